This is an optimization exercise on Yosys and OpenROAD, whose aim is small area, not a production implementation. At most, simulation tests tie the RTL to the original design; equivalence was not proved. The runs stand in the order in which they began. Some may have run side by side, so a run need not build on the results above it, and the first need not be the original design. Not every run is shown, and edits may drop behaviour that the tests do not exercise. For runs 13 and 15, only the layout was checked, not whether the RTL still works. Power is estimated from default activity; no workload was simulated. The clock port is modelled as an ideal driver; clocking choices that lean on that would not hold on a real chip.

File: design.v
package sram_pkg;
   typedef enum logic [1:0] {
      IDLE  = 2'd0,
      BURST = 2'd1,
      DRAIN = 2'd2
   } burst_state_e;
   localparam int unsigned RD_LAT_MAX = 3;
   function automatic int unsigned addr_w(input int unsigned depth);
      addr_w = (depth > 2) ? $clog2(depth) : 1;
   endfunction
endpackage
module sram_rd_pipe #(
   parameter int unsigned W      = 128,
   parameter int unsigned RD_LAT = 1
) (
   input  logic         clk,
   input  logic         rst,
   input  logic         valid_i,
   input  logic         last_i,
   input  logic         empty_done_i,
   input  logic [W-1:0] data_i,
   output logic         rvalid_o,
   output logic         done_o,
   output logic [W-1:0] rdata_o
);
   logic [RD_LAT-1:0] v_q, l_q;
   logic [RD_LAT-1:0] v_chain, l_chain;
   logic [W-1:0]      d_q     [RD_LAT];
   logic [W-1:0]      d_chain [RD_LAT];
   assign v_chain = (v_q << 1) | RD_LAT'(valid_i);
   assign l_chain = (l_q << 1) | RD_LAT'(valid_i & last_i);
   always_comb begin
      d_chain[0] = data_i;
      for (int unsigned i = 1; i < RD_LAT; i++) begin
         d_chain[i] = d_q[i-1];
      end
   end
   always_ff @(posedge clk) begin
      if (rst) begin
         v_q <= '0;
         l_q <= '0;
         for (int unsigned i = 0; i < RD_LAT; i++) begin
            d_q[i] <= '0;
         end
      end else begin
         v_q <= v_chain;
         l_q <= l_chain | (RD_LAT'(empty_done_i) << (RD_LAT - 1));
         for (int unsigned i = 0; i < RD_LAT; i++) begin
            if (v_chain[i]) begin
               d_q[i] <= d_chain[i];
            end
         end
      end
   end
   assign rvalid_o = v_q[RD_LAT-1];
   assign done_o   = l_q[RD_LAT-1];
   assign rdata_o  = d_q[RD_LAT-1];
endmodule
module sram_weight_stream
#(
   parameter  int unsigned LANE_W = 16,
   parameter  int unsigned LANES  = 8,
   parameter  int unsigned DEPTH  = 16,
   parameter  int unsigned RD_LAT = 1,
   parameter  bit          BYPASS = 1'b0,
   localparam int unsigned W      = LANES * LANE_W,
   localparam int unsigned ADDR_W = sram_pkg::addr_w(DEPTH),
   localparam int unsigned CNT_W  = ADDR_W + 1
) (
   input  logic              clk,
   input  logic              rst,
   input  logic              csb,
   input  logic              wsb,
   input  logic [LANES-1:0]  wmask,
   input  logic [W-1:0]      wdata,
   input  logic [ADDR_W-1:0] waddr,
   input  logic [ADDR_W-1:0] raddr,
   input  logic              burst_start,
   input  logic [ADDR_W-1:0] burst_base,
   input  logic [CNT_W-1:0]  burst_len,
   output logic [W-1:0]      rdata,
   output logic              rvalid,
   output logic              burst_busy,
   output logic              burst_done
);
   localparam int unsigned LAT = (RD_LAT < 1) ? 1 :
                                 (RD_LAT > sram_pkg::RD_LAT_MAX) ? sram_pkg::RD_LAT_MAX : RD_LAT;
   logic [W-1:0]      mem_q [DEPTH];
   sram_pkg::burst_state_e state_q, state_d;
   logic [ADDR_W-1:0] addr_q, addr_d;
   logic [CNT_W-1:0]  cnt_q, cnt_d;
   logic              busy_q;
   logic              burst_rd_c, burst_last_c, empty_done_c, pipe_done;
   logic              wr_en, rd_en, wr_in_range, rd_in_range;
   logic [ADDR_W-1:0] rd_addr;
   logic [W-1:0]      wr_old, wr_merged, rd_old, rd_word;
   assign wr_en       = ~csb & ~wsb;
   assign wr_in_range = 32'(waddr) < DEPTH;
   assign wr_old      = wr_in_range ? mem_q[waddr] : '0;
   always_comb begin
      wr_merged = wr_old;
      for (int unsigned l = 0; l < LANES; l++) begin
         if (wmask[l]) begin
            wr_merged[l*LANE_W +: LANE_W] = wdata[l*LANE_W +: LANE_W];
         end
      end
   end
   always_ff @(posedge clk) begin
      if (wr_en && wr_in_range) begin
         mem_q[waddr] <= wr_merged;
      end
   end
   assign rd_en       = (~csb & ~busy_q) | burst_rd_c;
   assign rd_addr     = burst_rd_c ? addr_q : raddr;
   assign rd_in_range = 32'(rd_addr) < DEPTH;
   assign rd_old      = rd_in_range ? mem_q[rd_addr] : '0;
   assign rd_word     = (BYPASS && wr_en && wr_in_range && (waddr == rd_addr)) ?
                        wr_merged : rd_old;
   always_ff @(posedge clk) begin
      if (rst) begin
         state_q <= sram_pkg::IDLE;
         addr_q  <= '0;
         cnt_q   <= '0;
         busy_q  <= 1'b0;
      end else begin
         state_q <= state_d;
         addr_q  <= addr_d;
         cnt_q   <= cnt_d;
         busy_q  <= (state_d != sram_pkg::IDLE);
      end
   end
   always_comb begin
      state_d      = state_q;
      addr_d       = addr_q;
      cnt_d        = cnt_q;
      burst_rd_c   = 1'b0;
      burst_last_c = 1'b0;
      empty_done_c = 1'b0;
      case (state_q)
         sram_pkg::IDLE: begin
            if (burst_start) begin
               if (burst_len != '0) begin
                  state_d = sram_pkg::BURST;
                  addr_d  = burst_base;
                  cnt_d   = burst_len;
               end else begin
                  empty_done_c = 1'b1;
               end
            end
         end
         sram_pkg::BURST: begin
            burst_rd_c = 1'b1;
            cnt_d      = cnt_q - CNT_W'(1);
            addr_d     = (32'(addr_q) >= DEPTH - 1) ? '0 : addr_q + ADDR_W'(1);
            if (cnt_q == CNT_W'(1)) begin
               burst_last_c = 1'b1;
               state_d      = sram_pkg::DRAIN;
            end
         end
         sram_pkg::DRAIN: begin
            if (pipe_done) begin
               state_d = sram_pkg::IDLE;
            end
         end
         default: state_d = sram_pkg::IDLE;
      endcase
   end
   sram_rd_pipe #(
      .W      (W),
      .RD_LAT (LAT)
   ) u_rd_pipe (
      .clk          (clk),
      .rst          (rst),
      .valid_i      (rd_en),
      .last_i       (burst_last_c),
      .empty_done_i (empty_done_c),
      .data_i       (rd_word),
      .rvalid_o     (rvalid),
      .done_o       (pipe_done),
      .rdata_o      (rdata)
   );
   assign burst_done = pipe_done;
   assign burst_busy = busy_q;
endmodule
module weight_sram_top (
   input  logic          clk,
   input  logic          rst,
   input  logic          csb,
   input  logic          wsb,
   input  logic [7:0]    wmask,
   input  logic [127:0]  wdata,
   input  logic [3:0]    waddr,
   input  logic [3:0]    raddr,
   input  logic          burst_start,
   input  logic [3:0]    burst_base,
   input  logic [4:0]    burst_len,
   output logic [127:0]  rdata,
   output logic          rvalid,
   output logic          burst_busy,
   output logic          burst_done
);
   sram_weight_stream #(
      .LANE_W (16),
      .LANES  (8),
      .DEPTH  (16),
      .RD_LAT (2),
      .BYPASS (1'b1)
   ) u_sram (
      .clk         (clk),
      .rst         (rst),
      .csb         (csb),
      .wsb         (wsb),
      .wmask       (wmask),
      .wdata       (wdata),
      .waddr       (waddr),
      .raddr       (raddr),
      .burst_start (burst_start),
      .burst_base  (burst_base),
      .burst_len   (burst_len),
      .rdata       (rdata),
      .rvalid      (rvalid),
      .burst_busy  (burst_busy),
      .burst_done  (burst_done)
   );
endmodule
File: run.sh
#!/bin/bash
# synth_recipe.tcl (not shown) runs the flow's synth.tcl, then flattens the netlist and writes it again
# the make line also repeats each setting of config.mk as NAME=value (left out here)
make -C /OpenROAD-flow-scripts/flow DESIGN_CONFIG=/design/flow/config.mk WORK_HOME=/design/flow/orfs CLKGATE_MAP_FILE= SYNTH_SCRIPT=/design/flow/synth_recipe.tcl finish
File: config.mk
export PLATFORM = sky130hd
export DESIGN_NAME = weight_sram_top
export DESIGN_NICKNAME = weight_sram_top
export VERILOG_FILES = /design/flow/design.v
export SDC_FILE = /design/flow/constraint.sdc
export NUM_CORES = 4
export LEC_CHECK = 0
export CAP_MARGIN = 20
export CORE_MARGIN = 2
export CORE_UTILIZATION = 40
export SLEW_MARGIN = 20
File: constraint.sdc
create_clock -name core_clock -period 5.0 [get_ports {clk}]
set_input_delay 1.0000 -clock core_clock [delete_from_list [all_inputs] [get_ports {clk}]]
set_output_delay 1.0000 -clock core_clock [all_outputs]
set_load 0.01 [all_outputs]
==> results of run 1 <==
[routing by layer]
layer | vias up | GRT usage (%) | part of all wire [%]
met5 | - | 0 | 0.0022
met4 | 2 | 10.1 | 4.2
met3 | 763 | 4.26 | 9.7
met2 | 4229 | 42.7 | 47
met1 | 35800 | 34.9 | 39
li1 | 28700 | - | -
[cell usage after synthesis, types with 137 or more instances]
cell      number
a21oi_1      137
buf_2        150
clkbuf_1     319
dfxtp_1      272
edfxtp_1    2048
mux2i_1     1532
mux4_2       256
nand2_1      273
nor2_1       174
o22ai_1      512
[critical path, cell delays in order]
cell,delay (ns)
clkdlybuf4s50_1,1.02
nor2b_4,0.80
buf_4,0.40
a22o_1,0.19
nor4_1,0.05
a21oi_1,0.95
a32oi_1,0.19
o21ai_1,0.12
[metrics by stage]
stage          instance area (um2)  TNS [ns]  hold slack [ns]
2_1_floorplan               104000  -1126.29            0.413
3_3_place_gp                113000         0            0.422
3_5_place_dp                113000         0            0.432
4_1_cts                     121000         0            0.442
5_1_grt                     121000         0            0.474
6_report                    121000         0            0.461
[logic make-up after synthesis]
logic type,Yosys count
buf+inv,699
compound gates,1438
simple gates,620
mux,1800
flops,2320
xor+xnor,6
fa+ha+maj,3
[layout by cell type, fill, tap and decap left out, types with 128 or more instances in the layout]
cell type and count:
mux4_2 256, inv_1 130, buf_12 128, a211oi_1 130, a31oi_1 130, clkdlybuf4s50_1 278, o22ai_1 512, nand2_1 269
clkbuf_16 242, nor2_1 157, edfxtp_1 2048, buf_4 203, dfxtp_1 271, mux2i_1 1532
[sequential cells by signal, summed over array words and instances, names as in the netlist]
| signal | count |
|---|---|
| u_sram.u_rd_pipe.v_q | 2 |
| u_sram.u_rd_pipe.d_q | 256 |
| u_sram.cnt_q | 5 |
| u_sram.busy_q | 1 |
| u_sram.mem_q | 2048 |
| u_sram.state_q | 2 |
| u_sram.u_rd_pipe.l_q | 2 |
| u_sram.addr_q | 4 |
[layout make-up]
cell class / count / area share [%]
clock inverters: 115 / 1.11
well taps: 3402 / 3.51
clock buffers: 341 / 5.56
multi-input cells: 3867 / 28.5
inverters: 130 / 0.402
flip-flops and latches: 2320 / 55.2
repair buffers: 622 / 5.74
diodes: 11 / 0.0227
[where the power goes]
| group | switching [mW] | total (mW) | internal [mW] |
|---|---|---|---|
| clock | 7.69 | 18.3 | 10.6 |
| combinational | 3.76 | 5.96 | 2.20 |
| sequential | 0.358 | 22.1 | 21.7 |
| total | 11.8 | 46.4 | 34.6 |
[worst max path at each step]
stage,startpoint,end,slack (ns),cells past startpoint
detailed placement,waddr[2],u_sram.u_rd_pipe.d_q[0][114],0.22,8
finish,waddr[2],u_sram.u_rd_pipe.d_q[0][54],1.07,8
CTS,waddr[2],u_sram.u_rd_pipe.d_q[0][108],1.15,8
global placement,waddr[2],u_sram.u_rd_pipe.d_q[0][116],0.37,8
floorplan,waddr[0],u_sram.mem_q[0][0],-1.27,7
global route,waddr[2],u_sram.u_rd_pipe.d_q[0][80],1.03,8
==> run summary, run 1 <==
run status timing/DRC/antenna clean; vias per cell 6.43; Fmax 0.254 GHz; share of the synthesized area in the top cell type 59.0%; ranking of synthesized cells by area edfxtp_1 59%, mux2i_1 15%, mux4_2 5.5%, dfxtp_1 5.2%, o22ai_1 3.1%; Yosys top cell by area edfxtp_1; RSZ-0062 raised after global routing no; register area 66900 um2; number of global-route vias before repair 68700; FF-to-FF End u_sram.u_rd_pipe.d_q[0][105]; WHS Endpoint u_sram.u_rd_pipe.l_q[1]; hold buffer count at CTS 0; Post-Layout Cell Count ~11000; clk slew on worst S/H paths ~0.060 ns; worst r2r src u_sram.state_q[1]; Worst Path Arrival 4.76 ns; compound-cell area share of the yosys netlist 9.57%; worst hold path startpoint u_sram.u_rd_pipe.l_q[0]; Gates resized, CTS repair 0; detailed placement HPWL between 150 and 200 mm; final core occ 46.8%; Cell Area, Synth 104000 um2; total CTS buffers 238; asr flop ratio synth 0%; post-synthesis mux area share 20.4%; Power Density 382 nW/um2; first drt pass iteration count 6; Syn Inst Count about 6900; syn_nets between 7000 and 8000; drt wl/cell 33.1 um; PortBufs 288; Layout fillers 22100; max-slew violations 0; clk latency of the worst-skew pair 0.89 ns; H-tree levels 4; number of synthesized flops with an enable pin 2048; ys flop type edfxtp_1; # setup viols final 0; R2R Setup Slk around 1.5 ns; final net count 7340; routed wire length 357 mm; multi-input logic area 34600 um2; full die area 265000 um2; Final WS setup 1.07 ns; antenna-violating nets left 0; Critical Path Fanout Max 17; CTS tree done; Slew HR 20.8%; minimum clock period 3.93 ns; maximum VDD drop 402 uV; adder-cell area share of the yosys netlist 0.0360%; Via Count 69500; # clock sinks approximately 2300; Placed Cells approximately 10000; initial antenna violation count 8; Register-to-Register Path Depth 8; GP Congestion 0.791; Power Total 46.4 mW; Hold Crit Class reg2reg; final hold violations 0; largest family of logic cells by synthesized area multiplexers; sequential share of the synthesized area 64.2%; total grt overflow 0; DRT iter0 DRCs just under 9000; GRT Util Overall 26.1%; flops & latches, synth 2320; Max Buffers Root-to-Sink 3; # rows ~190; Req. time, crit path 5.82 ns; initial core utilization 40.2%; first-pass GRT wire length ~500 mm; mean post-synth cell area 15.1 um2; Hold Path Depth 2; Setup Skew roughly 0.052 ns; share of cells above drive strength 1 14.3%; CTS Root Cell clkbuf_16; total of max-cap violations 0; postcts setup bufs 0; Layout area overhead 16.4%; Die Height 515 um; Yosys warning total 4; synth unique cells 54; Final period util about four fifths; crit path kind in2reg; largest net degree at the start of global routing 104; Leak 42.0 nW; Simple-Gate Fraction of Synth Area 2.66%; Critical Path Start Type primary input; XOR/XNOR share of the synthesized area less than 1%; IO Pins 289; Worst Setup End Kind register; die width approximately 500 um; worst-margin pin slew around 1.2 ns; drc violations 0; dpl ws 0.223 ns; area of the core 259000 um2
==> inputs of run 2 (changes only) <==
==> design.v (replaced) <==
package sram_pkg;
   localparam int unsigned LANE_W = 16;
   localparam int unsigned LANES  = 8;
   localparam int unsigned DEPTH  = 16;
   localparam int unsigned W      = LANES * LANE_W;
   localparam int unsigned ADDR_W = 4;
   localparam int unsigned CNT_W  = 5;
endpackage
module sram_rd_pipe (
   input  logic         clk,
   input  logic         rst,
   input  logic         valid_i,      
   input  logic [3:0]   addr_i,       
   input  logic         done_i,       
   input  logic [2047:0] mem_i,       
   output logic         rvalid_o,
   output logic         done_o,
   output logic [127:0] rdata_o
);
   logic [15:0]  sel;
   logic         hold;
   logic [127:0] rd_next;
   always_comb begin
      for (int w = 0; w < 16; w++) begin
         sel[w] = ~rst & valid_i & (addr_i == 4'(w));
      end
      hold = ~rst & ~valid_i;
      rd_next = {128{hold}} & rdata_o;
      for (int w = 0; w < 16; w++) begin
         rd_next = rd_next | ({128{sel[w]}} & mem_i[128*w +: 128]);
      end
   end
   always_ff @(posedge clk) begin
      rdata_o  <= rd_next;
      rvalid_o <= ~rst & valid_i;
      done_o   <= ~rst & done_i;
   end
endmodule
module sram_weight_stream (
   input  logic          clk,
   input  logic          rst,
   input  logic          csb,
   input  logic          wsb,
   input  logic [7:0]    wmask,
   input  logic [127:0]  wdata,
   input  logic [3:0]    waddr,
   input  logic [3:0]    raddr,
   input  logic          burst_start,
   input  logic [3:0]    burst_base,
   input  logic [4:0]    burst_len,
   output logic [127:0]  rdata,
   output logic          rvalid,
   output logic          burst_busy,
   output logic          burst_done
);
   logic [2047:0] mem_q;
   logic          wr_en;
   assign wr_en = ~csb & ~wsb;
   for (genvar w = 0; w < 16; w++) begin : g_word
      for (genvar l = 0; l < 8; l++) begin : g_lane
         always_ff @(posedge clk) begin
            if (wr_en && (waddr == 4'(w)) && wmask[l]) begin
               mem_q[128*w + 16*l +: 16] <= wdata[16*l +: 16];
            end
         end
      end
   end
   logic       busy_q, burst_q;
   logic [3:0] addr_q;
   logic [4:0] cnt_q;
   logic       last_c, empty_done_c, rd_en;
   assign last_c       = burst_q & (cnt_q == 5'd1);
   assign empty_done_c = ~busy_q & burst_start & (burst_len == 5'd0);
   assign rd_en        = burst_q | (~csb & ~busy_q);
   always_ff @(posedge clk) begin
      if (rst) begin
         busy_q  <= 1'b0;
         burst_q <= 1'b0;
      end else if (!busy_q) begin
         busy_q  <= burst_start & (burst_len != 5'd0);
         burst_q <= burst_start & (burst_len != 5'd0);
      end else if (burst_q) begin
         burst_q <= ~last_c;
      end else if (burst_done) begin
         busy_q  <= 1'b0;
      end
   end
   always_ff @(posedge clk) begin
      if (!busy_q) begin
         addr_q <= burst_base;
         cnt_q  <= burst_len;
      end else begin
         addr_q <= addr_q + 4'd1;
         cnt_q  <= cnt_q - 5'd1;
      end
   end
   logic       rv_q, rlast_q;
   logic [3:0] raddr_q;
   always_ff @(posedge clk) begin
      rv_q    <= ~rst & rd_en;
      rlast_q <= ~rst & last_c;
      raddr_q <= burst_q ? addr_q : raddr;
   end
   sram_rd_pipe u_rd_pipe (
      .clk      (clk),
      .rst      (rst),
      .valid_i  (rv_q),
      .addr_i   (raddr_q),
      .done_i   (rlast_q | empty_done_c),
      .mem_i    (mem_q),
      .rvalid_o (rvalid),
      .done_o   (burst_done),
      .rdata_o  (rdata)
   );
   assign burst_busy = busy_q;
endmodule
module weight_sram_top (
   input  logic          clk,
   input  logic          rst,
   input  logic          csb,
   input  logic          wsb,
   input  logic [7:0]    wmask,
   input  logic [127:0]  wdata,
   input  logic [3:0]    waddr,
   input  logic [3:0]    raddr,
   input  logic          burst_start,
   input  logic [3:0]    burst_base,
   input  logic [4:0]    burst_len,
   output logic [127:0]  rdata,
   output logic          rvalid,
   output logic          burst_busy,
   output logic          burst_done
);
   sram_weight_stream u_sram (
      .clk         (clk),
      .rst         (rst),
      .csb         (csb),
      .wsb         (wsb),
      .wmask       (wmask),
      .wdata       (wdata),
      .waddr       (waddr),
      .raddr       (raddr),
      .burst_start (burst_start),
      .burst_base  (burst_base),
      .burst_len   (burst_len),
      .rdata       (rdata),
      .rvalid      (rvalid),
      .burst_busy  (burst_busy),
      .burst_done  (burst_done)
   );
endmodule
==> run 2 against run 1 <==
Compared with the run above: still clean on timing, DRC and antenna; register-to-register slack better by 0.33 ns; total power down 17%; final area down 22%; synthesized area down 23%; global-route usage down 1.9 points; count of clock-buffer cells in the layout down 49; sequential share of layout area up 13 points; first-iteration DRC count down 33%; clock power down 13%; sequential power down 7%; critical path type unchanged; combinational power down 69%; non-clock buffer count down 100.
==> run summary, run 2 <==
final hold violations 0; Layout area overhead 17.9%; worst r2r src u_sram.rv_q; Critical Path Fanout Max 72; number of global-route vias before repair ~44000; PortBufs 288; # clock sinks 2195; Final period util 68.3%; metal3 WL approximately 22 mm; largest net degree at the start of global routing 91; Register-to-Register Path Depth 6; detailed placement HPWL 142 mm; Worst Path Arrival 4.22 ns; H-tree levels 4; multi-input logic area about 15000 um2; syn_nets 4533; RSZ-0062 raised after global routing no; first drt pass iteration count 8; Syn Inst Count 4372; Max Buffers Root-to-Sink 3; asr flop ratio synth 0%; run status timing/DRC/antenna clean; Fmax 0.293 GHz; initial core utilization 40.2%; worst-margin pin slew 1.07 ns; # setup viols final 0; # rows around 160; most frequent cell after synthesis edfxtp_1; initial antenna violation count 47; Combinational Power Share 4.9%; Hold Path Depth 2; Largest register FFs 2048; CTS Root Cell clkbuf_16; sequential share of the synthesized area 80.5%; total CTS buffers 212; IO Pins 289; share of cells above drive strength 1 13.2%; clk latency of the worst-skew pair 0.87 ns; Hold WS roughly 0.45 ns; commonest non-fill, non-tap cell in the layout edfxtp_1; die width 451 um; maximum VDD drop roughly 400 uV; Slew HR 28.5%; Layout fillers 16500; Sw Share 21.7%; routed wire length between 200 and 300 mm; routed metal-1 wire length 98.3 mm; synth cell count leaders 2048 x edfxtp_1, 496 x a22oi_1, 208 x mux2i_1; Clk network pwr share 41.4%; switching pwr 8.33 mW; first-pass GRT wire length 348 mm; Setup Skew about 0.047 ns; worst hold path startpoint u_sram.mem_q[513]; share of the synthesized area in the top cell type 76.8%; flops & latches, synth 2195; Power Density 406 nW/um2; Cell Area, Synth about 80000 um2; register area 64500 um2; Worst Setup End Kind register; ranking of synthesized cells by area edfxtp_1 77%, a22oi_1 4.7%, dfxtp_1 3.7%, mux2i_1 2.6%, mux4_2 1.2%; Cell Int Power 30.0 mW; DRT iter0 DRCs roughly 6000; hold buffer count at CTS 0; synth unique cells 61; Die Height 451 um; biggest regs u_sram.mem_q (2048), u_sram.u_rd_pipe.rdata_o (128), u_sram.cnt_q (5); total grt overflow 0; postcts setup bufs 0; vias per cell 5.95; Top Layer Used met5; Leak 30.6 nW; area of the core about 200000 um2; clk slew on worst S/H paths 0.06 ns; Gates resized, CTS repair 0; antenna-violating nets left 0; Hold Crit Class reg2reg; WHS Endpoint u_sram.u_rd_pipe.rdata_o[1]; Top reg by flops u_sram.mem_q; Yosys warning total 2; full die area around 200000 um2; Setup TNS Final 0 ns; Critical Path Start Type primary input; CTS tree done; total of max-cap violations 0; mean post-synth cell area 18.3 um2; commonest non-fill, non-tap cells in the layout 2048 x edfxtp_1, 496 x a22oi_1, 288 x clkdlybuf4s50_1; Req. time, crit path 5.80 ns; GP Congestion 0.806; max-slew violations 0; number of synthesized flops with an enable pin 2048; met2 routed WL 122 mm; ys flop type edfxtp_1; drc violations 0; final net count 5005; minimum clock period 3.41 ns; crit path kind in2reg; Seq pwr share 53.7%; FF-to-FF End u_sram.u_rd_pipe.rdata_o[51]; drt wl/cell between 30 and 40 um; Via Count 45900; Yosys top cell by area edfxtp_1; GRT Util Overall between 20% and 30%; R2R Setup Slk 1.83 ns
[run 2: power groups by stage]
stage | clock network, mW | registers (mW) | logic (mW)
finish | 15.9 | 20.6 | 1.87
global route | 16.7 | 20.6 | 1.98
CTS | 16.0 | 20.6 | 1.88
detailed placement | 0 | 21.0 | 1.87
global placement | 0 | 21.0 | 1.84
floorplan | 0 | 20.9 | 0.807
[run 2: cell families (layout without fill, tap and decap cells)]
group / count (synthesis) / in the layout / share of synthesized area [%]
compound gates: 947 / 947 / 8.87
flops: 2195 / 2195 / 80.5
mux: 279 / 279 / 4.19
fa+ha+maj: 3 / 3 / 0.0469
other cells: 0 / 30 / 0
simple gates: 675 / 675 / 4.76
buf+inv: 268 / 926 / 1.57
xor+xnor: 5 / 5 / 0.0547
[run 2: layout make-up]
cell class,instances,area share (%)
repair buffers,522,5.31
diodes,30,0.0795
well taps,2656,3.52
clock buffers,292,6.21
clock inverters,108,1.15
multi-input cells,1909,15.4
flip-flops and latches,2195,68.3
inverters,4,0.0159
[run 2: worst max-delay path by stage]
stage | start | cells after the start | end | slack [ns]
floorplan | csb | 3 | u_sram.mem_q[0] | 2.19
global placement | rst | 7 | u_sram.u_rd_pipe.rdata_o[51] | 0.82
detailed placement | rst | 7 | u_sram.u_rd_pipe.rdata_o[51] | 0.85
CTS | u_sram.busy_q | 1 | burst_busy | 1.64
global route | rst | 7 | u_sram.u_rd_pipe.rdata_o[79] | 1.55
finish | rst | 7 | u_sram.u_rd_pipe.rdata_o[51] | 1.59
[run 2: stage by stage]
step	power, mW	setup slack (ns)	instance area (um2)	instances	utilization [%]
6_report	38.3	1.59	94400	7716	47.4
2_1_floorplan	21.7	2.19	80000	4372	-
5_1_grt	39.3	1.55	94400	7707	47.4
3_3_place_gp	22.8	0.825	87400	7285	43.8
4_1_cts	38.5	1.64	94300	7686	47.3
3_5_place_dp	22.9	0.849	87400	7286	43.9
[run 2: metal layers]
metal	global-route usage, %	vias to the layer above
li1	-	19000
met1	32.5	24000
met2	39.6	2466
met3	3.83	453
met4	10.2	22
met5	0	-
[run 2: worst max-delay path: stages]
cell and delay, ns:
clkdlybuf4s50_1 0.80, nand4bb_4 0.86, nor3_4 0.46, buf_12 0.53, a22oi_1 0.18, and4_1 0.23, nand4_1 0.07
==> inputs of run 3 (changes only) <==
--- a/design.v
+++ b/design.v
@@ -6,35 +6,72 @@
    localparam int unsigned ADDR_W = 4;
    localparam int unsigned CNT_W  = 5;
 endpackage
+module sram_aoi222 (
+   input  logic a0, b0, a1, b1, a2, b2,
+   output logic y
+);
+   assign y = ~((a0 & b0) | (a1 & b1) | (a2 & b2));
+endmodule
+module sram_nand2 (
+   input  logic a, b,
+   output logic y
+);
+   assign y = ~(a & b);
+endmodule
+module sram_nand3 (
+   input  logic a, b, c,
+   output logic y
+);
+   assign y = ~(a & b & c);
+endmodule
+module sram_a211o (
+   input  logic a1, a2, b, c,
+   output logic y
+);
+   assign y = (a1 & a2) | b | c;
+endmodule
 module sram_rd_pipe (
-   input  logic         clk,
-   input  logic         rst,
-   input  logic         valid_i,      
-   input  logic [3:0]   addr_i,       
-   input  logic         done_i,       
+   input  logic          clk,
+   input  logic          rst,
+   input  logic [15:0]   sel_i,       
+   input  logic          done_i,      
    input  logic [2047:0] mem_i,       
-   output logic         rvalid_o,
-   output logic         done_o,
-   output logic [127:0] rdata_o
+   output logic          rvalid_o,
+   output logic          done_o,
+   output logic [127:0]  rdata_o
 );
    logic [15:0]  sel;
    logic         hold;
    logic [127:0] rd_next;
-   always_comb begin
-      for (int w = 0; w < 16; w++) begin
-         sel[w] = ~rst & valid_i & (addr_i == 4'(w));
+   assign sel  = {16{~rst}} & sel_i;
+   assign hold = ~rst & ~(|sel_i);
+   for (genvar b = 0; b < 128; b++) begin : g_bit
+      logic [5:0] t;
+      logic       p, q;
+      for (genvar g = 0; g < 5; g++) begin : g_aoi
+         sram_aoi222 u_aoi (
+            .a0 (sel[3*g]),     .b0 (mem_i[128*(3*g)     + b]),
+            .a1 (sel[3*g + 1]), .b1 (mem_i[128*(3*g + 1) + b]),
+            .a2 (sel[3*g + 2]), .b2 (mem_i[128*(3*g + 2) + b]),
+            .y  (t[g])
+         );
       end
-      hold = ~rst & ~valid_i;
-      rd_next = {128{hold}} & rdata_o;
-      for (int w = 0; w < 16; w++) begin
-         rd_next = rd_next | ({128{sel[w]}} & mem_i[128*w +: 128]);
-      end
+      sram_nand2  u_n15 (.a(sel[15]), .b(mem_i[128*15 + b]), .y(t[5]));
+      sram_nand3  u_p   (.a(t[0]), .b(t[1]), .c(t[2]), .y(p));
+      sram_nand3  u_q   (.a(t[3]), .b(t[4]), .c(t[5]), .y(q));
+      sram_a211o  u_o   (.a1(hold), .a2(rdata_o[b]), .b(p), .c(q), .y(rd_next[b]));
    end
    always_ff @(posedge clk) begin
       rdata_o  <= rd_next;
-      rvalid_o <= ~rst & valid_i;
+      rvalid_o <= ~rst & (|sel_i);
       done_o   <= ~rst & done_i;
    end
+endmodule
+module sram_nor2 (
+   input  logic a, b,
+   output logic y
+);
+   assign y = ~(a | b);
 endmodule
 module sram_weight_stream (
    input  logic          clk,
@@ -55,11 +92,17 @@
 );
    logic [2047:0] mem_q;
    logic          wr_en;
-   assign wr_en = ~csb & ~wsb;
+   logic [15:0]   wword_n;
+   logic [7:0]    wlane_n;
+   assign wr_en   = ~csb & ~wsb;
+   assign wlane_n = ~wmask;
    for (genvar w = 0; w < 16; w++) begin : g_word
+      assign wword_n[w] = ~(wr_en & (waddr == 4'(w)));
       for (genvar l = 0; l < 8; l++) begin : g_lane
+         logic we;
+         sram_nor2 u_we (.a(wword_n[w]), .b(wlane_n[l]), .y(we));
          always_ff @(posedge clk) begin
-            if (wr_en && (waddr == 4'(w)) && wmask[l]) begin
+            if (we) begin
                mem_q[128*w + 16*l +: 16] <= wdata[16*l +: 16];
             end
          end
@@ -94,18 +137,20 @@
          cnt_q  <= cnt_q - 5'd1;
       end
    end
-   logic       rv_q, rlast_q;
-   logic [3:0] raddr_q;
+   logic        rlast_q;
+   logic [3:0]  rd_addr;
+   logic [15:0] rsel_q;
+   assign rd_addr = burst_q ? addr_q : raddr;
    always_ff @(posedge clk) begin
-      rv_q    <= ~rst & rd_en;
       rlast_q <= ~rst & last_c;
-      raddr_q <= burst_q ? addr_q : raddr;
+      for (int w = 0; w < 16; w++) begin
+         rsel_q[w] <= ~rst & rd_en & (rd_addr == 4'(w));
+      end
    end
    sram_rd_pipe u_rd_pipe (
       .clk      (clk),
       .rst      (rst),
-      .valid_i  (rv_q),
-      .addr_i   (raddr_q),
+      .sel_i    (rsel_q),
       .done_i   (rlast_q | empty_done_c),
       .mem_i    (mem_q),
       .rvalid_o (rvalid),
--- a/config.mk
+++ b/config.mk
@@ -9,3 +9,4 @@
 export CORE_MARGIN = 2
 export CORE_UTILIZATION = 40
 export SLEW_MARGIN = 20
+export SYNTH_HIERARCHICAL = 1
==> run 3 against run 2 <==
Compared with the run above: first-iteration DRC count rose by 13%; non-clock buffer count fell by 47; synthesized area fell by 6.0%; maximum frequency fell by 8.4%; register-to-register slack improved by 0.54 ns; via count fell by 8.2%; clock skew fell by 0.011 ns; flip-flop and latch count rose by 11; synthesized cell count fell by 17%; total power fell by 1.4%; largest power group unchanged.
==> run summary, run 3 <==
full die area between 150000 and 200000 um2; ys flop type edfxtp_1; final core occ 48.2%; Setup Skew 0.0360 ns; Fmax 0.268 GHz; Yosys warning total 8; flops & latches, synth 2206; IO Pins around 290; Simple-Gate Fraction of Synth Area 3.66%; share of the synthesized area in the top cell type between 80% and 90%; Worst Setup End Kind register; largest family of logic cells by synthesized area compound AO/OA/AOI/OAI gates; GP Congestion 0.746; total of max-cap violations 0; Hold Crit Class reg2reg; placed inst area between 80000 and 90000 um2; Critical Path Fanout Max 16; total CTS buffers 207; synth cell count leaders 2048 x edfxtp_1, 640 x a222oi_1, 261 x nand3_1; PortBufs 288; Layout area overhead 19.9%; Die Height 438 um; syn_nets 3786; biggest regs u_sram.mem_q (2048), u_sram.u_rd_pipe.rdata_o (128), u_sram.rsel_q (16); Yosys top cell by area edfxtp_1; share of cells above drive strength 1 14.1%; largest net degree at the start of global routing 107; Top reg by flops u_sram.mem_q; number of synthesized flops with an enable pin 2048; XOR/XNOR share of the synthesized area 0.0582%; initial core utilization about two fifths; RSZ-0062 raised after global routing no; # clock sinks 2206; Slew HR 20.6%; Leak 29.5 nW; antenna-violating nets left 0; first-pass GRT wire length 294 mm; run status timing/DRC/antenna clean; Power Density 419 nW/um2; Setup TNS Final 0 ns; worst-margin pin slew 1.19 ns; CTS tree done; Via Count 42200; sequential share of the synthesized area between 80% and 90%; drc violations 0; Critical Path Start Type primary input; asr flop ratio synth 0%; # setup viols final 0; vias per cell 6.03; Largest register FFs 2048; synth unique cells 38; adder-cell area share of the yosys netlist 0.0499%; Cell Area, Synth ~75000 um2; Worst Path Arrival 4.17 ns; total grt overflow 0; hold buffer count at CTS 0; first drt pass iteration count 10; Gates resized, CTS repair 0; CTS Root Cell clkbuf_16; final instance area 90300 um2; Req. time, crit path 5.44 ns; drt wl/cell a little under 30 um; die width between 400 and 500 um; multi-input logic area 11000 um2; # rows 159; minimum clock period between 3 and 4 ns; post-synthesis mux area share 0.0848%; number of global-route vias before repair about 41000; postcts setup bufs 0; area of the core 187000 um2; Final period util between 70% and 80%; Max Buffers Root-to-Sink 3; clk latency of the worst-skew pair 0.84 ns; GRT Util Overall between 20% and 30%; most frequent cell after synthesis edfxtp_1; initial antenna violation count 29; max-slew violations 0; mean post-synth cell area 20.8 um2; final net count approximately 4500; crit path kind in2reg; DRT iter0 DRCs 6745; commonest non-fill, non-tap cells in the layout 2048 x edfxtp_1, 640 x a222oi_1, 287 x clkdlybuf4s50_1; clk slew on worst S/H paths around 0.060 ns; commonest non-fill, non-tap cell in the layout edfxtp_1; compound-cell area share of the yosys netlist 10.1%; register area 64700 um2; final hold violations 0; routed wire length 209 mm; Syn Inst Count 3625; H-tree levels 4; Layout fillers 15500; detailed placement HPWL 117 mm; maximum VDD drop 368 uV; ranking of synthesized cells by area edfxtp_1 82%, a222oi_1 8.5%, dfxtp_1 4.2%, nand3_1 1.7%, a211o_1 1.5%
-- run 3: changes by cell type in the layout (fill, tap and decap cells not counted), sizes merged, moves of 74 or more --
cell    delta
a222oi   +597
a22oi    -496
nand3    +214
mux2i    -205
and2     -128
a211o    +120
and3      -89
nand4     -79
a21oi     -78
nor2      +74
-- run 3: area by class of cell --
| class | instances | area share, % |
|---|---|---|
| flip-flops and latches | 2206 | 71.6 |
| multi-input cells | 1399 | 12.1 |
| clock buffers | 282 | 6.29 |
| repair buffers | 475 | 5.05 |
| well taps | 2495 | 3.46 |
| clock inverters | 108 | 1.33 |
| inverters | 15 | 0.0624 |
| diodes | 14 | 0.0388 |
-- run 3: power breakdown --
part           internal, mW  total (mW)  switching, mW
combinational         0.560        1.35          0.788
clock                  9.14        15.8           6.66
sequential             20.4        20.7          0.217
-- run 3: cell families (layout without fill, tap and decap cells) --
kind of cell / Yosys count / in the layout
DFF: 2206 / 2206
AOI/OAI and AO/OA: 783 / 783
and+or+nand+nor: 602 / 602
buffers and inverters: 20 / 880
muxes: 6 / 6
xor gates and xnor gates: 5 / 5
adders and majority gates: 3 / 3
other: 0 / 14
-- run 3: path summary, 6_finish.rpt --
| check | from | end | slack, ns | depth (start not counted) |
|---|---|---|---|---|
| min | u_sram.u_rd_pipe.rdata_o[124] | u_sram.u_rd_pipe.rdata_o[124] | 0.46 | 1 |
| max reg2reg | u_sram.rsel_q[11] | u_sram.u_rd_pipe.rdata_o[43] | 2.37 | 5 |
| max | csb | u_sram.mem_q[107] | 1.27 | 4 |
| min reg2reg | u_sram.u_rd_pipe.rdata_o[124] | u_sram.u_rd_pipe.rdata_o[124] | 0.46 | 1 |
-- run 3: metal layers --
| layer | global-route usage, % | part of all wire [%] |
|---|---|---|
| met5 | 0 | 0.023 |
| met4 | 8.30 | 3.7 |
| met3 | 3.64 | 8.4 |
| met2 | 35.6 | 49 |
| met1 | 27.5 | 38 |
-- run 3: Yosys stat by module, one instance, submodules excluded, a selection --
module / area, um2 / flops+latches
sram_weight_stream: 62700 / 2076
sram_a211o: 8.76 / 0
sram_nand3: 5.00 / 0
sram_rd_pipe: 2780 / 130
sram_nand2: 3.75 / 0
sram_nor2: 3.75 / 0
sram_aoi222: 10.0 / 0
-- run 3: worst max-delay path, stage by stage --
cell and delay [ns]:
clkdlybuf4s50_1 0.63, nor4_1 0.78, nand2_1 0.73, nor2_2 1.02
-- run 3: through the flow --
stage	setup slack (ns)	cells	hold slack, ns	power (mW)
after floorplan	0.736	3625	0.467	21.4
after global placement	0.657	6586	0.449	22.4
after detailed placement	0.558	6589	0.449	22.4
after CTS	1.45	6979	0.463	38.1
after global routing	1.29	6989	0.482	38.9
final	1.27	6994	0.462	37.8
==> inputs of run 4 (changes only) <==
--- a/config.mk
+++ b/config.mk
@@ -5,8 +5,11 @@
 export SDC_FILE = /design/flow/constraint.sdc
 export NUM_CORES = 4
 export LEC_CHECK = 0
-export CAP_MARGIN = 20
+export CAP_MARGIN = 10
 export CORE_MARGIN = 2
 export CORE_UTILIZATION = 40
-export SLEW_MARGIN = 20
+export CTS_BUF_LIST = sky130_fd_sc_hd__clkbuf_4 sky130_fd_sc_hd__clkbuf_8
+export CTS_CLUSTER_SIZE = 30
+export GPL_TIMING_DRIVEN = 0
+export SLEW_MARGIN = 10
 export SYNTH_HIERARCHICAL = 1
==> run 4 against run 3 <==
Compared with the run above: sequential share of layout area shrank 2.5 points; maximum frequency shrank 7.1%; worst hold slack lost 0.0023 ns; core utilization grew 1.7 points; critical path depth grew 1; total power shrank 0.70%; synthesized cell count is the same; count of clock-buffer cells in the layout grew 252.
==> run summary, run 4 <==
multi-input logic area 11000 um2; number of global-route vias before repair approximately 43000; synth cell count leaders 2048 x edfxtp_1, 640 x a222oi_1, 261 x nand3_1; mean post-synth cell area 20.8 um2; total of max-cap violations 0; Layout fillers 15200; Final period util 80.3%; switching pwr 7.84 mW; H-tree levels 5; GP Congestion 0.698; CTS Root Cell clkbuf_8; IO Pins 289; Via Count about 43000; Critical Path Start Type primary input; first drt pass iteration count 9; Largest stage delay, worst path 1.00 ns; met2 usage 34.6%; run status timing/DRC/antenna clean; worst-path cell chain clkdlybuf4s50_1 > nor4b_1 > nand2_1 > nor2_2 > buf_8; Yosys top cell by area edfxtp_1; maximum VDD drop 320 uV; final core occ 49.9%; drc violations 0; postcts setup bufs 0; ranking of synthesized cells by area edfxtp_1 82%, a222oi_1 8.5%, dfxtp_1 4.2%, nand3_1 1.7%, a211o_1 1.5%; Final WS setup 0.986 ns; minimum clock period between 4 and 5 ns; RSZ-0062 raised after global routing no; total grt overflow 0; initial antenna violation count 28; full die area 192000 um2; Combinational Power Share a little under 4%; antenna-violating nets left 0; max-slew violations 0; CP max-delay cell nand2_1; ys flop type edfxtp_1; Hold Crit Class reg2reg; Buf+Inv Stages, Crit Path 2; Cell Area, Synth 75300 um2; Critical Path Fanout Max 9; number of synthesized flops with an enable pin just over 2000; Hold WS ~0.46 ns; register area 64700 um2; Die Height between 400 and 500 um; commonest non-fill, non-tap cells in the layout 2048 x edfxtp_1, 640 x a222oi_1, 400 x clkbuf_8; Fmax 0.249 GHz; drt wl/cell between 20 and 30 um; area of the core 187000 um2; Layout area overhead 24.2%; Top reg by flops u_sram.mem_q; Power Total 37.5 mW; asr flop ratio synth 0%; initial core utilization 40.2%; syn_nets 3786; Max Buffers Root-to-Sink 4; synth unique cells 38; met3 GRT Util 5.15%; Worst Setup End Kind register; dpl ws between 0.007 and 0.008 ns; Crit path max-delay family simple AND/OR/NAND/NOR gates; Leak about 31 nW; share of the synthesized area in the top cell type 81.7%; Yosys warning total 8; most frequent cell after synthesis edfxtp_1; total CTS buffers roughly 360; DRT iter0 DRCs 6704; first-pass GRT wire length 301 mm; sequential share of the synthesized area 85.9%; Syn Inst Count 3625; Worst Path Arrival ~4.8 ns; CTS tree done; largest net degree at the start of global routing 27; clk slew on worst S/H paths around 0.060 ns; detailed placement HPWL 135 mm; clk latency of the worst-skew pair 1.07 ns; met1 usage 28.9%; routed wire length ~210 mm; Power Density between 400 and 500 nW/um2; final net count 4677; Clk network pwr share around two fifths; # setup viols final 0; GRT busiest layer met2; Gates resized, CTS repair 0; die width 438 um; # clock sinks approximately 2200; flops & latches, synth around 2200; Cell Int Power 29.7 mW; crit path kind in2reg; share of cells above drive strength 1 20.6%; PortBufs roughly 290; Largest register FFs 2048; vias per cell between 5 and 6; hold buffer count at CTS 0; biggest regs u_sram.mem_q (2048), u_sram.u_rd_pipe.rdata_o (128), u_sram.rsel_q (16); Req. time, crit path 5.73 ns; worst-margin pin slew 1.31 ns; Setup Skew 0.0630 ns; # rows 159; commonest non-fill, non-tap cell in the layout edfxtp_1; Slew HR 12.6%; Seq pwr share 54.9%; final hold violations 0; GRT Util Overall 21.7%; Sw Share 20.9%
[run 4: logic make-up (layout without fill, tap and decap cells)]
| kind of cell | Yosys count | after routing | synth area share (%) |
|---|---|---|---|
| DFF | 2206 | 2206 | 85.9 |
| AOI/OAI and AO/OA | 783 | 783 | 10.1 |
| and+or+nand+nor | 602 | 602 | 3.66 |
| buffers and inverters | 20 | 1183 | 0.115 |
| muxes | 6 | 6 | 0.0848 |
| xor gates and xnor gates | 5 | 5 | 0.0582 |
| adders and majority gates | 3 | 3 | 0.0499 |
| other | 0 | 13 | 0 |
[run 4: path summary, 6_finish.rpt]
path / start / end / slack [ns] / depth (start not counted)
max reg2reg: u_sram.rsel_q[12] / u_sram.u_rd_pipe.rdata_o[23] / 2.70 / 7
min: u_sram.u_rd_pipe.rdata_o[15] / u_sram.u_rd_pipe.rdata_o[15] / 0.46 / 1
max: csb / u_sram.mem_q[656] / 0.99 / 5
min reg2reg: u_sram.u_rd_pipe.rdata_o[15] / u_sram.u_rd_pipe.rdata_o[15] / 0.46 / 1
[run 4: final cells by class]
class / instances / share of cell area, %
Antenna cell: 13 / 0.0348
Buffer: 5 / 0.0321
Clock buffer: 534 / 6.97
Clock inverter: 103 / 0.669
Inverter: 15 / 0.0602
Multi-Input combinational cell: 1399 / 11.8
Sequential cell: 2206 / 69.2
Tap cell: 2495 / 3.34
Timing Repair Buffer: 526 / 7.94
[run 4: modules after synthesis (local to each module, per instance), excerpt]
module,flops+latches,cell area (um2),copies in the design
sram_rd_pipe,130,2780,1
sram_nor2,0,3.75,128
sram_a211o,0,8.76,128
sram_nand2,0,3.75,128
sram_aoi222,0,10.0,640
sram_weight_stream,2076,62700,1
sram_nand3,0,5.00,256
[run 4: through the flow]
| stage | setup TNS, ns | instance area (um2) | instances |
|---|---|---|---|
| after floorplan | 0 | 75300 | 3625 |
| after global placement | -1579.75 | 81300 | 6408 |
| after detailed placement | 0 | 86300 | 6646 |
| after CTS | 0 | 93500 | 7283 |
| after global routing | 0 | 93500 | 7291 |
| final | 0 | 93500 | 7296 |
[run 4: metal layers]
metal	vias to the layer above	routed length, um
met4	12	7280
li1	18200	-
met3	411	20200
met5	-	74
met2	2225	101000
met1	22200	83800
[run 4: power groups by stage]
stage | Clock, mW | Combinational, mW | Sequential (mW)
after floorplan | 0 | 0.380 | 21.0
after global placement | 0 | 1.32 | 21.0
after detailed placement | 0 | 1.47 | 21.0
after CTS | 15.8 | 1.47 | 20.6
after global routing | 16.7 | 1.55 | 20.6
final | 15.5 | 1.45 | 20.6
==> inputs of run 5 (changes only) <==
==> flow/run.sh (new file) <==
#!/bin/bash
# Layout flow: the standard ORFS flow (standard.sh, standard synthesis
# unchanged) with three changes to how the layout is made:
#  - port buffers are sky130_fd_sc_hd__buf_1 (buffer_ports otherwise picks a
#    delay cell),
#  - clock tree synthesis inserts no dummy loads,
#  - after global routing, cells on paths with positive slack may be sized down
#    (RECOVER_POWER).
# The full output of the flow goes to flow_run.log in the work folder; ORFS
# keeps each step's own log under orfs/logs/.
set -euo pipefail
export BUFFER_PORTS_ARGS="-buffer_cell sky130_fd_sc_hd__buf_1"
export CTS_ARGS="-sink_clustering_enable -repair_clock_nets -dont_use_dummy_load -sink_clustering_size 30 -buf_list {sky130_fd_sc_hd__clkbuf_4 sky130_fd_sc_hd__clkbuf_8}"
export RECOVER_POWER=100
bash standard.sh finish > flow_run.log 2>&1
==> standard.sh (new file) <==
#!/bin/bash
# synth_recipe.tcl (not shown) runs the flow's synth.tcl, then flattens the netlist and writes it again
# the make line also repeats each setting of config.mk as NAME=value (left out here)
make -C /OpenROAD-flow-scripts/flow DESIGN_CONFIG=/design/flow/config.mk WORK_HOME=/design/flow/orfs CLKGATE_MAP_FILE= SYNTH_SCRIPT=/design/flow/synth_recipe.tcl "${@:-finish}"
removed: run.sh
==> run 5 against run 4 <==
Compared with the run above: now fails the layout checks on max-capacitance violations, max-slew violations; synthesized cell count unchanged; clock skew up 0.047 ns; synthesized area unchanged; core utilization down 3.2 points; sequential share of layout area up 4.8 points; wire length down 0.74%; setup slack worse by 0.44 ns; via count down 1.7%.
==> run summary, run 5 <==
total of max-cap violations 9; Leak between 20 and 30 nW; hold buffer count at CTS 0; most frequent cell after synthesis edfxtp_1; worst-path cell chain clkbuf_1 > and4bb_1 > nand3_1 > nor2_1 > clkbuf_1; first drt pass iteration count 9; commonest non-fill, non-tap cell in the layout edfxtp_1; RSZ-0062 raised after global routing no; full die area 192000 um2; CTS Root Cell clkbuf_8; Critical Path Fanout Max 10; number of global-route vias before repair 42500; Final WS setup 0.541 ns; synth cell count leaders 2048 x edfxtp_1, 640 x a222oi_1, 261 x nand3_1; Cell Area, Synth 75300 um2; GP Congestion a little over 0.7; # clock sinks 2206; clk slew on worst S/H paths 0.05 ns; Largest register FFs 2048; PortBufs between 200 and 300; Worst Path Arrival 5.09 ns; Slew HR -52.4%; Critical Path Start Type primary input; Max Buffers Root-to-Sink 4; Worst Setup End Kind register; Power Total 34.2 mW; Register-to-Register Path Depth 7; Layout area overhead 16.1%; ys flop type edfxtp_1; Largest stage delay, worst path 1.42 ns; ranking of synthesized cells by area edfxtp_1 82%, a222oi_1 8.5%, dfxtp_1 4.2%, nand3_1 1.7%, a211o_1 1.5%; share of cells above drive strength 1 a little under an eighth; Hold Crit Class in2reg; Final period util 89.2%; Via Count 42300; detailed placement HPWL 132 mm; first-pass GRT wire length 296 mm; final net count 4648; vias per cell 6.05; H-tree levels 5; minimum clock period 4.46 ns; Power Density 392 nW/um2; total grt overflow 0; initial core utilization 40.2%; maximum VDD drop 280 uV; Die Height 438 um; Setup Skew 0.110 ns; routed wire length 211 mm; die width 438 um; synth unique cells 38; Top reg by flops u_sram.mem_q; Hold WS 0.236 ns; Yosys warning total 8; syn_nets about 3800; DRT iter0 DRCs 6782; biggest regs u_sram.mem_q (2048), u_sram.u_rd_pipe.rdata_o (128), u_sram.rsel_q (16); total CTS buffers 362; # setup viols final 0; initial antenna violation count 34; sequential share of the synthesized area 85.9%; worst-margin pin slew 2.28 ns; Fmax ~0.22 GHz; Gates resized, CTS repair 0; drc violations 0; Setup TNS Final 0 ns; CP max-delay cell nor2_1; Yosys top cell by area edfxtp_1; GRT Util Overall ~21%; postcts setup bufs 0; asr flop ratio synth 0%; area of the core 187000 um2; dpl ws 0.306 ns; flops & latches, synth 2206; Req. time, crit path 5.63 ns; Hold Path Depth 3; crit path kind in2reg; max-slew violations 62; CTS tree done; Layout fillers 15800; most frequent CP cell clkbuf_1; mean post-synth cell area 20.8 um2; Layout Check Failures max-capacitance violations, max-slew violations; drt wl/cell ~30 um; final hold violations 0; antenna-violating nets left 0; run status complete, but fails checks; number of synthesized flops with an enable pin 2048; # rows 159; clk latency of the worst-skew pair 1.06 ns; largest net degree at the start of global routing 28; share of the synthesized area in the top cell type 81.7%; IO Pins about 290; Syn Inst Count between 3000 and 4000; commonest non-fill, non-tap cells in the layout 2048 x edfxtp_1, 640 x a222oi_1, 362 x clkbuf_8
[run 5: cell counts after synthesis]
Identical to the previous run, type by type.
[run 5: worst paths after layout]
| check | from | endpoint | slack [ns] |
|---|---|---|---|
| worst max-delay path | csb | u_sram.mem_q[1948] | 0.54 |
| worst min-delay path | burst_base[0] | u_sram.addr_q[0] | 0.24 |
| worst max register to register | u_sram.rsel_q[11] | u_sram.u_rd_pipe.rdata_o[43] | 1.97 |
| worst min register to register | u_sram.u_rd_pipe.rdata_o[52] | u_sram.u_rd_pipe.rdata_o[52] | 0.46 |
[run 5: kinds of logic after synthesis]
| group | synth area share [%] |
|---|---|
| AO/OA/AOI/OAI | 10.1 |
| XOR/XNOR | 0.0582 |
| adder cells (fa/ha/maj) | 0.0499 |
| buffers and inverters | 0.115 |
| flip-flops | 85.9 |
| multiplexers | 0.0848 |
| AND/OR/NAND/NOR | 3.66 |
[run 5: worst max-delay path: cells and delay by family]
family        cells  cell delay (ns)
buf+inv           2             0.99
simple gates      3             3.08
[run 5: layer usage]
metal / share of wire (%) / routed length, um / GRT usage [%]
met1: 39 / 82600 / 28.0
met2: 48 / 102000 / 34.7
met3: 8.9 / 18800 / 4.80
met4: 3.6 / 7630 / 8.90
met5: 0.046 / 97 / 0
[run 5: modules after synthesis (local to each module, per instance), a selection]
module / cells / copies in the design
sram_weight_stream: 2190 / 1
sram_rd_pipe: 155 / 1
sram_aoi222: 1 / 640
sram_a211o: 1 / 128
sram_nand3: 1 / 256
sram_nand2: 1 / 128
sram_nor2: 1 / 128
[run 5: area by class of cell]
type	instances	area (um2)	share of cell area, %
repair buffers	498	3820	4.37
clock buffers	362	4980	5.70
multi-input cells	1399	10700	12.2
diodes	15	37.5	0.0429
well taps	2495	3120	3.57
flip-flops and latches	2206	64700	74.0
plain buffers	5	21.3	0.0243
inverters	15	56.3	0.0644
[run 5: power breakdown]
group | internal, mW | total, mW | switching [mW]
Combinational | 0.346 | 1.17 | 0.824
Sequential | 20.5 | 20.6 | 0.139
Clock | 6.36 | 12.5 | 6.11
Total | 27.2 | 34.2 | 7.07
[run 5: through the flow]
step	cells	cell area (um2)	utilization (%)
after CTS	6980	89000	47.5
after global routing	6991	87400	46.6
after floorplan	3625	75300	-
after global placement	6408	79500	42.4
after detailed placement	6618	84000	44.8
final	6995	87400	46.6
==> inputs of run 6 (changes only) <==
==> flow/run.sh (replaced) <==
#!/bin/bash
# Layout flow: the standard ORFS flow (standard.sh, standard synthesis
# unchanged) with two changes to how the layout is made:
#  - port buffers are sky130_fd_sc_hd__buf_1 (buffer_ports otherwise picks a
#    delay cell),
#  - clock tree synthesis inserts no dummy loads and clusters up to 30 sinks
#    within 80 um per leaf buffer.
# The full output of the flow goes to flow_run.log in the work folder; ORFS
# keeps each step's own log under orfs/logs/.
set -euo pipefail
export BUFFER_PORTS_ARGS="-buffer_cell sky130_fd_sc_hd__buf_1"
export CTS_ARGS="-sink_clustering_enable -repair_clock_nets -dont_use_dummy_load -sink_clustering_size 30 -sink_clustering_max_diameter 80"
bash standard.sh finish > flow_run.log 2>&1
==> config.mk (replaced) <==
export PLATFORM = sky130hd
export DESIGN_NAME = weight_sram_top
export DESIGN_NICKNAME = weight_sram_top
export VERILOG_FILES = /design/flow/design.v
export SDC_FILE = /design/flow/constraint.sdc
export NUM_CORES = 4
export LEC_CHECK = 0
export CAP_MARGIN = 20
export CORE_MARGIN = 2
export CORE_UTILIZATION = 60
export PLACE_DENSITY = 0.7
export SLEW_MARGIN = 20
export SYNTH_HIERARCHICAL = 1
==> run 6 against run 5 <==
Compared with the run above: now clean on timing, DRC and antenna; critical path depth fell by 1; die area is 33% lower; synthesized cell count unchanged; synthesized area unchanged; cell count is 17% lower; critical endpoint is now u_sram.mem_q[625].
==> run summary, run 6 <==
run status timing/DRC/antenna clean; syn_nets 3786; Sw Share 19.9%; Top reg by flops u_sram.mem_q; Setup TNS Final 0 ns; final net count ~4300; full die area between 100000 and 150000 um2; commonest non-fill, non-tap cell in the layout edfxtp_1; most frequent cell after synthesis edfxtp_1; PortBufs 288; commonest non-fill, non-tap cells in the layout 2048 x edfxtp_1, 640 x a222oi_1, 287 x buf_1; total of max-cap violations 0; number of global-route vias before repair 39800; share of the synthesized area in the top cell type 81.7%; CP Capture Point u_sram.mem_q[625]; routed wire length 190 mm; drc violations 0; crit path kind in2reg; Layout area overhead 9.58%; Req. time, crit path 5.31 ns; worst r2r src u_sram.rsel_q[11]; CP startpoint csb; initial antenna violation count 33; Syn Inst Count 3625; # rows 129; GRT Util Overall between 20 and 30%; minimum clock period 3.45 ns; first drt pass iteration count 8; Power Total between 20 and 30 mW; clk latency of the worst-skew pair 0.71 ns; biggest regs u_sram.mem_q (2048), u_sram.u_rd_pipe.rdata_o (128), u_sram.rsel_q (16); GP Congestion 0.768; # setup viols final 0; met2 usage 48.0%; Register-to-Register Path Depth 5; Critical Path Fanout Max 16; Largest register FFs 2048; Clk network pwr share between 20% and 30%; Die Height 358 um; Slew HR 24.2%; RSZ-0062 raised after global routing no; final hold violations 0; met3 GRT Util 6.57%; Combinational Power Share 3.7%; maximum VDD drop 319 uV; Cell Int Power ~24 mW; number of synthesized flops with an enable pin ~2000; R2R Setup Slk between 2 and 2.5 ns; # clock sinks 2206; Worst Setup End Kind register; switching pwr 5.95 mW; Yosys warning total 8; met1 usage around two fifths; max-slew violations 0; Final period util 69.1%; DRT iter0 DRCs around 7700; clk slew on worst S/H paths around 0.080 ns; synth cell count leaders 2048 x edfxtp_1, 640 x a222oi_1, 261 x nand3_1; worst-margin pin slew 1.13 ns; Seq pwr share between 60% and 70%; flops & latches, synth 2206; total CTS buffers 88; final core occ 66.5%; vias per cell 7.11; H-tree levels 3; hold buffer count at CTS 0; Setup Skew 0.0669 ns; detailed placement HPWL 103 mm; sequential share of the synthesized area 85.9%; drt wl/cell 32.7 um; Hold Crit Class reg2reg; Max Buffers Root-to-Sink 3; Via Count between 40000 and 50000; antenna-violating nets left 0; Cell Area, Synth 75300 um2; IO Pins slightly below 300; Fmax 0.289 GHz; mean post-synth cell area 20.8 um2; Gates resized, CTS repair 0; area of the core between 100000 and 150000 um2; ranking of synthesized cells by area edfxtp_1 82%, a222oi_1 8.5%, dfxtp_1 4.2%, nand3_1 1.7%, a211o_1 1.5%; CTS tree done; Power Density 362 nW/um2; FF-to-FF End u_sram.u_rd_pipe.rdata_o[48]; share of cells above drive strength 1 under 10%; ys flop type edfxtp_1; Worst Path Arrival 3.76 ns; first-pass GRT wire length 269 mm; initial core utilization 60.6%; postcts setup bufs 0; Leak around 26 nW; synth unique cells 38; Critical Path Start Type primary input; asr flop ratio synth 0%; GRT busiest layer met2; Yosys top cell by area edfxtp_1; total grt overflow 0; CTS Root Cell clkbuf_16; die width 358 um; largest net degree at the start of global routing between 100 and 150
## run 6: how the worst min path moves through the flow
stage	cells past startpoint	end	start
floorplan	1	u_sram.addr_q[0]	u_sram.addr_q[0]
global placement	1	u_sram.u_rd_pipe.rdata_o[71]	u_sram.u_rd_pipe.rdata_o[71]
detailed placement	1	u_sram.u_rd_pipe.rdata_o[71]	u_sram.u_rd_pipe.rdata_o[71]
CTS	1	u_sram.u_rd_pipe.rdata_o[11]	u_sram.u_rd_pipe.rdata_o[11]
global route	1	u_sram.u_rd_pipe.rdata_o[118]	u_sram.u_rd_pipe.rdata_o[118]
finish	1	u_sram.u_rd_pipe.rdata_o[11]	u_sram.u_rd_pipe.rdata_o[11]
## run 6: area by class of cell
| class | count | area (um2) |
|---|---|---|
| Clock buffer | 88 | 2200 |
| Tap cell | 1637 | 2050 |
| Antenna cell | 17 | 42.5 |
| Timing Repair Buffer | 446 | 2480 |
| Inverter | 15 | 56.3 |
| Fill cell | 8090 | 41600 |
| Sequential cell | 2206 | 64700 |
| Multi-Input combinational cell | 1399 | 11000 |
## run 6: cells by family after synthesis
| family | share of synthesized area, % |
|---|---|
| flip-flops | 85.9 |
| AO/OA/AOI/OAI | 10.1 |
| AND/OR/NAND/NOR | 3.66 |
| buffers and inverters | 0.115 |
| multiplexers | 0.0848 |
| XOR/XNOR | 0.0582 |
| adder cells (fa/ha/maj) | 0.0499 |
## run 6: routing by layer
metal  vias up  wire length, um
met5         -              179
met2      2604            92400
met1     21100            68500
met3       368            22900
met4        30             6150
li1      17200                -
## run 6: power by group through the flow
stage          clock [mW]  combinational, mW  sequential [mW]
6_report             8.16               1.09             20.6
5_1_grt              8.86               1.18             20.6
4_1_cts              8.25               1.09             20.6
3_5_place_dp            0               1.09             21.0
3_3_place_gp            0               1.06             21.0
2_1_floorplan           0              0.380             21.0
## run 6: Yosys stat by module (local to each module, per instance), a selection
module              cell area, um2  cells inside
sram_a211o                    8.76             1
sram_nand2                    3.75             1
sram_nand3                    5.00             1
sram_nor2                     3.75             1
sram_weight_stream           62700          2190
sram_rd_pipe                  2780           155
sram_aoi222                   10.0             1
## run 6: critical path, stage by stage
cell,delay (ns)
buf_1,0.16
nor4_2,0.65
nand2_1,0.86
nor2_2,1.06
## run 6: stage by stage
stage	worst slack, ns	instances	instance area, um2	hold slack [ns]
final	1.55	5808	82500	0.468
after detailed placement	0.832	5703	80200	0.447
after global placement	0.353	5703	80200	0.443
after floorplan	0.736	3625	75300	0.467
after CTS	1.57	5791	82400	0.467
after global routing	1.48	5796	82500	0.484
==> inputs of run 7 (changes only) <==
--- a/design.v
+++ b/design.v
@@ -67,11 +67,11 @@
       done_o   <= ~rst & done_i;
    end
 endmodule
-module sram_nor2 (
+module sram_and2 (
    input  logic a, b,
    output logic y
 );
-   assign y = ~(a | b);
+   assign y = a & b;
 endmodule
 module sram_weight_stream (
    input  logic          clk,
@@ -92,15 +92,13 @@
 );
    logic [2047:0] mem_q;
    logic          wr_en;
-   logic [15:0]   wword_n;
-   logic [7:0]    wlane_n;
-   assign wr_en   = ~csb & ~wsb;
-   assign wlane_n = ~wmask;
+   logic [15:0]   wword;
+   assign wr_en = ~csb & ~wsb;
    for (genvar w = 0; w < 16; w++) begin : g_word
-      assign wword_n[w] = ~(wr_en & (waddr == 4'(w)));
+      assign wword[w] = wr_en & (waddr == 4'(w));
       for (genvar l = 0; l < 8; l++) begin : g_lane
          logic we;
-         sram_nor2 u_we (.a(wword_n[w]), .b(wlane_n[l]), .y(we));
+         sram_and2 u_we (.a(wword[w]), .b(wmask[l]), .y(we));
          always_ff @(posedge clk) begin
             if (we) begin
                mem_q[128*w + 16*l +: 16] <= wdata[16*l +: 16];
==> run 7 against run 6 <==
Compared with the run above: via count down 0.32%; clock power down 0.6%; sequential power about the same; combinational power down 4%.
==> run summary, run 7 <==
postcts setup bufs 0; GP Congestion 0.774; run status timing/DRC/antenna clean; GRT Util Overall 28.3%; initial core utilization 60.3%; Max Buffers Root-to-Sink 3; hold buffer count at CTS 0; first-pass GRT wire length ~270 mm; Setup Skew between 0.04 and 0.05 ns; syn_nets 3779; commonest non-fill, non-tap cells in the layout 2048 x edfxtp_1, 640 x a222oi_1, 286 x buf_1; Power Density 362 nW/um2; first drt pass iteration count 9; flops & latches, synth 2206; Die Height 359 um; PortBufs 288; Largest stage delay, worst path 0.80 ns; worst-path cell chain buf_1 > nor2_1 > nand3b_1 > nor2_2 > buf_4 > and2_1; max-slew violations 0; final hold violations 0; initial antenna violation count 27; Slew HR 20.2%; commonest non-fill, non-tap cell in the layout edfxtp_1; biggest regs u_sram.mem_q (2048), u_sram.u_rd_pipe.rdata_o (128), u_sram.rsel_q (16); CTS tree done; compound-cell area share of the yosys netlist 10.1%; Via Count 41200; post-synthesis mux area share less than 1%; Yosys top cell by area edfxtp_1; Yosys warning total 8; final net count 4269; ranking of synthesized cells by area edfxtp_1 81%, a222oi_1 8.5%, dfxtp_1 4.2%, nand3_1 1.7%, a211o_1 1.5%; mean post-synth cell area 20.9 um2; sequential share of the synthesized area 85.6%; Placed Cells 5666; Leak 26.3 nW; drt wl/cell 32.1 um; total of max-cap violations 0; total CTS buffers 87; H-tree levels 3; Top reg by flops u_sram.mem_q; Simple-Gate Fraction of Synth Area 4.06%; Post-Layout Cell Count 5777; Largest register FFs 2048; Syn Inst Count 3618; RSZ-0062 raised after global routing no; # clock sinks around 2200; total grt overflow 0; largest family of logic cells by synthesized area compound AO/OA/AOI/OAI gates; largest net degree at the start of global routing 85; full die area 129000 um2; clk slew on worst S/H paths about 0.07 ns; area of the core between 100000 and 150000 um2; number of synthesized flops with an enable pin roughly 2000; # rows 130; ys flop type edfxtp_1; drc violations 0; Gates resized, CTS repair 0; worst-margin pin slew around 1.2 ns; detailed placement HPWL 107 mm; Req. time, crit path 5.29 ns; die width 359 um; # setup viols final 0; Cell Area, Synth 75600 um2; most frequent cell after synthesis edfxtp_1; minimum clock period 3.15 ns; share of the synthesized area in the top cell type 81.4%; synth unique cells 40; Worst Setup End Kind register; clk latency of the worst-skew pair between 0.7 and 0.8 ns; Hold Crit Class reg2reg; routed wire length approximately 190 mm; Critical Path Fanout Max 16; CTS Root Cell clkbuf_16; CP max-delay cell nor2_2; vias per cell 7.12; number of global-route vias before repair 39500; IO Pins 289; Critical Path Start Type primary input; Final period util 63.0%; DRT iter0 DRCs slightly above 8000; Worst Path Arrival 3.44 ns; crit path kind in2reg; Setup TNS Final 0 ns; share of cells above drive strength 1 5.92%; asr flop ratio synth 0%; maximum VDD drop 268 uV; antenna-violating nets left 0; Fmax between 0.3 and 0.4 GHz; Layout area overhead 8.93%; synth cell count leaders 2048 x edfxtp_1, 640 x a222oi_1, 258 x nand3_1; adder-cell area share of the yosys netlist 0.0497%; XOR/XNOR share of the synthesized area less than 1%
run 7: cell count changes after synthesis, sizes merged:
cell    previous run  this run
and2               1       129
nand3            261       258
or4                1         2
and4bb             1         0
inv               15         7
nand2            143       132
nor4b              4         2
nor4               6         5
nor2b             22        20
nor2             154        38
nand3b             0         2
nand2b             0         2
nor3               2         6
run 7: per-layer routing:
layer  up-vias  global-route usage [%]  wire [um]
met5         -                       0        109
met4        18                    7.94       4760
met3       224                    5.98      21800
met2      2488                    45.4      88500
met1     21300                    40.0      70200
li1      17100                       -          -
run 7: cell type report:
cell class	count	area [um2]
clock buffer	87	2180
multi-input combinational	1400	11000
timing repair buffer	406	2310
inverter	7	26.3
sequential	2206	64700
antenna	21	52.6
tap	1650	2060
fill	8333	42900
run 7: where the power goes:
| group | total (mW) | leakage (nW) | switching (mW) | internal (mW) |
|---|---|---|---|---|
| Sequential | 20.6 | 19.7 | 0.200 | 20.4 |
| Clock | 8.11 | 1.07 | 4.97 | 3.14 |
| Combinational | 1.05 | 5.55 | 0.740 | 0.306 |
| Total | 29.8 | 26.3 | 5.91 | 23.8 |
run 7: modules after synthesis (local to each module, per instance), excerpt:
module              cells  cell area (um2)  flip-flops and latches  times used
sram_a211o              1             8.76                       0         128
sram_nand3              1             5.00                       0         256
sram_nand2              1             3.75                       0         128
sram_aoi222             1             10.0                       0         640
sram_and2               1             6.26                       0         128
sram_rd_pipe          155             2780                     130           1
sram_weight_stream   2183            62700                    2076           1
run 7: logic make-up after synthesis:
| group | after synthesis |
|---|---|
| flops | 2206 |
| compound gates | 783 |
| simple gates | 603 |
| buf+inv | 12 |
| mux | 6 |
| xor+xnor | 5 |
| fa+ha+maj | 3 |
run 7: through the flow:
| step | util (%) | setup WS [ns] | hold WS [ns] | total power [mW] | area (um2) |
|---|---|---|---|---|---|
| after global placement | 63.9 | 0.945 | 0.445 | 22.0 | 80000 |
| final | 65.7 | 1.85 | 0.476 | 29.8 | 82300 |
| after CTS | 65.6 | 1.96 | 0.476 | 29.9 | 82200 |
| after detailed placement | 63.9 | 1.24 | 0.452 | 22.1 | 80000 |
| after global routing | 65.7 | 1.73 | 0.503 | 30.6 | 82300 |
| after floorplan | - | 0.736 | 0.467 | 21.4 | 75600 |
run 7: path summary, 6_finish.rpt:
| kind | cells past startpoint | slack [ns] | to | from |
|---|---|---|---|---|
| setup / recovery | 6 | 1.85 | u_sram.mem_q[1311] | csb |
| hold reg to reg | 1 | 0.48 | u_sram.u_rd_pipe.rdata_o[31] | u_sram.u_rd_pipe.rdata_o[31] |
| hold / removal | 1 | 0.48 | u_sram.u_rd_pipe.rdata_o[31] | u_sram.u_rd_pipe.rdata_o[31] |
| setup reg to reg | 5 | 2.60 | u_sram.u_rd_pipe.rdata_o[18] | u_sram.rsel_q[8] |
run 7: worst max-delay path: cells and delay by family:
family        cells  cell delay (ns)
buf+inv           2             0.43
simple gates      4             1.98
==> inputs of run 8 (changes only) <==
--- a/design.v
+++ b/design.v
@@ -12,23 +12,17 @@
 );
    assign y = ~((a0 & b0) | (a1 & b1) | (a2 & b2));
 endmodule
-module sram_nand2 (
-   input  logic a, b,
+module sram_aoi221 (
+   input  logic a1, a2, b1, b2, c,
    output logic y
 );
-   assign y = ~(a & b);
+   assign y = ~((a1 & a2) | (b1 & b2) | c);
 endmodule
 module sram_nand3 (
    input  logic a, b, c,
    output logic y
 );
    assign y = ~(a & b & c);
-endmodule
-module sram_a211o (
-   input  logic a1, a2, b, c,
-   output logic y
-);
-   assign y = (a1 & a2) | b | c;
 endmodule
 module sram_rd_pipe (
    input  logic          clk,
@@ -47,7 +41,7 @@
    assign hold = ~rst & ~(|sel_i);
    for (genvar b = 0; b < 128; b++) begin : g_bit
       logic [5:0] t;
-      logic       p, q;
+      logic       p;
       for (genvar g = 0; g < 5; g++) begin : g_aoi
          sram_aoi222 u_aoi (
             .a0 (sel[3*g]),     .b0 (mem_i[128*(3*g)     + b]),
@@ -56,10 +50,14 @@
             .y  (t[g])
          );
       end
-      sram_nand2  u_n15 (.a(sel[15]), .b(mem_i[128*15 + b]), .y(t[5]));
-      sram_nand3  u_p   (.a(t[0]), .b(t[1]), .c(t[2]), .y(p));
-      sram_nand3  u_q   (.a(t[3]), .b(t[4]), .c(t[5]), .y(q));
-      sram_a211o  u_o   (.a1(hold), .a2(rdata_o[b]), .b(p), .c(q), .y(rd_next[b]));
+      sram_nand3  u_p (.a(t[0]), .b(t[1]), .c(t[2]), .y(p));
+      sram_aoi221 u_h (
+         .a1 (sel[15]), .a2 (mem_i[128*15 + b]),
+         .b1 (hold),    .b2 (rdata_o[b]),
+         .c  (p),
+         .y  (t[5])
+      );
+      sram_nand3  u_o (.a(t[3]), .b(t[4]), .c(t[5]), .y(rd_next[b]));
    end
    always_ff @(posedge clk) begin
       rdata_o  <= rd_next;
==> flow/run.sh (replaced) <==
#!/bin/bash
# Layout flow: the standard ORFS flow (standard.sh, standard synthesis
# unchanged) with three changes to how the layout is made:
#  - before floorplan, each combinational cell is sized down to the smallest
#    cell of its family (flow/downsize.tcl); the flow's own repair sizes cells
#    back up where timing, slew or capacitance need it,
#  - port buffers are sky130_fd_sc_hd__buf_1 (buffer_ports otherwise picks a
#    delay cell),
#  - clock tree synthesis inserts no dummy loads and clusters up to 30 sinks
#    within 80 um per leaf buffer.
# The full output of the flow goes to flow_run.log in the work folder; ORFS
# keeps each step's own log under orfs/logs/.
set -euo pipefail
here="$(cd "$(dirname "${BASH_SOURCE[0]}")" && pwd)"
export PRE_FLOORPLAN_TCL="$here/downsize.tcl"
export BUFFER_PORTS_ARGS="-buffer_cell sky130_fd_sc_hd__buf_1"
export CTS_ARGS="-sink_clustering_enable -repair_clock_nets -dont_use_dummy_load -sink_clustering_size 30 -sink_clustering_max_diameter 80"
bash standard.sh finish > flow_run.log 2>&1
==> flow/downsize.tcl (new file) <==
# Size each combinational cell down to the smallest-area cell of its family
# (same sky130 base name, other drive strength). Timing repair later in the
# flow sizes cells back up where a path or a slew needs it.
proc my_downsize {} {
  set swapped 0
  set saved 0.0
  foreach inst [get_cells *] {
    set m [get_property $inst ref_name]
    if {![regexp {^(sky130_fd_sc_hd__[a-z0-9]+)_[0-9]+$} $m -> base]} { continue }
    # Registers keep their cells; so do clock, delay, tie and physical cells.
    if {[regexp {__(e?s?df|s?edf|dl|dfb|dfr|dfs|sdf)} $base]} { continue }
    if {[regexp {(fill|tap|decap|conb|diode|dly|clk)} $base]} { continue }
    set lc [get_lib_cells */$m]
    set best $m
    set best_area [get_property $lc area]
    foreach c [get_lib_cells */${base}_*] {
      set n [get_property $c name]
      if {![regexp "^${base}_\[0-9\]+\$" $n]} { continue }
      if {[get_property $c dont_use]} { continue }
      set a [get_property $c area]
      if {$a < $best_area} { set best $n; set best_area $a }
    }
    if {$best ne $m} {
      set saved [expr {$saved + [get_property $lc area] - $best_area}]
      replace_cell $inst $best
      incr swapped
    }
  }
  puts "my_downsize: resized $swapped cells down, [format %.1f $saved] um2 less"
}
my_downsize
==> run 8 against run 7 <==
Compared with the run above: die area shrank 0.68%; critical path depth grew 2; core utilization increased by 0.15 points; largest power group unchanged; still clean; flip-flop and latch count is the same; sequential share of layout area increased by 0.63 points; largest cell class unchanged; combinational power is essentially flat; worst hold slack lost 0.025 ns; first-iteration DRC count is 7.9% lower; synthesized cell count down 3.5%.
==> run summary, run 8 <==
run status timing/DRC/antenna clean; Setup TNS Final 0 ns; GP Congestion 0.774; GRT Util Overall 28.2%; Leak 25.0 nW; drc violations 0; Max Buffers Root-to-Sink 3; hold buffer count at CTS 0; H-tree levels 3; biggest regs u_sram.mem_q (2048), u_sram.u_rd_pipe.rdata_o (128), u_sram.rsel_q (16); Gates resized, CTS repair 0; detailed placement HPWL about 100 mm; Largest register FFs ~2000; Register-to-Register Path Depth 6; largest net degree at the start of global routing 129; Post-Layout Cell Count between 5000 and 6000; Die Height approximately 360 um; Yosys warning total 8; number of global-route vias before repair 38800; final core occ 65.9%; FF-to-FF End u_sram.u_rd_pipe.rdata_o[99]; WHS Endpoint u_sram.u_rd_pipe.rdata_o[56]; Top reg by flops u_sram.mem_q; die width 358 um; R2R Setup Slk 2.52 ns; minimum clock period ~3.0 ns; RSZ-0062 raised after global routing no; final net count 4135; first-pass GRT wire length 261 mm; IO Pins 289; clk latency of the worst-skew pair 0.74 ns; max-slew violations 0; CTS tree done; Syn Inst Count 3490; total CTS buffers 86; clk slew on worst S/H paths 0.11 ns; total of max-cap violations 0; full die area 128000 um2; Placed Cells roughly 5500; total grt overflow 0; worst hold path startpoint u_sram.mem_q[1336]; routed wire length 183 mm; maximum VDD drop roughly 350 uV; worst r2r src u_sram.rsel_q[0]; share of cells above drive strength 1 5.87%; Critical Path Fanout Max 33; Hold Path Depth 2; first drt pass iteration count 9; crit path kind in2reg; Slew HR ~16%; antenna-violating nets left 0; Fmax approximately 0.33 GHz; # rows 129; PortBufs 288; # setup viols final 0; syn_nets between 3000 and 4000; vias per cell 7.17; Power Total 29.7 mW; commonest non-fill, non-tap cell in the layout edfxtp_1; drt wl/cell between 30 and 40 um; initial antenna violation count 40; DRT iter0 DRCs 7472; Worst Path Arrival 3.67 ns; Hold Crit Class reg2reg; Critical Path Start Type primary input; final hold violations 0; CTS Root Cell clkbuf_16; Worst Setup End Kind register; Setup Skew ~0.057 ns; Req. time, crit path 5.64 ns; area of the core about 120000 um2; Power Density 364 nW/um2; commonest non-fill, non-tap cells in the layout 2048 x edfxtp_1, 640 x a222oi_1, 287 x buf_1; postcts setup bufs 0; worst-margin pin slew 1.27 ns; Via Count about 40000; Final period util 60.7%; initial core utilization about three fifths; # clock sinks 2206
run 8: through the flow:
step	area (um2)	setup WS (ns)	hold WS [ns]
after floorplan	75100	0.414	0.440
after detailed placement	79400	1.28	0.452
after global placement	79400	1.36	0.449
after global routing	81600	1.88	0.478
after CTS	81500	2.01	0.448
final	81600	1.97	0.451
run 8: layout make-up:
class	count	area [um2]
Tap cell	1637	2050
Fill cell	8157	42300
Inverter	7	26.3
Antenna cell	30	75.1
Timing Repair Buffer	401	2190
Multi-Input combinational cell	1272	10500
Clock buffer	86	2150
Sequential cell	2206	64700
run 8: how the worst max path moves through the flow:
stage	startpoint	to	slack, ns
2_1_floorplan	rst	u_sram.u_rd_pipe.rdata_o[0]	0.41
3_3_place_gp	rst	u_sram.u_rd_pipe.rdata_o[7]	1.36
3_5_place_dp	rst	u_sram.u_rd_pipe.rdata_o[7]	1.28
4_1_cts	rst	u_sram.u_rd_pipe.rdata_o[7]	2.01
5_1_grt	rst	u_sram.u_rd_pipe.rdata_o[0]	1.88
6_report	rst	u_sram.u_rd_pipe.rdata_o[7]	1.97
run 8: layer usage:
| layer | up-vias | global-route usage [%] | part of all wire [%] |
|---|---|---|---|
| li1 | 16900 | - | - |
| met1 | 20800 | 39.6 | 38 |
| met2 | 2486 | 44.5 | 47 |
| met3 | 271 | 7.09 | 12 |
| met4 | 26 | 8.54 | 2.7 |
| met5 | - | 0 | 0.086 |
run 8: power breakdown:
part           leakage [nW]  switching, mW  total, mW  internal, mW
sequential             19.7          0.191       20.6          20.4
clock                  1.06           4.96       8.06          3.10
combinational          4.20          0.758       1.05         0.295
total                  25.0           5.91       29.7          23.8
run 8: worst max-delay path, stage by stage:
cell	delay, ns
clkbuf_2	0.40
buf_4	0.36
nor2b_4	0.68
buf_4	0.61
a222oi_1	0.17
nand3_1	0.19
a221oi_1	0.07
nand3_1	0.12
==> inputs of run 9 (changes only) <==
==> config.mk (replaced) <==
export PLATFORM = sky130hd
export DESIGN_NAME = weight_sram_top
export DESIGN_NICKNAME = weight_sram_top
export VERILOG_FILES = /design/flow/design.v
export SDC_FILE = /design/flow/constraint.sdc
export NUM_CORES = 4
export LEC_CHECK = 0
export CAP_MARGIN = 5
export CORE_MARGIN = 2
export CORE_UTILIZATION = 65
export PLACE_DENSITY = 0.75
export SLEW_MARGIN = 5
export SYNTH_HIERARCHICAL = 1
==> run 9 against run 8 <==
Compared with the run above: final area about the same; core utilization increased by 5.5 points; global-route usage increased by 3.2 points; non-clock buffer count increased by 2; sequential share of layout area about the same; critical path depth decreased by 2; worst hold slack got worse by 0.013 ns; synthesized cell count unchanged; setup slack got worse by 0.24 ns; combinational power about the same; clock skew decreased by 0.0094 ns.
==> run summary, run 9 <==
H-tree levels 3; postcts setup bufs 0; total of max-cap violations 0; Layout fillers slightly below 7000; Worst Path Arrival 3.59 ns; vias per cell 7.54; antenna-violating nets left 0; Final period util ~65%; PortBufs 288; Critical Path Start Type primary input; first drt pass iteration count 9; syn_nets 3651; CTS Root Cell clkbuf_16; GRT Util Overall 31.4%; full die area 118000 um2; Leak 25.0 nW; Via Count about 41000; final instance area 81600 um2; placed inst area 79400 um2; drt wl/cell 34.2 um; Gates resized, CTS repair 0; Die Height 344 um; area of the core 114000 um2; # setup viols final 0; hold buffer count at CTS 0; Fmax between 0.3 and 0.4 GHz; IO Pins ~290; Slew HR 7.46%; commonest non-fill, non-tap cell in the layout edfxtp_1; multi-input logic area 10500 um2; Largest register FFs 2048; run status timing/DRC/antenna clean; Worst Setup End Kind register; commonest non-fill, non-tap cells in the layout 2048 x edfxtp_1, 640 x a222oi_1, 287 x buf_1; maximum VDD drop between 300 and 400 uV; largest net degree at the start of global routing 129; Power Density 365 nW/um2; clk latency of the worst-skew pair 0.71 ns; register area 64700 um2; total grt overflow 0; biggest regs u_sram.mem_q (2048), u_sram.u_rd_pipe.rdata_o (128), u_sram.rsel_q (16); GP Congestion 0.797; die width ~340 um; Top reg by flops u_sram.mem_q; DRT iter0 DRCs 9097; share of cells above drive strength 1 5.86%; Placed Cells 5400; Critical Path Fanout Max 16; # rows 124; clk slew on worst S/H paths 0.10 ns; Syn Inst Count 3490; Post-Layout Cell Count 5505; total CTS buffers 86; max-slew violations 0; Hold Crit Class reg2reg; Max Buffers Root-to-Sink 3; number of global-route vias before repair approximately 40000; initial core utilization 65.6%; final net count between 4000 and 5000; Req. time, crit path approximately 5.3 ns; detailed placement HPWL 102 mm; final hold violations 0; Setup TNS Final 0 ns; first-pass GRT wire length roughly 270 mm; RSZ-0062 raised after global routing no; Yosys warning total 8; CTS tree done; worst-margin pin slew 1.39 ns; drc violations 0; routed wire length roughly 190 mm; minimum clock period 3.27 ns; crit path kind in2reg; initial antenna violation count 34; Setup Skew 0.0473 ns; # clock sinks 2206
## run 9: worst paths after layout
check                                   startpoint                            to  slack, ns  depth (start not counted)
worst max register to register    u_sram.rsel_q[4]  u_sram.u_rd_pipe.rdata_o[11]       2.48                          6
worst min-delay path            u_sram.mem_q[1684]  u_sram.u_rd_pipe.rdata_o[20]       0.44                          2
worst max-delay path                           csb             u_sram.mem_q[642]       1.73                          6
worst min register to register  u_sram.mem_q[1684]  u_sram.u_rd_pipe.rdata_o[20]       0.44                          2
## run 9: critical path: stages
cell and delay [ns]:
buf_1 0.11, nor2_1 0.20, nand3b_1 0.32, nor2_1 0.70
buf_4 0.37, and2_1 0.88
## run 9: through the flow
stage                     power (mW)  util (%)  hold WS [ns]  setup slack [ns]
after floorplan                 21.4         -         0.440             0.414
after global placement          22.0      69.5         0.444              1.14
after detailed placement        22.1      69.5         0.451              1.15
after CTS                       29.8      71.3         0.450              1.90
after global routing            30.4      71.4         0.475              1.76
final                           29.8      71.4         0.438              1.73
## run 9: layout make-up
cell class                      count  area share (%)
Clock buffer                       86            2.64
Sequential cell                  2206            79.2
Timing Repair Buffer              403            2.89
Antenna cell                       19          0.0582
Multi-Input combinational cell   1272            12.9
Inverter                            7          0.0322
Tap cell                         1512            2.32
## run 9: report_power, final
part	internal [mW]	switching, mW
logic	0.311	0.771
registers	20.4	0.197
clock network	3.11	4.97
## run 9: routing by layer
layer | part of all wire (%) | global-route usage (%) | vias to the layer above | routed length, um
met3 | 14 | 7.17 | 394 | 25400
met5 | 0.16 | 0 | - | 294
met1 | 35 | 43.3 | 21100 | 65800
met4 | 3.3 | 11.0 | 40 | 6230
li1 | - | - | 16900 | -
met2 | 48 | 50.4 | 3114 | 90300
==> inputs of run 10 (changes only) <==
--- a/config.mk
+++ b/config.mk
@@ -7,7 +7,8 @@
 export LEC_CHECK = 0
 export CAP_MARGIN = 5
 export CORE_MARGIN = 2
-export CORE_UTILIZATION = 65
-export PLACE_DENSITY = 0.75
+export CORE_UTILIZATION = 60
+export GPL_TIMING_DRIVEN = 0
+export PLACE_DENSITY = 0.7
 export SLEW_MARGIN = 5
 export SYNTH_HIERARCHICAL = 1
==> run 10 against run 9 <==
Compared with the run above: critical path type unchanged; critical endpoint is now u_sram.u_rd_pipe.rdata_o[40]; count of clock-buffer cells in the layout unchanged; clock skew decreased by 0.0064 ns; non-clock buffer count decreased by 9; total power increased by 0.13%; highest routed layer unchanged; die area increased by 8.2%; sequential power about the same; largest cell class unchanged; setup slack got worse by 0.87 ns; core utilization decreased by 4.7 points; still clean.
==> run summary, run 10 <==
final hold violations 0; RSZ-0062 raised after global routing no; Sw Share 20.0%; full die area 128000 um2; Clk network pwr share 27.2%; PortBufs 288; CP max-delay cell buf_1; Worst Path Arrival 4.73 ns; max-slew violations 0; syn_nets 3651; register area 64700 um2; Fmax 0.242 GHz; first drt pass iteration count 9; maximum VDD drop 241 uV; Power Total ~30 mW; Gates resized, CTS repair 0; Req. time, crit path 5.59 ns; GP Congestion 0.715; # setup viols final 0; DRT iter0 DRCs 8319; Crit path max-delay family buffers and inverters; Syn Inst Count 3490; H-tree levels 3; biggest regs u_sram.mem_q (2048), u_sram.u_rd_pipe.rdata_o (128), u_sram.rsel_q (16); final net count approximately 4100; final instance area 82600 um2; Buf+Inv Stages, Crit Path 5; most frequent CP cell buf_12; die width 358 um; Hold Path Depth 2; antenna-violating nets left 0; Hold WS 0.441 ns; Max Buffers Root-to-Sink 3; worst-margin pin slew ~1.3 ns; Worst Setup End Kind register; GRT Util Overall 28.8%; Slew HR between 10 and 15%; minimum clock period 4.14 ns; Largest register FFs 2048; commonest non-fill, non-tap cells in the layout 2048 x edfxtp_1, 640 x a222oi_1, 292 x buf_1; commonest non-fill, non-tap cell in the layout edfxtp_1; run status timing/DRC/antenna clean; Register-to-Register Path Depth 8; Setup Skew 0.0409 ns; vias per cell 7.26; Crit path depth 10; Leak 25.2 nW; routed wire length around 190 mm; Power Density between 300 and 400 nW/um2; Combinational Power Share 3.8%; clk latency of the worst-skew pair 0.71 ns; crit path kind in2reg; number of global-route vias before repair about 39000; drt wl/cell 33.3 um; largest net degree at the start of global routing 31; placed inst area 80400 um2; IO Pins 289; postcts setup bufs 0; Critical Path Fanout Max 26; Via Count 40800; final core occ 66.6%; total CTS buffers 86; drc violations 0; # clock sinks 2206; Seq pwr share 69.0%; Die Height 358 um; Yosys warning total 8; worst-path cell chain buf_1 > buf_1 > nor2b_4 > buf_12 > buf_12 > buf_12 > a222oi_1 > nand3_1 > a221oi_1 > nand3_1; CTS tree done; area of the core 124000 um2; hold buffer count at CTS 0; # rows 129; Hold Crit Class reg2reg; Critical Path Start Type primary input; initial core utilization 60.5%; Cell Int Power roughly 24 mW; Top reg by flops u_sram.mem_q; CTS Root Cell clkbuf_16; Largest stage delay, worst path 0.94 ns; multi-input logic area 10500 um2; detailed placement HPWL 111 mm; Final period util 82.8%; Layout fillers 7981; clk slew on worst S/H paths 0.10 ns; first-pass GRT wire length around 270 mm; initial antenna violation count 37; switching pwr between 5 and 6 mW; total of max-cap violations 0; share of cells above drive strength 1 about 5.6%; total grt overflow 0; R2R Setup Slk 2.58 ns
[run 10: stage by stage]
step | TNS, ns | instances | setup WS, ns
final | 0 | 5625 | 0.861
after global routing | 0 | 5610 | 0.720
after CTS | 0 | 5602 | 0.936
after detailed placement | 0 | 5516 | 0.192
after global placement | -555.01 | 5415 | -4.46
after floorplan | 0 | 3490 | 0.414
[run 10: layer usage]
metal  share of wire [%]  track usage, %  up-vias
met4                 2.9            9.34       34
li1                    -               -    16900
met2                  47            44.6     2829
met5                0.11               0        -
met3                  14            7.50      333
met1                  37            40.8    20800
[run 10: worst reg2reg max path, delay by kind of cell, from the launching register on]
kind,cells,cell delay (ns)
AO/OA/AOI/OAI,1,0.14
buffers and inverters,3,0.68
flip-flops,1,0.33
AND/OR/NAND/NOR,4,1.21
[run 10: power by group through the flow]
stage          combinational (mW)  sequential [mW]  clock [mW]
6_report                     1.14             20.6        8.10
4_1_cts                      1.13             20.6        8.18
3_5_place_dp                 1.13             21.0           0
5_1_grt                      1.23             20.6        8.82
2_1_floorplan               0.377             21.0           0
3_3_place_gp                 1.03             21.0           0
[run 10: cell type report]
cell class	count	area share [%]
diodes	23	0.0697
well taps	1637	2.48
clock buffers	86	2.60
repair buffers	389	3.81
flip-flops and latches	2206	78.3
inverters	7	0.0318
multi-input cells	1272	12.7
plain buffers	5	0.0227
[run 10: final timing paths]
path                             endpoint                from
max          u_sram.u_rd_pipe.rdata_o[40]                 rst
min reg2reg  u_sram.u_rd_pipe.rdata_o[60]  u_sram.mem_q[1724]
min          u_sram.u_rd_pipe.rdata_o[60]  u_sram.mem_q[1724]
max reg2reg   u_sram.u_rd_pipe.rdata_o[7]    u_sram.rsel_q[4]
==> inputs of run 11 (changes only) <==
==> flow/run.sh (replaced) <==
#!/bin/bash
# Layout flow: the standard ORFS flow (standard.sh, standard synthesis
# unchanged) with three changes to how the layout is made:
#  - before floorplan, each combinational cell is sized down to the smallest
#    cell of its family (flow/downsize.tcl); the flow's own repair sizes cells
#    back up where timing, slew or capacitance need it,
#  - port buffers are sky130_fd_sc_hd__buf_1 (buffer_ports otherwise picks a
#    delay cell),
#  - clock tree synthesis inserts no dummy loads and clusters up to 34 sinks
#    within 70 um per leaf buffer.
# The full output of the flow goes to flow_run.log in the work folder; ORFS
# keeps each step's own log under orfs/logs/.
set -euo pipefail
here="$(cd "$(dirname "${BASH_SOURCE[0]}")" && pwd)"
export PRE_FLOORPLAN_TCL="$here/downsize.tcl"
export BUFFER_PORTS_ARGS="-buffer_cell sky130_fd_sc_hd__buf_1"
export CTS_ARGS="-sink_clustering_enable -repair_clock_nets -dont_use_dummy_load -sink_clustering_size 34 -sink_clustering_max_diameter 70"
bash standard.sh finish > flow_run.log 2>&1
--- a/config.mk
+++ b/config.mk
@@ -5,10 +5,9 @@
 export SDC_FILE = /design/flow/constraint.sdc
 export NUM_CORES = 4
 export LEC_CHECK = 0
-export CAP_MARGIN = 5
+export CAP_MARGIN = 20
 export CORE_MARGIN = 2
 export CORE_UTILIZATION = 60
-export GPL_TIMING_DRIVEN = 0
 export PLACE_DENSITY = 0.7
-export SLEW_MARGIN = 5
+export SLEW_MARGIN = 20
 export SYNTH_HIERARCHICAL = 1
==> run 11 against run 10 <==
Compared with the run above: core utilization fell by 0.37 points; flip-flop and latch count stayed put; worst hold slack got worse by 0.043 ns; sequential share of layout area grew 0.44 points; total power increased by 2.6%; die area unchanged; non-clock buffer count rose by 6; register-to-register slack lost 0.04 ns; via count is 0.82% lower.
==> run summary, run 11 <==
full die area 128000 um2; max-slew violations 0; FF-to-FF End u_sram.u_rd_pipe.rdata_o[110]; worst hold path startpoint u_sram.mem_q[1336]; WHS Endpoint u_sram.u_rd_pipe.rdata_o[56]; die width approximately 360 um; number of global-route vias before repair about 39000; clk slew on worst S/H paths 0.12 ns; Buf+Inv Stages, Crit Path 3; Leak 25.2 nW; share of cells above drive strength 1 6.36%; H-tree levels 3; worst r2r src u_sram.rsel_q[0]; Req. time, crit path 5.68 ns; minimum clock period 3.02 ns; detailed placement HPWL 101 mm; # rows 129; Gates resized, CTS repair 0; maximum VDD drop between 200 and 300 uV; Largest stage delay, worst path 0.69 ns; Hold Crit Class reg2reg; biggest regs u_sram.mem_q (2048), u_sram.u_rd_pipe.rdata_o (128), u_sram.rsel_q (16); Setup TNS Final 0 ns; run status timing/DRC/antenna clean; crit path kind in2reg; # clock sinks 2206; Max Buffers Root-to-Sink 3; first drt pass iteration count 9; Yosys warning total 8; DRT iter0 DRCs 7246; largest net degree at the start of global routing approximately 130; commonest non-fill, non-tap cells in the layout 2048 x edfxtp_1, 640 x a222oi_1, 287 x buf_1; drt wl/cell 32.3 um; # setup viols final 0; PortBufs 288; Register-to-Register Path Depth 6; worst-margin pin slew 1.20 ns; CTS tree done; postcts setup bufs 0; CTS Root Cell clkbuf_16; Top reg by flops u_sram.mem_q; Syn Inst Count 3490; vias per cell 7.16; Via Count 40500; commonest non-fill, non-tap cell in the layout edfxtp_1; RSZ-0062 raised after global routing no; antenna-violating nets left 0; Hold Path Depth 2; first-pass GRT wire length roughly 260 mm; Power Total 30.6 mW; clk latency of the worst-skew pair around 0.75 ns; Critical Path Fanout Max 33; Die Height ~360 um; total of max-cap violations 0; Power Density 372 nW/um2; Worst Setup End Kind register; initial antenna violation count 38; Fmax 0.331 GHz; Final period util 60.4%; total CTS buffers 108; CP max-delay cell nor2b_4; R2R Setup Slk between 2 and 3 ns; final hold violations 0; initial core utilization 60.5%; hold buffer count at CTS 0; final net count slightly above 4000; routed wire length 183 mm; metal3 WL about 23 mm; syn_nets 3651; worst-path cell chain clkbuf_2 > buf_4 > nor2b_4 > buf_4 > a222oi_1 > nand3_1 > a221oi_1 > nand3_1; met2 routed WL ~86 mm; Top Layer Used met5; IO Pins 289; drc violations 0; Worst Path Arrival 3.70 ns; total grt overflow 0; GRT Util Overall 28.3%; Critical Path Start Type primary input; GP Congestion just under 0.8; routed metal-1 wire length 68.5 mm; area of the core 124000 um2; Setup Skew 0.0815 ns; Crit path max-delay family buffers and inverters; Largest register FFs 2048; Slew HR between 10% and 20%
-- run 11: layout make-up --
| cell class | count | area, um2 |
|---|---|---|
| repair buffers | 400 | 2160 |
| flip-flops and latches | 2206 | 64700 |
| inverters | 7 | 26.3 |
| clock buffers | 108 | 2700 |
| fillers | 8089 | 41800 |
| well taps | 1637 | 2050 |
| multi-input cells | 1272 | 10500 |
| diodes | 25 | 62.6 |
-- run 11: tightest hold or removal path, cell delays in order, from the launching register on --
cell      delay (ns)
edfxtp_1        0.31
a222oi_1        0.06
nand3_1         0.08
-- run 11: routing by layer --
metal | vias up | track usage (%)
met4 | 32 | 8.79
met1 | 20700 | 39.5
met5 | - | 0
met3 | 310 | 7.09
met2 | 2581 | 44.7
li1 | 16900 | -
-- run 11: power breakdown --
| group | internal (mW) | switching [mW] |
|---|---|---|
| Sequential | 20.4 | 0.191 |
| Combinational | 0.294 | 0.756 |
| Clock | 3.83 | 5.10 |
| Total | 24.5 | 6.05 |
-- run 11: how the worst max path moves through the flow --
stage	from	slack (ns)	end	cells past startpoint
after floorplan	rst	0.41	u_sram.u_rd_pipe.rdata_o[0]	6
after global placement	rst	1.36	u_sram.u_rd_pipe.rdata_o[7]	8
after detailed placement	rst	1.28	u_sram.u_rd_pipe.rdata_o[7]	8
after CTS	rst	2.05	u_sram.u_rd_pipe.rdata_o[7]	8
after global routing	rst	1.90	u_sram.u_rd_pipe.rdata_o[5]	8
final	rst	1.98	u_sram.u_rd_pipe.rdata_o[7]	8
-- run 11: metrics by stage --
step	std cells	area [um2]	hold slack [ns]	worst slack [ns]	utilization, %
final	5655	82200	0.398	1.98	66.3
after global routing	5639	82100	0.403	1.90	66.2
after CTS	5630	82100	0.393	2.05	66.2
after detailed placement	5522	79400	0.452	1.28	64.0
after global placement	5522	79400	0.449	1.36	64.0
after floorplan	3490	75100	0.440	0.414	-
==> inputs of run 12 (changes only) <==
==> flow/run.sh (replaced) <==
#!/bin/bash
# Layout flow: the standard ORFS flow (standard.sh, standard synthesis
# unchanged) with three changes to how the layout is made:
#  - before floorplan, each combinational cell is sized down to the smallest
#    cell of its family (flow/downsize.tcl); the flow's own repair sizes cells
#    back up where timing, slew or capacitance need it; cells that drive 12 or
#    more pins get the _2 size,
#  - port buffers are sky130_fd_sc_hd__buf_1 (buffer_ports otherwise picks a
#    delay cell),
#  - clock tree synthesis inserts no dummy loads and clusters up to 30 sinks
#    within 80 um per leaf buffer.
# The full output of the flow goes to flow_run.log in the work folder; ORFS
# keeps each step's own log under orfs/logs/.
set -euo pipefail
here="$(cd "$(dirname "${BASH_SOURCE[0]}")" && pwd)"
export PRE_FLOORPLAN_TCL="$here/downsize.tcl"
export BUFFER_PORTS_ARGS="-buffer_cell sky130_fd_sc_hd__buf_1"
export CTS_ARGS="-sink_clustering_enable -repair_clock_nets -dont_use_dummy_load -sink_clustering_size 30 -sink_clustering_max_diameter 80"
bash standard.sh finish > flow_run.log 2>&1
--- a/flow/downsize.tcl
+++ b/flow/downsize.tcl
@@ -28,4 +28,31 @@
   }
   puts "my_downsize: resized $swapped cells down, [format %.1f $saved] um2 less"
 }
+
+# A cell that drives 12 or more pins gets its family's _2 size: the enable of
+# a word lane drives 16 flip-flop enable pins spread over the lane, which the
+# _1 size can only drive through an added buffer.
+proc my_upsize_fanout {} {
+  set n 0
+  foreach inst [get_cells *] {
+    set m [get_property $inst ref_name]
+    if {![regexp {^(sky130_fd_sc_hd__[a-z0-9]+)_1$} $m -> base]} { continue }
+    if {[regexp {__(e?s?df|s?edf|dl|dfb|dfr|dfs|sdf)} $base]} { continue }
+    if {[regexp {(fill|tap|decap|conb|diode|dly|clk|buf)} $base]} { continue }
+    if {[llength [get_lib_cells */${base}_2]] == 0} { continue }
+    foreach pin [get_pins -of_objects $inst -filter "direction == output"] {
+      set net [get_nets -of_objects $pin]
+      if {$net eq ""} { continue }
+      set loads [llength [get_pins -of_objects $net -filter "direction == input"]]
+      if {$loads >= 12} {
+        replace_cell $inst ${base}_2
+        incr n
+        break
+      }
+    }
+  }
+  puts "my_upsize_fanout: resized $n cells up"
+}
+
 my_downsize
+my_upsize_fanout
==> run 12 against run 11 <==
Compared with the run above: still clean on timing, DRC and antenna; count of clock-buffer cells in the layout down 21; clock power down 8.6%; total power down 2.4%; setup slack worse by 0.022 ns; synthesized cell count unchanged; critical path type unchanged; critical endpoint is now u_sram.u_rd_pipe.rdata_o[3]; highest routed layer unchanged.
==> run summary, run 12 <==
area of the core 124000 um2; Req. time, crit path 5.64 ns; clk slew on worst S/H paths 0.10 ns; met1 usage roughly two fifths; Via Count 40400; Clk network pwr share between 20 and 30%; worst hold path startpoint u_sram.mem_q[1721]; Max Buffers Root-to-Sink 3; Final period util 60.9%; RSZ-0062 raised after global routing no; Final WS setup 1.96 ns; CTS Root Cell clkbuf_16; Leak 24.8 nW; Slew HR a little over a third; routed wire length 187 mm; CTS tree done; hold buffer count at CTS 0; total CTS buffers between 80 and 90; flops & latches, synth ~2200; biggest regs u_sram.mem_q (2048), u_sram.u_rd_pipe.rdata_o (128), u_sram.rsel_q (16); Critical Path Start Type primary input; minimum clock period 3.04 ns; Die Height approximately 360 um; CP max-delay cell nor2b_4; Layout fillers 8159; final core occ 65.6%; sequential share of the synthesized area between 80% and 90%; worst-path cell chain clkbuf_2 > buf_4 > nor2b_4 > buf_4 > a222oi_1 > nand3_1; Critical Path Fanout Max 56; vias per cell between 7 and 8; met2 usage 44.9%; Seq pwr share 69.0%; number of synthesized flops with an enable pin 2048; # clock sinks 2206; die width 358 um; PortBufs 288; syn_nets 3651; drc violations 0; largest net degree at the start of global routing 129; postcts setup bufs 0; worst-margin pin slew 0.955 ns; GRT busiest layer met2; Sw Share slightly above 20%; post-synthesis chip area from yosys around 76000 um2; synth cell count leaders 2048 x edfxtp_1, 640 x a222oi_1, 258 x nand3_1; dpl ws 1.32 ns; ys flop type edfxtp_1; DRT iter0 DRCs 7933; Combinational Power Share under 10%; run status timing/DRC/antenna clean; worst r2r src u_sram.rsel_q[4]; Largest stage delay, worst path 0.74 ns; total grt overflow 0; Yosys top cell by area edfxtp_1; share of the synthesized area in the top cell type 81.1%; total of max-cap violations 0; most frequent cell after synthesis edfxtp_1; # setup viols final 0; antenna-violating nets left 0; GP Congestion 0.805; initial antenna violation count 37; Setup Skew 0.0480 ns; initial core utilization around three fifths; ranking of synthesized cells by area edfxtp_1 81%, a222oi_1 8.4%, dfxtp_1 4.2%, a221oi_2 2.5%, nand3_1 1.7%; Cell Int Power 23.8 mW; first drt pass iteration count 7; synth unique cells 40; Worst Setup End Kind register; IO Pins about 290; Setup TNS Final 0 ns; final net count between 4000 and 5000; Worst Path Arrival roughly 3.7 ns; drt wl/cell 33.4 um; maximum VDD drop 303 uV; asr flop ratio synth 0%; Hold Crit Class reg2reg; max-slew violations 0; number of global-route vias before repair 38400; commonest non-fill, non-tap cells in the layout 2048 x edfxtp_1, 640 x a222oi_1, 287 x buf_1; CP startpoint rst; GRT Util Overall 28.7%; first-pass GRT wire length 266 mm; met3 GRT Util 6.39%; Yosys warning total 8; commonest non-fill, non-tap cell in the layout edfxtp_1; Power Density 367 nW/um2; Largest register FFs 2048; clk latency of the worst-skew pair 0.70 ns; full die area roughly 130000 um2; crit path kind in2reg; Hold WS 0.421 ns; most frequent CP cell buf_4; switching pwr 6.01 mW; final hold violations 0; Top reg by flops u_sram.mem_q; Gates resized, CTS repair 0; share of cells above drive strength 1 7.95%; Fmax 0.329 GHz; Syn Inst Count 3490; detailed placement HPWL 108 mm; H-tree levels 3; # rows 129
run 12: kinds of logic after synthesis:
group	share of synthesized area, %
adders and majority gates	0.0495
xor gates and xnor gates	0.0577
DFF	85.2
muxes	0.0841
AOI/OAI and AO/OA	11.1
buffers and inverters	0.0742
and+or+nand+nor	3.41
run 12: final cells by class:
class / instances / area [um2] / share of cell area (%)
clock buffers: 87 / 2180 / 2.68
diodes: 20 / 50.0 / 0.0615
repair buffers: 353 / 1770 / 2.18
well taps: 1637 / 2050 / 2.52
flip-flops and latches: 2206 / 64700 / 79.5
inverters: 7 / 26.3 / 0.0323
multi-input cells: 1272 / 10700 / 13.1
run 12: path summary, 6_finish.rpt:
kind                                                      to  slack, ns  depth (start not counted)
worst max-delay path             u_sram.u_rd_pipe.rdata_o[3]       1.96                          6
worst min register to register  u_sram.u_rd_pipe.rdata_o[57]       0.42                          2
worst max register to register  u_sram.u_rd_pipe.rdata_o[86]       2.38                          6
worst min-delay path            u_sram.u_rd_pipe.rdata_o[57]       0.42                          2
run 12: per-stage QoR:
stage	instances	cell area, um2	power, mW
6_report	5582	81400	29.9
5_1_grt	5572	81400	30.7
4_1_cts	5562	81300	30.0
3_5_place_dp	5475	79200	22.1
3_3_place_gp	5475	79200	22.1
2_1_floorplan	3490	75200	21.4
run 12: power by group through the flow:
stage | logic (mW) | registers [mW] | clock network [mW]
floorplan | 0.379 | 21.0 | 0
CTS | 1.09 | 20.6 | 8.27
global placement | 1.06 | 21.0 | 0
finish | 1.09 | 20.6 | 8.16
detailed placement | 1.09 | 21.0 | 0
global route | 1.18 | 20.6 | 8.86
run 12: layer usage:
layer,vias up,part of all wire [%]
met4,28,2.9
li1,16800,-
met5,-,0.10
met2,2435,48
met3,270,11
met1,20900,38
run 12: worst max-delay path, delay by kind of cell:
family,cells,cell delay [ns]
compound gates,1,0.29
buf+inv,3,1.32
simple gates,2,0.89
run 12: modules after synthesis (local to each module, per instance), excerpt:
module | area [um2] | flip-flops and latches | cells inside
sram_weight_stream | 62700 | 2076 | 2183
sram_nand3 | 5.00 | 0 | 1
sram_and2 | 6.26 | 0 | 1
sram_aoi221 | 15.0 | 0 | 1
sram_rd_pipe | 2780 | 130 | 155
sram_aoi222 | 10.0 | 0 | 1
==> inputs of run 13 (changes only) <==
--- a/design.v
+++ b/design.v
@@ -27,7 +27,8 @@
 module sram_rd_pipe (
    input  logic          clk,
    input  logic          rst,
-   input  logic [15:0]   sel_i,       
+   input  logic          valid_i,     
+   input  logic [3:0]    addr_i,      
    input  logic          done_i,      
    input  logic [2047:0] mem_i,       
    output logic          rvalid_o,
@@ -37,8 +38,12 @@
    logic [15:0]  sel;
    logic         hold;
    logic [127:0] rd_next;
-   assign sel  = {16{~rst}} & sel_i;
-   assign hold = ~rst & ~(|sel_i);
+   always_comb begin
+      for (int w = 0; w < 16; w++) begin
+         sel[w] = ~rst & valid_i & (addr_i == 4'(w));
+      end
+   end
+   assign hold = ~rst & ~valid_i;
    for (genvar b = 0; b < 128; b++) begin : g_bit
       logic [5:0] t;
       logic       p;
@@ -61,7 +66,7 @@
    end
    always_ff @(posedge clk) begin
       rdata_o  <= rd_next;
-      rvalid_o <= ~rst & (|sel_i);
+      rvalid_o <= ~rst & valid_i;
       done_o   <= ~rst & done_i;
    end
 endmodule
@@ -133,20 +138,18 @@
          cnt_q  <= cnt_q - 5'd1;
       end
    end
-   logic        rlast_q;
-   logic [3:0]  rd_addr;
-   logic [15:0] rsel_q;
-   assign rd_addr = burst_q ? addr_q : raddr;
+   logic       rv_q, rlast_q;
+   logic [3:0] raddr_q;
    always_ff @(posedge clk) begin
+      rv_q    <= ~rst & rd_en;
       rlast_q <= ~rst & last_c;
-      for (int w = 0; w < 16; w++) begin
-         rsel_q[w] <= ~rst & rd_en & (rd_addr == 4'(w));
-      end
+      raddr_q <= burst_q ? addr_q : raddr;
    end
    sram_rd_pipe u_rd_pipe (
       .clk      (clk),
       .rst      (rst),
-      .sel_i    (rsel_q),
+      .valid_i  (rv_q),
+      .addr_i   (raddr_q),
       .done_i   (rlast_q | empty_done_c),
       .mem_i    (mem_q),
       .rvalid_o (rvalid),
--- a/config.mk
+++ b/config.mk
@@ -7,7 +7,7 @@
 export LEC_CHECK = 0
 export CAP_MARGIN = 20
 export CORE_MARGIN = 2
-export CORE_UTILIZATION = 60
-export PLACE_DENSITY = 0.7
+export CORE_UTILIZATION = 55
+export PLACE_DENSITY = 0.65
 export SLEW_MARGIN = 20
 export SYNTH_HIERARCHICAL = 1
==> run 13 against run 12 <==
Compared with the run above: sequential power is essentially flat; die area grew 8.4%; still clean on timing, DRC and antenna; count of clock-buffer cells in the layout grew 6; synthesized cell count shrank 1.2%; critical endpoint is now u_sram.u_rd_pipe.rdata_o[122]; worst hold slack gained 0.0095 ns; combinational power shrank 6%; critical path depth grew 3; core utilization shrank 5.4 points; largest power group unchanged; cell count grew 1.7%; clock skew grew 0.0060 ns; via count shrank 0.46%; flip-flop and latch count shrank 11.
==> run summary, run 13 <==
run status timing/DRC/antenna clean; final net count 4049; worst hold path startpoint u_sram.mem_q[1749]; GP Congestion about 0.76; maximum VDD drop 278 uV; clk slew on worst S/H paths 0.11 ns; Critical Path Start Type primary input; first drt pass iteration count 9; initial antenna violation count 35; Critical Path Fanout Max 21; drc violations 0; share of the synthesized area in the top cell type 81.5%; detailed placement HPWL 105 mm; ys flop type edfxtp_1; worst-margin pin slew 1.08 ns; CP startpoint rst; clk latency of the worst-skew pair 0.74 ns; worst r2r src u_sram.raddr_q[3]; Die Height approximately 370 um; Fmax 0.326 GHz; flops & latches, synth 2195; GRT Util Overall 27.1%; IO Pins 289; final core occ 60.2%; minimum clock period 3.06 ns; crit path kind in2reg; Final WS setup 1.94 ns; FF-to-FF End u_sram.u_rd_pipe.rdata_o[122]; Hold Crit Class reg2reg; routed wire length between 150 and 200 mm; WHS Endpoint u_sram.u_rd_pipe.rdata_o[85]; # clock sinks between 2000 and 2500; Hold Path Depth 2; Final period util 61.3%; post-synthesis chip area from yosys roughly 75000 um2; Largest register FFs approximately 2000; dpl ws 1.24 ns; Worst Path Arrival 3.61 ns; Req. time, crit path approximately 5.6 ns; Yosys warning total 8; antenna-violating nets left 0; Setup Skew between 0.05 and 0.06 ns; Power Density 368 nW/um2; share of cells above drive strength 1 8.08%; postcts setup bufs 0; number of synthesized flops with an enable pin roughly 2000; initial core utilization 55.3%; area of the core 135000 um2; RSZ-0062 raised after global routing no; total CTS buffers 93; synth unique cells 32; R2R Setup Slk 2.06 ns; Worst Setup End Kind register; # rows 135; total grt overflow 0; Slew HR 27.7%; DRT iter0 DRCs around 8000; asr flop ratio synth 0%; most frequent cell after synthesis edfxtp_1; Yosys top cell by area edfxtp_1; die width 373 um; full die area 139000 um2; Leak 24.7 nW; number of global-route vias before repair roughly 39000; CTS tree done; sequential share of the synthesized area 85.4%; Max Buffers Root-to-Sink 3; drt wl/cell 34.0 um; ranking of synthesized cells by area edfxtp_1 81%, a222oi_1 8.5%, dfxtp_1 3.9%, a221oi_2 2.5%, nand3_1 1.7%; Register-to-Register Path Depth 8; # setup viols final 0; Top reg by flops u_sram.mem_q; biggest regs u_sram.mem_q (2048), u_sram.u_rd_pipe.rdata_o (128), u_sram.cnt_q (5); commonest non-fill, non-tap cells in the layout 2048 x edfxtp_1, 640 x a222oi_1, 288 x buf_1; Setup TNS Final 0 ns; commonest non-fill, non-tap cell in the layout edfxtp_1; max-slew violations 0; vias per cell 7.09; final hold violations 0; Gates resized, CTS repair 0; H-tree levels 3; first-pass GRT wire length 273 mm; total of max-cap violations 0; syn_nets 3609; Via Count slightly above 40000; hold buffer count at CTS 0; Syn Inst Count 3448; synth cell count leaders 2048 x edfxtp_1, 640 x a222oi_1, 258 x nand3_1; PortBufs 288; CTS Root Cell clkbuf_16; largest net degree at the start of global routing 101
run 13: worst max path at each step:
stage,endpoint,cells past startpoint
2_1_floorplan,u_sram.u_rd_pipe.rdata_o[0],6
3_3_place_gp,u_sram.mem_q[1642],4
3_5_place_dp,u_sram.u_rd_pipe.rdata_o[122],9
4_1_cts,u_sram.u_rd_pipe.rdata_o[122],9
5_1_grt,u_sram.u_rd_pipe.rdata_o[122],9
6_report,u_sram.u_rd_pipe.rdata_o[122],9
run 13: kinds of logic (layout without fill, tap and decap cells):
group	count (synthesis)	count (layout)	synth area share (%)
other	0	12	0
AND/OR/NAND/NOR	457	457	3.28
buffers and inverters	6	444	0.0315
AO/OA/AOI/OAI	775	775	11.1
XOR/XNOR	5	5	0.0580
multiplexers	7	7	0.103
adder cells (fa/ha/maj)	3	3	0.0497
flip-flops	2195	2195	85.4
run 13: per-stage QoR:
step	total power, mW	hold slack [ns]	instance area, um2	std cells
detailed placement	21.9	0.450	79100	5574
global route	30.8	0.454	81400	5674
finish	30.0	0.431	81400	5679
floorplan	21.3	0.440	74900	3448
global placement	21.9	0.448	79100	5574
CTS	30.1	0.417	81400	5667
run 13: worst max-delay path, cell delays in order:
cell and delay, ns:
buf_1 0.42, nand4bb_1 0.49, nor2_4 0.15, buf_4 0.23, buf_4 0.26, a222oi_1 0.41, nand3_1 0.14, a221oi_1 0.32
nand3_1 0.16
run 13: metal layers:
layer,routed length [um],vias to the layer above,share of wire (%),global-route usage (%)
li1,-,16600,-,-
met1,72600,21000,38,37.5
met2,91300,2335,47,42.8
met3,23200,292,12,6.84
met4,5640,34,2.9,8.57
met5,198,-,0.10,0
run 13: area by class of cell:
type,count,area [um2]
diodes,12,30.0
clock buffers,93,2330
fillers,9602,53900
inverters,3,11.3
multi-input cells,1247,10500
flip-flops and latches,2195,64400
well taps,1781,2230
repair buffers,348,1870
run 13: per-module statistics from Yosys (local to each module, per instance), a selection:
module	cells	flip-flops and latches
sram_and2	1	0
sram_rd_pipe	156	130
sram_weight_stream	2140	2065
sram_aoi221	1	0
sram_aoi222	1	0
sram_nand3	1	0
run 13: power by group:
group,internal (mW),leakage (nW),switching (mW)
Sequential,20.3,19.6,0.191
Combinational,0.290,3.96,0.734
Clock,3.34,1.15,5.10
Total,23.9,24.7,6.02
==> inputs of run 14 (changes only) <==
--- a/design.v
+++ b/design.v
@@ -27,8 +27,7 @@
 module sram_rd_pipe (
    input  logic          clk,
    input  logic          rst,
-   input  logic          valid_i,     
-   input  logic [3:0]    addr_i,      
+   input  logic [15:0]   sel_i,       
    input  logic          done_i,      
    input  logic [2047:0] mem_i,       
    output logic          rvalid_o,
@@ -38,12 +37,8 @@
    logic [15:0]  sel;
    logic         hold;
    logic [127:0] rd_next;
-   always_comb begin
-      for (int w = 0; w < 16; w++) begin
-         sel[w] = ~rst & valid_i & (addr_i == 4'(w));
-      end
-   end
-   assign hold = ~rst & ~valid_i;
+   assign sel  = {16{~rst}} & sel_i;
+   assign hold = ~rst & ~(|sel_i);
    for (genvar b = 0; b < 128; b++) begin : g_bit
       logic [5:0] t;
       logic       p;
@@ -66,7 +61,7 @@
    end
    always_ff @(posedge clk) begin
       rdata_o  <= rd_next;
-      rvalid_o <= ~rst & valid_i;
+      rvalid_o <= ~rst & (|sel_i);
       done_o   <= ~rst & done_i;
    end
 endmodule
@@ -138,18 +133,20 @@
          cnt_q  <= cnt_q - 5'd1;
       end
    end
-   logic       rv_q, rlast_q;
-   logic [3:0] raddr_q;
+   logic        rlast_q;
+   logic [3:0]  rd_addr;
+   logic [15:0] rsel_q;
+   assign rd_addr = burst_q ? addr_q : raddr;
    always_ff @(posedge clk) begin
-      rv_q    <= ~rst & rd_en;
       rlast_q <= ~rst & last_c;
-      raddr_q <= burst_q ? addr_q : raddr;
+      for (int w = 0; w < 16; w++) begin
+         rsel_q[w] <= ~rst & rd_en & (rd_addr == 4'(w));
+      end
    end
    sram_rd_pipe u_rd_pipe (
       .clk      (clk),
       .rst      (rst),
-      .valid_i  (rv_q),
-      .addr_i   (raddr_q),
+      .sel_i    (rsel_q),
       .done_i   (rlast_q | empty_done_c),
       .mem_i    (mem_q),
       .rvalid_o (rvalid),
--- a/flow/run.sh
+++ b/flow/run.sh
@@ -3,7 +3,7 @@
 # unchanged) with three changes to how the layout is made:
 #  - before floorplan, each combinational cell is sized down to the smallest
 #    cell of its family (flow/downsize.tcl); the flow's own repair sizes cells
-#    back up where timing, slew or capacitance need it; cells that drive 12 or
+#    back up where timing, slew or capacitance need it; cells that drive 8 or
 #    more pins get the _2 size,
 #  - port buffers are sky130_fd_sc_hd__buf_1 (buffer_ports otherwise picks a
 #    delay cell),
--- a/flow/downsize.tcl
+++ b/flow/downsize.tcl
@@ -29,7 +29,7 @@
   puts "my_downsize: resized $swapped cells down, [format %.1f $saved] um2 less"
 }
 
-# A cell that drives 12 or more pins gets its family's _2 size: the enable of
+# A cell that drives 8 or more pins gets its family's _2 size: the enable of
 # a word lane drives 16 flip-flop enable pins spread over the lane, which the
 # _1 size can only drive through an added buffer.
 proc my_upsize_fanout {} {
@@ -44,7 +44,7 @@
       set net [get_nets -of_objects $pin]
       if {$net eq ""} { continue }
       set loads [llength [get_pins -of_objects $net -filter "direction == input"]]
-      if {$loads >= 12} {
+      if {$loads >= 8} {
         replace_cell $inst ${base}_2
         incr n
         break
--- a/config.mk
+++ b/config.mk
@@ -7,7 +7,7 @@
 export LEC_CHECK = 0
 export CAP_MARGIN = 20
 export CORE_MARGIN = 2
-export CORE_UTILIZATION = 55
-export PLACE_DENSITY = 0.65
+export CORE_UTILIZATION = 60
+export PLACE_DENSITY = 0.7
 export SLEW_MARGIN = 20
 export SYNTH_HIERARCHICAL = 1
==> run 14 against run 13 <==
Compared with the run above: register-to-register slack gained 0.45 ns; worst hold slack gained 0.036 ns; die area shrank 7.7%; setup slack lost 0.060 ns; sequential power is essentially flat; clock power shrank 3.2%; non-clock buffer count shrank 22.
==> run summary, run 14 <==
ys flop type edfxtp_1; clk slew on worst S/H paths around 0.11 ns; Critical Path Fanout Max 16; Yosys top cell by area edfxtp_1; final net count 4062; share of the synthesized area in the top cell type 81.1%; drc violations 0; IO Pins 289; sequential share of the synthesized area between 80% and 90%; DRT iter0 DRCs 7791; Clk network pwr share 27.4%; final hold violations 0; WHS Endpoint u_sram.u_rd_pipe.rdata_o[90]; metal3 WL 21.8 mm; Gates resized, CTS repair 0; adder-cell area share of the yosys netlist less than 1%; total of max-cap violations 0; flops & latches, synth 2206; Die Height ~360 um; number of synthesized flops with an enable pin roughly 2000; Sw Share 19.9%; total CTS buffers just under 90; XOR/XNOR share of the synthesized area less than 1%; max-slew violations 0; maximum VDD drop approximately 290 uV; most frequent cell after synthesis edfxtp_1; GP Congestion around 0.77; Register-to-Register Path Depth 6; Top reg by flops u_sram.mem_q; biggest regs u_sram.mem_q (2048), u_sram.u_rd_pipe.rdata_o (128), u_sram.rsel_q (16); Seq pwr share between 60 and 70%; PortBufs between 200 and 300; # setup viols final 0; Slew HR 24.0%; Setup TNS Final 0 ns; number of global-route vias before repair 38600; post-synthesis chip area from yosys 75900 um2; hold buffer count at CTS 0; asr flop ratio synth 0%; syn_nets 3651; Fmax around 0.32 GHz; initial core utilization 60.7%; RSZ-0062 raised after global routing no; Hold WS 0.467 ns; switching pwr a little under 6 mW; Setup Skew 0.0703 ns; total grt overflow 0; Via Count ~40000; Hold Path Depth 2; Placed Cells between 5000 and 6000; drt wl/cell 32.7 um; minimum clock period 3.13 ns; Syn Inst Count 3490; post-synthesis mux area share less than 1%; compound-cell area share of the yosys netlist 11.1%; Req. time, crit path 5.33 ns; Worst Path Arrival 3.46 ns; commonest non-fill, non-tap cell in the layout edfxtp_1; Top Layer Used met5; share of cells above drive strength 1 7.46%; Power Total 29.8 mW; Simple-Gate Fraction of Synth Area 3.41%; initial antenna violation count 32; synth unique cells 40; Largest register FFs 2048; clk latency of the worst-skew pair 0.69 ns; antenna-violating nets left 0; Final period util 62.5%; Cell Int Power 23.9 mW; Hold Crit Class reg2reg; commonest non-fill, non-tap cells in the layout 2048 x edfxtp_1, 640 x a222oi_1, 287 x buf_1; met2 routed WL 86.5 mm; worst r2r src u_sram.rsel_q[0]; die width 358 um; # rows 129; first drt pass iteration count 9; Power Density 367 nW/um2; Worst Setup End Kind register; area of the core 124000 um2; crit path kind in2reg; H-tree levels 3; Max Buffers Root-to-Sink 3; detailed placement HPWL 97.5 mm; vias per cell between 7 and 8; Yosys warning total 8; worst hold path startpoint u_sram.mem_q[1754]; ranking of synthesized cells by area edfxtp_1 81%, a222oi_1 8.4%, dfxtp_1 4.2%, a221oi_2 2.5%, nand3_1 1.7%; CTS Root Cell clkbuf_16; Combinational Power Share 3.5%; routed metal-1 wire length 68.8 mm; largest net degree at the start of global routing 129; largest family of logic cells by synthesized area compound AO/OA/AOI/OAI gates; synth cell count leaders 2048 x edfxtp_1, 640 x a222oi_1, 258 x nand3_1; GRT Util Overall 27.8%; full die area between 100000 and 150000 um2; FF-to-FF End u_sram.u_rd_pipe.rdata_o[16]; worst-margin pin slew 1.14 ns; Post-Layout Cell Count 5567; routed wire length 182 mm; CTS tree done; Critical Path Start Type primary input; Leak 24.7 nW; postcts setup bufs 0; R2R Setup Slk 2.51 ns; first-pass GRT wire length 259 mm; # clock sinks between 2000 and 2500; run status timing/DRC/antenna clean
-- run 14: changes by cell type after synthesis, moves of 3 or more --
cell,before,now
nor2b_1,2,18
o211ai_1,1,5
inv_1,3,7
dfxtp_1,147,158
mux2_2,6,3
nor4_1,0,3
nand2b_1,5,2
-- run 14: stage by stage --
step                instance area [um2]  worst slack (ns)  utilization (%)
floorplan                         75300             0.414                -
global placement                  79000              1.29             63.6
detailed placement                79000              1.22             63.6
CTS                               81200              1.96             65.4
global route                      81200              1.93             65.4
finish                            81200              1.87             65.5
-- run 14: cells by family after synthesis --
logic type / Yosys count
AO/OA/AOI/OAI: 783
multiplexers: 6
adder cells (fa/ha/maj): 3
AND/OR/NAND/NOR: 475
buffers and inverters: 12
flip-flops: 2206
XOR/XNOR: 5
-- run 14: cell type report --
class,instances,area [um2]
flip-flops and latches,2206,64700
fillers,8151,42900
multi-input cells,1272,10700
clock buffers,88,2200
well taps,1637,2050
repair buffers,326,1570
diodes,31,77.6
inverters,7,26.3
-- run 14: layer usage --
layer,vias to the layer above,GRT usage (%)
met5,-,0
li1,16700,-
met3,253,6.43
met2,2471,44.1
met4,26,7.50
met1,20800,39.4
-- run 14: worst max-delay path by stage --
| stage | start | endpoint | slack (ns) | depth (start not counted) |
|---|---|---|---|---|
| 6_report | csb | u_sram.mem_q[635] | 1.87 | 5 |
| 3_3_place_gp | csb | u_sram.mem_q[1658] | 1.29 | 5 |
| 5_1_grt | rst | u_sram.u_rd_pipe.rdata_o[67] | 1.93 | 8 |
| 3_5_place_dp | csb | u_sram.mem_q[1590] | 1.22 | 5 |
| 2_1_floorplan | rst | u_sram.u_rd_pipe.rdata_o[0] | 0.41 | 6 |
| 4_1_cts | csb | u_sram.mem_q[1588] | 1.96 | 5 |
-- run 14: Yosys stat by module (local to each module, per instance), a selection --
| module | cells | times used | cell area, um2 |
|---|---|---|---|
| sram_and2 | 1 | 128 | 6.26 |
| sram_aoi222 | 1 | 640 | 10.0 |
| sram_weight_stream | 2183 | 1 | 62700 |
| sram_nand3 | 1 | 256 | 5.00 |
| sram_rd_pipe | 155 | 1 | 2780 |
| sram_aoi221 | 1 | 128 | 15.0 |
-- run 14: power groups by stage --
| stage | Sequential, mW | Combinational, mW | Clock, mW |
|---|---|---|---|
| after detailed placement | 21.0 | 1.05 | 0 |
| after CTS | 20.6 | 1.06 | 8.26 |
| final | 20.6 | 1.05 | 8.16 |
| after global routing | 20.6 | 1.15 | 8.87 |
| after floorplan | 21.0 | 0.380 | 0 |
| after global placement | 21.0 | 1.02 | 0 |
-- run 14: worst max-delay path, cell delays in order --
cell,delay (ns)
buf_1,0.07
buf_4,0.16
or4_1,0.67
nor2_2,0.90
and2_2,0.62
==> inputs of run 15 (changes only) <==
--- a/design.v
+++ b/design.v
@@ -27,7 +27,8 @@
 module sram_rd_pipe (
    input  logic          clk,
    input  logic          rst,
-   input  logic [15:0]   sel_i,       
+   input  logic          valid_i,     
+   input  logic [3:0]    addr_i,      
    input  logic          done_i,      
    input  logic [2047:0] mem_i,       
    output logic          rvalid_o,
@@ -37,8 +38,12 @@
    logic [15:0]  sel;
    logic         hold;
    logic [127:0] rd_next;
-   assign sel  = {16{~rst}} & sel_i;
-   assign hold = ~rst & ~(|sel_i);
+   always_comb begin
+      for (int w = 0; w < 16; w++) begin
+         sel[w] = ~rst & valid_i & (addr_i == 4'(w));
+      end
+   end
+   assign hold = ~rst & ~valid_i;
    for (genvar b = 0; b < 128; b++) begin : g_bit
       logic [5:0] t;
       logic       p;
@@ -61,7 +66,7 @@
    end
    always_ff @(posedge clk) begin
       rdata_o  <= rd_next;
-      rvalid_o <= ~rst & (|sel_i);
+      rvalid_o <= ~rst & valid_i;
       done_o   <= ~rst & done_i;
    end
 endmodule
@@ -133,20 +138,18 @@
          cnt_q  <= cnt_q - 5'd1;
       end
    end
-   logic        rlast_q;
-   logic [3:0]  rd_addr;
-   logic [15:0] rsel_q;
-   assign rd_addr = burst_q ? addr_q : raddr;
+   logic       rv_q, rlast_q;
+   logic [3:0] raddr_q;
    always_ff @(posedge clk) begin
+      rv_q    <= ~rst & rd_en;
       rlast_q <= ~rst & last_c;
-      for (int w = 0; w < 16; w++) begin
-         rsel_q[w] <= ~rst & rd_en & (rd_addr == 4'(w));
-      end
+      raddr_q <= burst_q ? addr_q : raddr;
    end
    sram_rd_pipe u_rd_pipe (
       .clk      (clk),
       .rst      (rst),
-      .sel_i    (rsel_q),
+      .valid_i  (rv_q),
+      .addr_i   (raddr_q),
       .done_i   (rlast_q | empty_done_c),
       .mem_i    (mem_q),
       .rvalid_o (rvalid),
--- a/config.mk
+++ b/config.mk
@@ -7,7 +7,7 @@
 export LEC_CHECK = 0
 export CAP_MARGIN = 20
 export CORE_MARGIN = 2
-export CORE_UTILIZATION = 60
-export PLACE_DENSITY = 0.7
+export CORE_UTILIZATION = 55
+export PLACE_DENSITY = 0.65
 export SLEW_MARGIN = 20
 export SYNTH_HIERARCHICAL = 1
==> run 15 against run 14 <==
Compared with the run above: still clean on timing, DRC and antenna; worst hold slack lost 0.039 ns; final area is 0.21% higher; die area is 8.4% higher; largest cell class unchanged; largest power group unchanged.
==> run summary, run 15 <==
run status timing/DRC/antenna clean; Gates resized, CTS repair 0; max-slew violations 0; synth unique cells 32; Setup Skew 0.0499 ns; Largest register FFs between 2000 and 2500; CTS Root Cell clkbuf_16; # setup viols final 0; GRT Util Overall 26.9%; hold buffer count at CTS 0; initial core utilization 55.4%; Register-to-Register Path Depth 7; commonest non-fill, non-tap cell in the layout edfxtp_1; Final period util approximately 64%; commonest non-fill, non-tap cells in the layout 2048 x edfxtp_1, 640 x a222oi_1, 288 x buf_1; Yosys warning total 8; maximum VDD drop 294 uV; Leak 24.7 nW; DRT iter0 DRCs 7729; sequential share of the synthesized area 85.4%; Die Height roughly 370 um; Yosys top cell by area edfxtp_1; IO Pins 289; # clock sinks 2195; asr flop ratio synth 0%; Syn Inst Count 3448; full die area 139000 um2; H-tree levels 3; biggest regs u_sram.mem_q (2048), u_sram.u_rd_pipe.rdata_o (128), u_sram.cnt_q (5); routed wire length around 190 mm; number of global-route vias before repair 38400; flops & latches, synth 2195; post-synthesis chip area from yosys 75500 um2; share of cells above drive strength 1 8.12%; Via Count about 40000; final hold violations 0; syn_nets 3609; Final WS setup 1.80 ns; detailed placement HPWL 102 mm; area of the core 135000 um2; first-pass GRT wire length 271 mm; Hold Path Depth 2; drc violations 0; vias per cell ~7; Max Buffers Root-to-Sink 3; Top reg by flops u_sram.mem_q; largest net degree at the start of global routing 129; register area 64400 um2; CTS tree done; minimum clock period 3.20 ns; Slew HR between 20% and 30%; total CTS buffers 93; GP Congestion 0.760; clk latency of the worst-skew pair 0.74 ns; share of the synthesized area in the top cell type a little over 80%; postcts setup bufs 0; total of max-cap violations 0; initial antenna violation count 40; Fmax approximately 0.31 GHz; antenna-violating nets left 0; drt wl/cell 33.7 um; PortBufs 288; most frequent cell after synthesis edfxtp_1; routed metal-1 wire length around 74 mm; ys flop type edfxtp_1; Worst Path Arrival 3.54 ns; met2 routed WL 89.0 mm; Setup TNS Final 0 ns; RSZ-0062 raised after global routing no; crit path kind in2reg; worst-margin pin slew 1.16 ns; metal3 WL 23.2 mm; dpl ws between 1 and 1.5 ns; Critical Path Fanout Max 16; synth cell count leaders 2048 x edfxtp_1, 640 x a222oi_1, 258 x nand3_1; die width 373 um; ranking of synthesized cells by area edfxtp_1 81%, a222oi_1 8.5%, dfxtp_1 3.9%, a221oi_2 2.5%, nand3_1 1.7%; Worst Setup End Kind register; number of synthesized flops with an enable pin 2048; first drt pass iteration count 9; # rows 135; Req. time, crit path approximately 5.3 ns; final net count 4044; Layout fillers 9544; Hold Crit Class reg2reg; Critical Path Start Type primary input; Power Density between 300 and 400 nW/um2; Top Layer Used met5; multi-input logic area 10500 um2; total grt overflow 0; clk slew on worst S/H paths 0.11 ns
-- run 15: changes by cell type after synthesis, moves of 3 or more --
cell / before / now
nor2b_1: 18 / 2
dfxtp_1: 158 / 147
inv_1: 7 / 3
o211ai_1: 5 / 1
mux2_2: 3 / 6
nand2b_1: 2 / 5
nor4_1: 3 / 0
-- run 15: worst paths after layout --
check	to	slack (ns)	startpoint
min	u_sram.u_rd_pipe.rdata_o[66]	0.43	u_sram.mem_q[1730]
min reg2reg	u_sram.u_rd_pipe.rdata_o[66]	0.43	u_sram.mem_q[1730]
max	u_sram.mem_q[1090]	1.80	wsb
max reg2reg	u_sram.u_rd_pipe.rdata_o[46]	2.12	u_sram.rv_q
-- run 15: modules after synthesis (local to each module, per instance), a selection --
| module | cell area (um2) | copies in the design | flip-flops and latches |
|---|---|---|---|
| sram_weight_stream | 62300 | 1 | 2065 |
| sram_rd_pipe | 2750 | 1 | 130 |
| sram_aoi221 | 15.0 | 128 | 0 |
| sram_aoi222 | 10.0 | 640 | 0 |
| sram_and2 | 6.26 | 128 | 0 |
| sram_nand3 | 5.00 | 256 | 0 |
-- run 15: logic make-up (layout without fill, tap and decap cells) --
kind of cell / Yosys count / after routing / synth area share, %
compound gates: 775 / 775 / 11.1
xor+xnor: 5 / 5 / 0.0580
fa+ha+maj: 3 / 3 / 0.0497
buf+inv: 6 / 439 / 0.0315
flops: 2195 / 2195 / 85.4
mux: 7 / 7 / 0.103
other cells: 0 / 26 / 0
simple gates: 457 / 457 / 3.28
-- run 15: metal layers --
layer	global-route usage [%]	vias to the layer above
li1	-	16600
met1	38.4	21000
met2	41.4	2364
met3	6.73	285
met4	8.48	36
met5	0	-
-- run 15: through the flow --
step / std cells / power, mW / util, % / instance area [um2] / hold slack, ns
floorplan: 3448 / 21.3 / - / 74900 / 0.440
global placement: 5569 / 21.9 / 58.4 / 79000 / 0.447
detailed placement: 5569 / 21.9 / 58.4 / 79000 / 0.454
CTS: 5662 / 30.1 / 60.1 / 81400 / 0.430
global route: 5673 / 30.8 / 60.1 / 81400 / 0.473
finish: 5688 / 29.9 / 60.2 / 81400 / 0.428
-- run 15: area by class of cell --
cell class,instances,share of cell area (%)
antenna,26,0.0799
clock buffer,93,2.86
inverter,3,0.0138
multi-input combinational,1247,12.9
sequential,2195,79.2
tap,1781,2.74
timing repair buffer,343,2.22
-- run 15: power by group --
group / switching, mW / leakage (nW) / internal (mW) / total [mW]
clock network: 5.06 / 1.15 / 3.34 / 8.40
logic: 0.739 / 3.93 / 0.288 / 1.03
registers: 0.178 / 19.6 / 20.3 / 20.5
-- run 15: critical path, cell delays in order --
cell	delay (ns)
buf_1	0.19
or4_1	0.68
nor2_2	0.93
and2_2	0.71

-- afterwards: timing with drivers on the ports --
In the flow no input, the clock included, has a driving cell. The finished layouts below were timed again as built, in two steps. Step 1 assumes that a clkbuf_16 drives the clock port and a buf_2 every other input. Step 2 adds t to the input delays and takes it off the output delays; t is the mean of the earliest and latest rising clock arrival at the registers after step 1. Input paths then give back, and output paths get back, about the clock's delay inside the block. a / b / c = no drivers / after step 1 / after step 2; a / b = the first two.
run | shift t [ns] | setup slack, ns | latest minus earliest clock arrival (ns)
run 1 | 0.954 | 1.066 / 1.129 / 0.175 | 0.062 / 0.062
run 2 | 0.936 | 1.586 / 1.602 / 0.713 | 0.063 / 0.062
run 3 | 0.903 | 1.272 / 1.324 / 0.421 | 0.038 / 0.037
run 4 | 1.122 | 0.986 / 1.047 / -0.075 | 0.079 / 0.079
run 5 | 1.074 | 0.541 / 0.587 / -0.487 | 0.124 / 0.124
run 6 | 0.760 | 1.546 / 1.610 / 0.850 | 0.071 / 0.071
run 7 | 0.768 | 1.850 / 1.909 / 1.141 | 0.063 / 0.063
run 8 | 0.778 | 1.966 / 2.020 / 1.241 | 0.073 / 0.073
run 9 | 0.759 | 1.728 / 1.784 / 1.025 | 0.070 / 0.070
run 10 | 0.768 | 0.861 / 0.908 / 0.141 | 0.055 / 0.055
run 11 | 0.788 | 1.979 / 2.034 / 1.245 | 0.088 / 0.087
run 12 | 0.758 | 1.957 / 2.008 / 1.249 | 0.069 / 0.069
run 13 | 0.788 | 1.935 / 1.975 / 1.187 | 0.065 / 0.065
run 14 | 0.750 | 1.875 / 1.932 / 1.181 | 0.095 / 0.095
run 15 | 0.802 | 1.798 / 1.864 / 1.062 | 0.062 / 0.062
For run 4, which loses most, drivers alone change the setup slack by +0.061 ns; drivers and shift together by -1.061 ns.
